What follows belongs to an exercise in optimizing a design on an open flow for small area, a short achievable clock period and few clock cycles per item; a production flow would make more cautious choices. Only simulation tests tie the RTL to the original design; equivalence was not proved. Runs are listed by start time; runs that overlapped did not see each other's results, and the first one shown may already differ from the original design. Some runs may be left out. An edit can pass the tests and still lose a function that they never use. No activity file was given, so power comes from the tool's default toggle rates.

==> flow/constraint.sdc <==
create_clock -name core_clock -period 10.5 [get_ports {clk}]
set_input_delay 2.1000 -clock core_clock [delete_from_list [all_inputs] [get_ports {clk}]]
set_output_delay 2.1000 -clock core_clock [all_outputs]
set_load 0.01 [all_outputs]
==> flow/design.v <==
`default_nettype none
package rar_pkg;
    localparam logic [1:0] KIND_ADD = 2'd0;
    localparam logic [1:0] KIND_SUB = 2'd1;
    localparam logic [1:0] KIND_MUL = 2'd2;
    localparam logic [1:0] KIND_DIV = 2'd3;
    localparam logic [1:0] C_IDLE = 2'd0;
    localparam logic [1:0] C_ABS  = 2'd1;
    localparam logic [1:0] C_GCD  = 2'd2;
endpackage
`default_nettype wire
`default_nettype none
module rational_arith_reduce (
    input  wire logic               clk,
    input  wire logic               rst_n,
    input  wire logic               in_valid,
    output logic                    in_stall,
    input  wire logic [1:0]         kind,
    input  wire logic signed [31:0] a_num,
    input  wire logic [30:0]        a_den,
    input  wire logic signed [31:0] b_num,
    input  wire logic [30:0]        b_den,
    output logic                    out_valid,
    input  wire logic               out_stall,
    output logic signed [31:0]      res_num,
    output logic [30:0]             res_den,
    output logic                    div_zero,
    output logic                    overflow
);
    logic [4:0]  m_cnt;         
    logic        m_full;        
    logic [33:0] n_hi;          
    logic [31:0] n_lo;          
    logic [31:0] d_hi;          
    logic [31:0] d_lo;          
    logic        m_dsgn;        
    logic        m_step, m_last, m_take_n, m_take_d;
    logic        is_add, is_sub, is_mul, is_div;
    logic [31:0] bn_u, bd_x, ad_x;
    logic        y1, y2, y3;
    logic        n1, n2, n3;
    logic [34:0] x1, x2, x3;
    logic [34:0] t1, t2;
    logic [32:0] t3;
    logic [34:0] nh_in;
    logic [34:0] csa_s, csa_c;
    logic [35:0] n_sum;
    logic [32:0] d_sum;
    logic [31:0] dh_in;
    assign is_add = (kind == rar_pkg::KIND_ADD);
    assign is_sub = (kind == rar_pkg::KIND_SUB);
    assign is_mul = (kind == rar_pkg::KIND_MUL);
    assign is_div = (kind == rar_pkg::KIND_DIV);
    assign m_step   = in_valid && !m_full;
    assign m_last   = (m_cnt == 5'd31);
    assign in_stall = !(m_last && !m_full);
    assign bn_u = b_num;
    assign bd_x = {1'b0, b_den};
    assign ad_x = {1'b0, a_den};
    assign y1 = is_mul ? bn_u[m_cnt] : bd_x[m_cnt];
    assign y2 = (is_add || is_sub) ? ad_x[m_cnt] : 1'b0;
    assign y3 = is_div ? ad_x[m_cnt] : bd_x[m_cnt];
    assign n1 = y1 && is_mul && m_last;
    assign n2 = y2 && is_sub;
    assign x1 = {{3{a_num[31]}}, a_num};
    assign x2 = {{3{b_num[31]}}, b_num};
    assign t1 = y1 ? (x1 ^ {35{n1}}) : 35'd0;
    assign t2 = y2 ? (x2 ^ {35{n2}}) : 35'd0;
    assign nh_in = (m_cnt == 5'd0) ? 35'd0 : {n_hi[33], n_hi};
    assign csa_s = nh_in ^ t1 ^ t2;
    assign csa_c = {(nh_in[33:0] & t1[33:0]) | (nh_in[33:0] & t2[33:0]) | (t1[33:0] & t2[33:0]), n1};
    assign n_sum = {csa_s, 1'b1} + {csa_c, n2};
    assign n3 = is_div && b_num[31];
    assign x3 = is_div ? x2 : {4'd0, a_den};
    assign t3 = y3 ? (x3[32:0] ^ {33{n3}}) : 33'd0;
    assign dh_in = (m_cnt == 5'd0) ? 32'd0 : d_hi;
    assign d_sum = {1'b0, dh_in} + t3 + {32'd0, y3 && n3};
    always_ff @(posedge clk or negedge rst_n)
    begin
        if (!rst_n)
        begin
            m_cnt  <= 5'd0;
            m_full <= 1'b0;
        end
        else
        begin
            if (m_step)
                m_cnt <= m_cnt + 5'd1;
            if (m_step && m_last)
                m_full <= 1'b1;
            else if (m_take_d)
                m_full <= 1'b0;
        end
    end
    always_ff @(posedge clk)
    begin
        if (m_step)
        begin
            n_hi <= n_sum[35:2];
            n_lo <= {n_sum[1], n_lo[31:1]};
            d_hi <= d_sum[32:1];
            d_lo <= {d_sum[0], d_lo[31:1]};
            if (m_last)
                m_dsgn <= n3;
        end
    end
    logic [1:0]  c_state;
    logic [63:0] u, v;
    logic signed [31:0] ca, cb;
    logic [30:0] cc, ce;
    logic        ca_o, cb_o, cc_o, ce_o;
    logic        nsgn, dz;
    logic        vz, uz, done, take, load;
    logic        in_abs, in_gcd;
    logic        u0, v0, bo, be, mask;
    logic [64:0] sub_u, sub_v;
    logic        ugt;
    logic        u_upd, v_upd, sh2_u, sh2_v;
    logic [63:0] u_sh, v_sh;
    logic        npath, dzero, sigma;
    logic [63:0] d_val;
    assign vz     = (v == 64'd0);
    assign uz     = (u == 64'd0);
    assign in_abs = (c_state == rar_pkg::C_ABS);
    assign in_gcd = (c_state == rar_pkg::C_GCD);
    assign done   = in_gcd && vz;
    assign take   = done && !out_stall;
    assign load   = m_full && ((c_state == rar_pkg::C_IDLE) || take);
    assign m_take_n = load;
    assign m_take_d = in_abs;
    assign u0   = u[0];
    assign v0   = v[0];
    assign bo   = u0 && v0;
    assign be   = !u0 && !v0;
    assign mask = bo || in_abs;
    assign sub_u = {1'b0, u} - {1'b0, (mask ? v : 64'd0)};
    assign sub_v = {1'b0, v} - {1'b0, (mask ? u : 64'd0)};
    assign ugt   = sub_v[64];
    assign u_upd = !u0 || (bo && ugt);
    assign v_upd = !v0 || (bo && !ugt);
    assign sh2_u = !in_abs && !sub_u[1] && !(be && v[1]);
    assign sh2_v = !in_abs && !sub_v[1] && !(be && u[1]);
    assign u_sh  = sh2_u ? {2'b00, sub_u[63:2]} : {1'b0, sub_u[63:1]};
    assign v_sh  = sh2_v ? {2'b00, sub_v[63:2]} : {1'b0, sub_v[63:1]};
    assign dzero = (d_hi == 32'd0) && (d_lo == 32'd0);
    assign d_val = {2'b00, d_hi[29:0], d_lo[31:1], d_lo[0] | dzero};
    assign npath = nsgn || uz;
    assign sigma = nsgn ^ (m_dsgn && !dzero);
    logic signed [31:0] ab_sum;
    logic [31:0] ce_sum;
    logic        ab_ovf, ce_ovf;
    logic [31:0] a_sh, b_sh;
    logic [30:0] c_sh, e_sh;
    logic        a_sho, b_sho, c_sho, e_sho;
    logic        a_shift, b_shift, a_add, b_add;
    assign ab_sum = ca + cb;
    assign ab_ovf = (ca[31] == cb[31]) && (ab_sum[31] != ca[31]);
    assign ce_sum = {1'b0, cc} + {1'b0, ce};
    assign ce_ovf = ce_sum[31];
    assign a_sh  = sh2_u ? {ca[29:0], 2'b00} : {ca[30:0], 1'b0};
    assign a_sho = sh2_u ? !((ca[31] == ca[30]) && (ca[30] == ca[29])) : (ca[31] != ca[30]);
    assign c_sh  = sh2_u ? {cc[28:0], 2'b00} : {cc[29:0], 1'b0};
    assign c_sho = sh2_u ? (cc[30] || cc[29]) : cc[30];
    assign b_sh  = sh2_v ? {cb[29:0], 2'b00} : {cb[30:0], 1'b0};
    assign b_sho = sh2_v ? !((cb[31] == cb[30]) && (cb[30] == cb[29])) : (cb[31] != cb[30]);
    assign e_sh  = sh2_v ? {ce[28:0], 2'b00} : {ce[29:0], 1'b0};
    assign e_sho = sh2_v ? (ce[30] || ce[29]) : ce[30];
    assign a_shift = u_upd && !be;
    assign b_shift = v_upd && !be;
    assign a_add   = bo && !ugt;
    assign b_add   = bo && ugt;
    always_ff @(posedge clk or negedge rst_n)
    begin
        if (!rst_n)
            c_state <= rar_pkg::C_IDLE;
        else if (load)
            c_state <= rar_pkg::C_ABS;
        else if (in_abs)
            c_state <= rar_pkg::C_GCD;
        else if (take)
            c_state <= rar_pkg::C_IDLE;
    end
    always_ff @(posedge clk)
    begin
        if (load)
        begin
            u    <= {n_hi[30:0], n_lo, 1'b0};
            v    <= 64'd0;
            nsgn <= n_hi[33];
        end
        else if (in_abs)
        begin
            dz <= dzero;
            if (npath)
            begin
                u  <= d_val;
                v  <= {1'b0, sub_v[63:1]};
                ca <= 32'd0;
                cb <= sigma ? -32'sd1 : 32'sd1;
                cc <= (dzero && !uz) ? 31'd0 : 31'd1;
                ce <= 31'd0;
            end
            else
            begin
                u  <= {1'b0, sub_u[63:1]};
                v  <= d_val;
                ca <= sigma ? -32'sd1 : 32'sd1;
                cb <= 32'd0;
                cc <= 31'd0;
                ce <= dzero ? 31'd0 : 31'd1;
            end
            ca_o <= 1'b0;
            cb_o <= 1'b0;
            cc_o <= 1'b0;
            ce_o <= 1'b0;
        end
        else if (in_gcd && !vz)
        begin
            if (u_upd)
                u <= u_sh;
            if (v_upd)
                v <= v_sh;
            if (a_shift)
            begin
                ca   <= a_sh;
                ca_o <= ca_o || a_sho;
                cc   <= c_sh;
                cc_o <= cc_o || c_sho;
            end
            else if (a_add)
            begin
                ca   <= ab_sum;
                ca_o <= ca_o || cb_o || ab_ovf;
                cc   <= ce_sum[30:0];
                cc_o <= cc_o || ce_o || ce_ovf;
            end
            if (b_shift)
            begin
                cb   <= b_sh;
                cb_o <= cb_o || b_sho;
                ce   <= e_sh;
                ce_o <= ce_o || e_sho;
            end
            else if (b_add)
            begin
                cb   <= ab_sum;
                cb_o <= ca_o || cb_o || ab_ovf;
                ce   <= ce_sum[30:0];
                ce_o <= cc_o || ce_o || ce_ovf;
            end
        end
    end
    assign out_valid = done;
    assign res_num   = ca;
    assign res_den   = cc;
    assign div_zero  = dz;
    assign overflow  = ca_o || cc_o;
endmodule
`default_nettype wire
==> flow/run.sh <==
#!/bin/bash
# synth_recipe.tcl (not shown) runs the flow's synth.tcl, then flattens the netlist and writes it again
# the make line also repeats each setting of config.mk as NAME=value (left out here)
make -C /OpenROAD-flow-scripts/flow DESIGN_CONFIG=/design/flow/config.mk WORK_HOME=/design/flow/orfs CLKGATE_MAP_FILE= SYNTH_SCRIPT=/design/flow/synth_recipe.tcl finish
==> flow/config.mk <==
export PLATFORM = sky130hd
export DESIGN_NAME = rational_arith_reduce
export DESIGN_NICKNAME = rational_arith_reduce
export VERILOG_FILES = /design/flow/design.v
export SDC_FILE = /design/flow/constraint.sdc
export NUM_CORES = 4
export LEC_CHECK = 0
export CAP_MARGIN = 20
export CORE_MARGIN = 2
export CORE_UTILIZATION = 40
export SLEW_MARGIN = 20
==> notes.md, run 1 <==
- I/O pins: 199
- Synthesized area: 35800 um2
- Initial Util: 40.4%
- Max Buffers Root-to-Sink: 3
- HP Class: reg2reg
- Antenna viol nets, final: 0
- DPL Wire Length: 90700 um
- RSZ-0062 raised after global routing: false
- Fin Setup TNS: 0 ps
- CP Cell Sequence: clkdlybuf4s50_1 > mux4_2 > mux2_2 > nand3b_1 > and4_1 > or2_1 > inv_1 > nand2_1 > fa_1 > inv_1 > ha_1 > nor2b_1 > o21a_1 > o32ai_1 > o21ai_1 > nand4_1 > a21oi_1 > a31o_2 > a21oi_1 > o2111ai_1 > a21oi_1 > xnor2_1
- CP Launch Type: input pin
- Synth area leaders: edfxtp_1 27%, ha_1 8.8%, nand2_1 6.5%, a21oi_1 5.5%, xnor2_1 4.7%
- Yosys top cell area share: 27.3%
- Max Slew Vio Count: 0
- Worst R2R Start: m_cnt[1]$_DFFE_PN0P_
- Filler Cell Count: 8847
- Family with the most delay on the worst path: compound AO/OA/AOI/OAI gates
- Critical path startpoint: a_den[14]
- Clock Tree Root: clkbuf_16
- Synth-to-Final Area Change: 12.4%
- Post-synthesis instance total: 4271
- Vias in the first global route: 31900
- Die ar.: 92000 um2
- Arrival time worst endpoint: 8360 ps
- Core Region: 88600 um2
- Initial antenna violation count: 6
- Worst skew pair latency: 630 ps
- Req. time, crit path: 10880 ps
- Cell with the largest stage delay on the worst path: or2_1
- Most common cell after layout, fill and taps aside: nand2_1
- Final hold viol count: 0
- Main synth FF type: edfxtp_1
- Global-route wire length before repair: 190000 um
- Register area share after synthesis: 31.4%
- Total track usage: 26.1%
- Vias per cell: 6.03
- Library cells used by synthesis: 98
- Initial drt markers: 3115
- Die height: 303 um
- Hold path start: n_lo[6]$_DFFE_PP_
- Routed vias: 33200
- Setup-failing EPs final: 0
- Dpl cells: 5409
- Fraction of layout cells with a size suffix above 1: 5.21%
- Non-Filler Instances: 5508
- Nets: 4723
- Yosys warnings: 1
- Number of flops mapped to enable cells by yosys: 326
- Clk sinks: 398
- Max-slew headroom: 31.9%
- Max Cap Violations: 0
- Remaining global-route overflow: 0
- Post-Syn Area per Cell: 8.39 um2
- WL/cell: 22.2 um
- Final worst path period share: 76.1%
- Cell taking the most area after synthesis: edfxtp_1
- Hold_buf cts: 0
- H-tree levels: 2
- Row cnt: 109
- First-pass detailed-route iteration total: 7
- Status: timing/DRC/antenna clean
- Worst Path Buf+Inv: 3
- DRC Markers: 0
- Resize count post-CTS: 0
- Min Hold Slack: 428 ps
- Crit path kind: in2reg
- CP max FO: 27
- Clock-pin slew on the worst setup and hold paths: 60 ps
- F_max: 125 MHz
- Area of the multi-input gates: 23300 um2
- Storage element area: 11300 um2
- Most frequent cells in the layout: 615 x nand2_1, 396 x nor2_1, 391 x a21oi_1
- # port buffers: 198
- CTS Buf Count: 51
- Slew @ Worst Pin: 1010 ps
- Worst path max stage delay: 790 ps
- Crit path top cell by count: a21oi_1
- Post-CTS setup buffers: 0
- Fin Clk Skew: 39.5 ps
- Chip width: 303 um
- Net Count, Synth: 4697
- Global placer's final weighted congestion: 0.957
- Worst setup EP type: register
- TritonCTS clock tree: built
- Post-route minimum period: 7990 ps
- Post-synth ARST share: 2.01%
- #FFs+latches synth: 398
- Total wire length: 122000 um
- Largest net degree at the start of global routing: 77
==> area by class of cell <==
cell class | count | share of cell area, %
Clock buffer | 74 | 3.61
Timing Repair Buffer | 239 | 5.66
Sequential cell | 398 | 28.0
Multi-Input combinational cell | 3501 | 57.7
Clock inverter | 20 | 0.373
Inverter | 106 | 0.994
Antenna cell | 5 | 0.0311
Tap cell | 1165 | 3.62
==> registers in the layout, summed over array words and instances, names as in the netlist, 2 cells and up <==
signal	count
d_lo	32
u	64
n_lo	32
ca	32
cb	32
v	63
d_hi	32
ce	31
c_state	2
n_hi	34
m_cnt	5
cc	31
==> synth_stat cells, types with 24 or more instances <==
cell and number:
edfxtp_1 326, nand4_1 68, xnor2_1 194, nor3_1 48, nand2b_1 25, o21ai_0 183
dfxtp_1 64, mux2i_1 47, fa_1 41, a22oi_1 35, o21ai_1 82, nor2b_1 30
a31oi_1 52, a221oi_1 59, a311oi_1 60, a21oi_1 391, nor2_1 401, buf_2 24
nand2_1 621, nand3_1 87, clkbuf_1 224, and2_1 63, o21bai_1 43, a21o_1 127
o21a_1 44, o211ai_1 24, inv_1 106, nor4_1 56, ha_1 253, a211oi_1 55
xor2_1 108
==> kinds of logic after synthesis <==
kind of cell	Yosys count	synth area share [%]
AO/OA/AOI/OAI	1338	24.5
XOR/XNOR	302	7.38
adder cells (fa/ha/maj)	294	11.1
buffers and inverters	372	3.99
flip-flops	398	31.4
multiplexers	80	3.04
AND/OR/NAND/NOR	1487	18.6
==> final timing paths <==
path / endpoint / slack, ps / cells past startpoint
worst min-delay path: n_lo[5]$_DFFE_PP_ / 430 / 0
worst max register to register: n_hi[32]$_DFFE_PP_ / 3590 / 22
worst max-delay path: n_hi[32]$_DFFE_PP_ / 2510 / 22
worst min register to register: n_lo[5]$_DFFE_PP_ / 430 / 0
max in group asynchronous: c_state[1]$_DFFE_PN0P_ / 8210 / 1
min in group asynchronous: m_cnt[1]$_DFFE_PN0P_ / 1860 / 1
==> layer usage <==
layer  vias to the layer above  track usage [%]  share of wire (%)
li1                      15900                -                  -
met1                     16000             36.1                 45
met2                      1174             42.6                 46
met3                       191             3.31                6.7
met4                         0             7.48                2.9
met5                         -                0                  0
==> metrics by stage <==
step	worst slack (ps)	instance area, um2	util (%)
global placement	2030	38700	43.6
global route	2080	40300	45.5
detailed placement	1960	38700	43.6
CTS	2600	40300	45.4
finish	2510	40300	45.5
floorplan	1720	35800	-
Testbench counts, summed over its fixed seeds: cycles 71,679, items 1,920.
Power of run 1 is not shown: default switching activity piles up to over one toggle a cycle in this logic, so the estimate is an artifact.
==> run 2: changes to the inputs <==
==> flow/design.v (replaced) <==
`default_nettype none
package rar_pkg;
    localparam logic [1:0] KIND_ADD = 2'd0;
    localparam logic [1:0] KIND_SUB = 2'd1;
    localparam logic [1:0] KIND_MUL = 2'd2;
    localparam logic [1:0] KIND_DIV = 2'd3;
    localparam logic [2:0] C_IDLE = 3'd0;
    localparam logic [2:0] C_ABS  = 3'd1;
    localparam logic [2:0] C_GCD  = 3'd2;
    localparam logic [2:0] C_DONE = 3'd3;
    localparam logic [2:0] C_ABSD = 3'd4;
endpackage
`default_nettype wire
`default_nettype none
module rar_add #(
    parameter int W = 64,
    parameter int L = 6          
) (
    input  wire logic [W-1:0] a,
    input  wire logic [W-1:0] b,
    input  wire logic         ci,
    output logic [W-1:0]      s,
    output logic              co
);
    logic [W-1:0] gg [0:2*L];
    logic [W-1:0] pp [0:2*L];
    logic [W:0]   c;
    assign gg[0] = a & b;
    assign pp[0] = a ^ b;
    for (genvar k = 0; k < L; k++) begin : g_up
        for (genvar i = 0; i < W; i++) begin : g_b
            if (((i + 1) % (2 << k)) == 0) begin : g_c
                assign gg[k+1][i] = gg[k][i] | (pp[k][i] & gg[k][i - (1 << k)]);
                assign pp[k+1][i] = pp[k][i] & pp[k][i - (1 << k)];
            end else begin : g_p
                assign gg[k+1][i] = gg[k][i];
                assign pp[k+1][i] = pp[k][i];
            end
        end
    end
    for (genvar k = L - 2; k >= 0; k--) begin : g_dn
        for (genvar i = 0; i < W; i++) begin : g_b
            if (((i + 1) % (2 << k)) == (1 << k) && i >= (2 << k)) begin : g_c
                assign gg[2*L-1-k][i] = gg[2*L-2-k][i] | (pp[2*L-2-k][i] & gg[2*L-2-k][i - (1 << k)]);
                assign pp[2*L-1-k][i] = pp[2*L-2-k][i] & pp[2*L-2-k][i - (1 << k)];
            end else begin : g_p
                assign gg[2*L-1-k][i] = gg[2*L-2-k][i];
                assign pp[2*L-1-k][i] = pp[2*L-2-k][i];
            end
        end
    end
    assign c[0] = ci;
    for (genvar i = 0; i < W; i++) begin : g_c2
        assign c[i+1] = gg[2*L-1][i] | (pp[2*L-1][i] & ci);
    end
    assign s  = pp[0] ^ c[W-1:0];
    assign co = c[W];
endmodule
module rational_arith_reduce (
    input  wire logic               clk,
    input  wire logic               rst_n,
    input  wire logic               in_valid,
    output logic                    in_stall,
    input  wire logic [1:0]         kind,
    input  wire logic signed [31:0] a_num,
    input  wire logic [30:0]        a_den,
    input  wire logic signed [31:0] b_num,
    input  wire logic [30:0]        b_den,
    output logic                    out_valid,
    input  wire logic               out_stall,
    output logic signed [31:0]      res_num,
    output logic [30:0]             res_den,
    output logic                    div_zero,
    output logic                    overflow
);
    logic [4:0]  m_cnt;         
    logic        m_full;        
    logic [33:0] n_hi;          
    logic [31:0] n_lo;          
    logic [32:0] d_hi;          
    logic [31:0] d_lo;          
    logic        m_dsgn;        
    logic        k_sub, k_div;  
    logic [2:0]  dg1, dg2, dg3;   
    logic        m_step, m_acc, m_last, m_take_d;
    logic        is_add, is_sub, is_mul, is_div;
    logic [32:0] y1_src, y2_src, y3_src;
    logic [2:0]  y1, y2, y3;
    logic [3:0]  dsel;
    logic [35:0] x1, x2, x3;
    logic [35:0] t1, t2, t3;
    logic [35:0] nh_in, dh_in;
    logic [35:0] csa_s, csa_c;
    logic [36:0] n_sum;
    logic [35:0] d_sum;
    logic        sgn_b;
    assign is_add = (kind == rar_pkg::KIND_ADD);
    assign is_sub = (kind == rar_pkg::KIND_SUB);
    assign is_mul = (kind == rar_pkg::KIND_MUL);
    assign is_div = (kind == rar_pkg::KIND_DIV);
    assign m_step   = in_valid && !m_full;
    assign m_acc    = m_step && (m_cnt != 5'd0);
    assign m_last   = (m_cnt == 5'd16);
    assign in_stall = !(m_last && !m_full);
    assign y1_src = {(is_mul ? b_num : {1'b0, b_den}), 1'b0};
    assign y2_src = {((is_add || is_sub) ? {1'b0, a_den} : 32'd0), 1'b0};
    assign y3_src = {(is_div ? {1'b0, a_den} : {1'b0, b_den}), 1'b0};
    assign dsel = m_cnt[3:0];
    assign y1 = y1_src[{dsel, 1'b0} +: 3];
    assign y2 = y2_src[{dsel, 1'b0} +: 3];
    assign y3 = y3_src[{dsel, 1'b0} +: 3];
    function automatic logic [2:0] booth(input logic [2:0] b, input logic flip);
        logic one, two;
        one = b[1] ^ b[0];
        two = (b[2] && !b[1] && !b[0]) || (!b[2] && b[1] && b[0]);
        booth = {one, two, (b[2] ^ flip) && (one || two)};
    endfunction
    assign sgn_b = is_div && b_num[31];
    assign x1 = {{4{a_num[31]}}, a_num};
    assign x2 = {{4{b_num[31]}}, b_num};
    assign x3 = k_div ? x2 : {5'd0, a_den};
    assign t1 = (dg1[2] ? x1 : dg1[1] ? {x1[34:0], 1'b0} : 36'd0) ^ {36{dg1[0]}};
    assign t2 = (dg2[2] ? x2 : dg2[1] ? {x2[34:0], 1'b0} : 36'd0) ^ {36{dg2[0]}};
    assign t3 = (dg3[2] ? x3 : dg3[1] ? {x3[34:0], 1'b0} : 36'd0) ^ {36{dg3[0]}};
    assign nh_in = (m_cnt == 5'd1) ? 36'd0 : {{2{n_hi[33]}}, n_hi};
    assign csa_s = nh_in ^ t1 ^ t2;
    assign csa_c = {(nh_in[34:0] & t1[34:0]) | (nh_in[34:0] & t2[34:0]) | (t1[34:0] & t2[34:0]), dg1[0]};
    rar_add #(.W(36), .L(6)) u_nadd (.a(csa_s), .b(csa_c), .ci(dg2[0]), .s(n_sum[36:1]), .co());
    assign n_sum[0] = 1'b0;
    assign dh_in = (m_cnt == 5'd1) ? 36'd0 : {{3{d_hi[32]}}, d_hi};
    rar_add #(.W(36), .L(6)) u_dadd (.a(dh_in), .b(t3), .ci(dg3[0]), .s(d_sum), .co());
    always_ff @(posedge clk or negedge rst_n)
    begin
        if (!rst_n)
        begin
            m_cnt  <= 5'd0;
            m_full <= 1'b0;
        end
        else
        begin
            if (m_step)
                m_cnt <= m_last ? 5'd0 : m_cnt + 5'd1;
            if (m_step && m_last)
                m_full <= 1'b1;
            else if (m_take_d)
                m_full <= 1'b0;
        end
    end
    always_ff @(posedge clk)
    begin
        if (m_step)
        begin
            dg1 <= booth(y1, 1'b0);
            dg2 <= booth(y2, is_sub);
            dg3 <= booth(y3, sgn_b);
            if (m_cnt == 5'd0)
            begin
                k_sub <= is_sub;
                k_div <= is_div;
            end
            if (m_last)
                m_dsgn <= sgn_b;
        end
        if (m_acc)
        begin
            n_hi <= n_sum[36:3];
            n_lo <= {n_sum[2:1], n_lo[31:2]};
            d_hi <= d_sum[34:2];
            d_lo <= {d_sum[1:0], d_lo[31:2]};
        end
    end
    logic [2:0]  c_state;
    logic [63:0] u, v;
    logic signed [31:0] ca, cb;
    logic [30:0] cc, ce;
    logic        ca_o, cb_o, cc_o, ce_o;
    logic        nsgn, nz, dz;
    logic        msk;           
    logic        take, load, last, abs_do;
    logic        in_idle, in_abs, in_absd, in_gcd, in_done;
    logic        u0, v0, bo, be, eq;
    logic [64:0] sub_u, sub_v;
    logic        ugt;
    logic        u_upd, v_upd;
    logic        su1, su2, sv1, sv2;
    logic [63:0] u_sh, v_sh, u_nx, v_nx;
    logic        npath, dzero, sigma;
    logic [63:0] d_val;
    assign in_idle = (c_state == rar_pkg::C_IDLE);
    assign in_abs  = (c_state == rar_pkg::C_ABS);
    assign in_absd = (c_state == rar_pkg::C_ABSD);
    assign in_gcd  = (c_state == rar_pkg::C_GCD);
    assign in_done = (c_state == rar_pkg::C_DONE);
    assign u0   = u[0];
    assign v0   = v[0];
    assign bo   = u0 && v0;
    assign be   = !u0 && !v0;
    assign eq   = (u == v);
    assign last   = in_gcd && bo && eq;
    assign take   = (in_done || in_absd) && !out_stall;
    assign load   = m_full && (in_idle || in_done || last);
    assign abs_do = in_abs || (in_absd && !out_stall);
    assign m_take_d = abs_do;
    logic bu, bv;
    rar_add #(.W(64), .L(6)) u_subu (.a(u), .b(~(msk ? v : 64'd0)), .ci(1'b1), .s(sub_u[63:0]), .co(bu));
    rar_add #(.W(64), .L(6)) u_subv (.a(v), .b(~(msk ? u : 64'd0)), .ci(1'b1), .s(sub_v[63:0]), .co(bv));
    assign sub_u[64] = !bu;
    assign sub_v[64] = !bv;
    assign ugt   = sub_v[64];
    assign u_upd = !u0 || (bo && ugt);
    assign v_upd = !v0 || (bo && !ugt);
    assign su1 = in_abs || in_absd || sub_u[1] || (be && v[1]);
    assign su2 = !su1;
    assign sv1 = in_abs || in_absd || sub_v[1] || (be && u[1]);
    assign sv2 = !sv1;
    assign u_sh = su1 ? {1'b0, sub_u[63:1]} : su2 ? {2'b00, sub_u[63:2]} : {3'b000, sub_u[63:3]};
    assign v_sh = sv1 ? {1'b0, sub_v[63:1]} : sv2 ? {2'b00, sub_v[63:2]} : {3'b000, sub_v[63:3]};
    assign dzero = (d_hi == 33'd0) && (d_lo == 32'd0);
    assign d_val = {2'b00, d_hi[29:0], d_lo[31:1], d_lo[0] | dzero};
    assign npath = nsgn || nz;
    assign sigma = nsgn ^ (m_dsgn && !dzero);
    always_comb
    begin
        u_nx = u;
        v_nx = v;
        if (load)
        begin
            u_nx = {n_hi[30:0], n_lo, 1'b0};
            v_nx = 64'd0;
        end
        else if (abs_do)
        begin
            u_nx = npath ? d_val : {1'b0, sub_u[63:1]};
            v_nx = npath ? {1'b0, sub_v[63:1]} : d_val;
        end
        else if (in_gcd)
        begin
            if (u_upd)
                u_nx = u_sh;
            if (v_upd)
                v_nx = v_sh;
        end
    end
    logic signed [31:0] ab_sum;
    logic [31:0] ce_sum;
    logic        ab_ovf, ce_ovf;
    logic [31:0] a_sh, b_sh;
    logic [30:0] c_sh, e_sh;
    logic        a_sho, b_sho, c_sho, e_sho;
    logic        a_shift, b_shift, a_add, b_add;
    rar_add #(.W(32), .L(5)) u_abadd (.a(ca), .b(cb), .ci(1'b0), .s(ab_sum), .co());
    assign ab_ovf = (ca[31] == cb[31]) && (ab_sum[31] != ca[31]);
    rar_add #(.W(31), .L(5)) u_ceadd (.a(cc), .b(ce), .ci(1'b0), .s(ce_sum[30:0]), .co(ce_sum[31]));
    assign ce_ovf = ce_sum[31];
    function automatic logic [32:0] shs(input logic [31:0] x, input logic s1, input logic s2);
        if (s1)
            shs = {x[31] != x[30], x[30:0], 1'b0};
        else if (s2)
            shs = {!((x[31] == x[30]) && (x[30] == x[29])), x[29:0], 2'b00};
        else
            shs = {!((x[31] == x[30]) && (x[30] == x[29]) && (x[29] == x[28])), x[28:0], 3'b000};
    endfunction
    function automatic logic [31:0] shu(input logic [30:0] x, input logic s1, input logic s2);
        if (s1)
            shu = {x[30], x[29:0], 1'b0};
        else if (s2)
            shu = {x[30] || x[29], x[28:0], 2'b00};
        else
            shu = {x[30] || x[29] || x[28], x[27:0], 3'b000};
    endfunction
    assign {a_sho, a_sh} = shs(ca, su1, su2);
    assign {b_sho, b_sh} = shs(cb, sv1, sv2);
    assign {c_sho, c_sh} = shu(cc, su1, su2);
    assign {e_sho, e_sh} = shu(ce, sv1, sv2);
    assign a_shift = u_upd && !be;
    assign b_shift = v_upd && !be;
    assign a_add   = bo && !ugt;
    assign b_add   = bo && ugt;
    always_ff @(posedge clk or negedge rst_n)
    begin
        if (!rst_n)
            c_state <= rar_pkg::C_IDLE;
        else if (abs_do)
            c_state <= nz ? rar_pkg::C_DONE : rar_pkg::C_GCD;
        else if (load)
            c_state <= (in_done && !out_stall) ? rar_pkg::C_ABS : (in_idle ? rar_pkg::C_ABS : rar_pkg::C_ABSD);
        else if (last)
            c_state <= rar_pkg::C_DONE;
        else if (take)
            c_state <= rar_pkg::C_IDLE;
    end
    always_ff @(posedge clk)
    begin
        u   <= u_nx;
        v   <= v_nx;
        msk <= load || (in_absd && out_stall) || (u_nx[0] && v_nx[0]);
        if (load)
        begin
            nsgn <= n_hi[33];
            nz   <= (n_hi == 34'd0) && (n_lo == 32'd0);
        end
        if (abs_do)
        begin
            dz <= dzero;
            if (npath)
            begin
                ca <= 32'd0;
                cb <= sigma ? -32'sd1 : 32'sd1;
                cc <= (dzero && !nz) ? 31'd0 : 31'd1;
                ce <= 31'd0;
            end
            else
            begin
                ca <= sigma ? -32'sd1 : 32'sd1;
                cb <= 32'd0;
                cc <= 31'd0;
                ce <= dzero ? 31'd0 : 31'd1;
            end
            ca_o <= 1'b0;
            cb_o <= 1'b0;
            cc_o <= 1'b0;
            ce_o <= 1'b0;
        end
        else if (in_gcd)
        begin
            if (a_shift)
            begin
                ca   <= a_sh;
                ca_o <= ca_o || a_sho;
                cc   <= c_sh;
                cc_o <= cc_o || c_sho;
            end
            else if (a_add)
            begin
                ca   <= ab_sum;
                ca_o <= ca_o || cb_o || ab_ovf;
                cc   <= ce_sum[30:0];
                cc_o <= cc_o || ce_o || ce_ovf;
            end
            if (b_shift)
            begin
                cb   <= b_sh;
                cb_o <= cb_o || b_sho;
                ce   <= e_sh;
                ce_o <= ce_o || e_sho;
            end
            else if (b_add)
            begin
                cb   <= ab_sum;
                cb_o <= ca_o || cb_o || ab_ovf;
                ce   <= ce_sum[30:0];
                ce_o <= cc_o || ce_o || ce_ovf;
            end
        end
    end
    assign out_valid = in_done || in_absd;
    assign res_num   = ca;
    assign res_den   = cc;
    assign div_zero  = dz;
    assign overflow  = ca_o || cc_o;
endmodule
`default_nettype wire
--- a/flow/config.mk
+++ b/flow/config.mk
@@ -9,3 +9,4 @@
 export CORE_MARGIN = 2
-export CORE_UTILIZATION = 40
+export CORE_UTILIZATION = 50
+export SETUP_SLACK_MARGIN = 5
 export SLEW_MARGIN = 20
==> notes.md, run 2 <==
- Max Buffers Root-to-Sink: 3
- Max Slew Vio Count: 0
- Main synth FF type: edfxtp_1
- H-tree levels: 2
- Worst path max stage delay: 530 ps
- Post-synthesis instance total: 4129
- Die ar.: 76300 um2
- Total track usage: 32.5%
- #FFs+latches synth: 412
- Library cells used by synthesis: 91
- Max-slew headroom: 16.2%
- Hold Path Stages: 2
- DRC Markers: 0
- Max Cap Violations: 0
- Fraction of layout cells with a size suffix above 1: 8.47%
- Worst slack, placed: 3720 ps
- Largest regs: u (64), v (63), n_hi (34)
- Synth cell count leaders: 590 x nand2_1, 334 x edfxtp_1, 316 x nor2_1
- Yosys warnings: 13
- Routed vias: 33100
- Chip width: 276 um
- RSZ-0062 raised after global routing: false
- Family with the most delay on the worst path: compound AO/OA/AOI/OAI gates
- Synth-to-Final Area Change: 13.6%
- Worst skew pair latency: 640 ps
- Reg2Reg Setup Slack: 5140 ps
- Final worst path period share: 51.3%
- F_max: 186 MHz
- WL/cell: 24.6 um
- Setup-failing EPs final: 0
- Synthesized area: 37100 um2
- DP Area: 39800 um2
- Row cnt: 99
- Post-Syn Area per Cell: 8.98 um2
- Req. time, crit path: 10890 ps
- I/O pins: 199
- Number of flops mapped to enable cells by yosys: 334
- R2r endpoint: u[58]$_DFFE_PP_
- Synth area leaders: edfxtp_1 27%, ha_1 8.8%, xnor2_1 6.4%, nand2_1 6.0%, dfxtp_1 3.7%
- Die height: 276 um
- # port buffers: 198
- Post-synth ARST share: 2.18%
- Antenna viol nets, final: 0
- Worst setup EP type: register
- Most frequent cells in the layout: 585 x nand2_1, 334 x edfxtp_1, 311 x nor2_1
- HP Class: reg2reg
- Net Count, Synth: 4588
- Cell with the largest stage delay on the worst path: clkdlybuf4s50_1
- CP max FO: 5
- Global placer's final weighted congestion: 0.983
- Post-route minimum period: 5390 ps
- Initial antenna violation count: 2
- N_diodes: 0
- Most common cell after layout, fill and taps aside: nand2_1
- First-pass detailed-route iteration total: 6
- Fin Clk Skew: 37.2 ps
- CP Launch Type: input pin
- Clock-pin slew on the worst setup and hold paths: 60 ps
- Hold_buf cts: 0
- Slew @ Worst Pin: 1250 ps
- R2R depth: 13
- Vias per cell: 6.36
- Status: timing/DRC/antenna clean
- Total wire length: 128000 um
- CTS Buf Count: 52
- Vias in the first global route: 31100
- Yosys top cell area share: 27.1%
- Clock Tree Root: clkbuf_16
- Remaining global-route overflow: 0
- TritonCTS clock tree: built
- Final hold viol count: 0
- Top reg by flops: u
- Core Region: 73200 um2
- Global-route wire length before repair: 194000 um
- Initial Util: 50.6%
- Clk sinks: 412
- Dpl cells: 5093
- Register area share after synthesis: 31.4%
- Max FFs per register: 64
- Hold Crit Endpoint: ce_o$_SDFFE_PN0P_
- Most common cell in the netlist: nand2_1
- Crit path kind: in2reg
- Fin area: 42100 um2
- Arrival time worst endpoint: 5780 ps
- DPL Wire Length: 91600 um
- Worst R2R Start: msk$_DFF_P_
- Hold path start: ce_o$_SDFFE_PN0P_
- CP Cell Sequence: clkdlybuf4s50_1 > a22oi_2 > xnor2_1 > fa_1 > ha_1 > and3_4 > a32o_1 > a211oi_4 > a21oi_2 > o21ai_2 > a21boi_4 > a31oi_4 > nand2b_1 > a21oi_2 > xnor2_1
- Nets: 4655
- Cell taking the most area after synthesis: edfxtp_1
- Worst Path Buf+Inv: 1
- Non-Filler Instances: 5197
- Final worst slack: 5110 ps
- Fin Setup TNS: 0 ps
- Initial drt markers: 3469
- Largest net degree at the start of global routing: 89
==> run 2: worst max-delay path by stage <==
| stage | startpoint | endpoint | slack, ps | depth (start not counted) |
|---|---|---|---|---|
| after floorplan | b_num[0] | n_hi[30]$_DFFE_PP_ | 5040 | 16 |
| after global placement | b_num[0] | n_hi[30]$_DFFE_PP_ | 3720 | 17 |
| after detailed placement | b_num[0] | n_hi[30]$_DFFE_PP_ | 3720 | 17 |
| after CTS | msk$_DFF_P_ | ca[23]$_DFFE_PP_ | 4980 | 16 |
| after global routing | msk$_DFF_P_ | u[58]$_DFFE_PP_ | 4970 | 13 |
| final | a_num[7] | n_hi[30]$_DFFE_PP_ | 5110 | 15 |
==> run 2: layout make-up <==
| cell class | instances | area, um2 |
|---|---|---|
| fillers | 6613 | 31100 |
| well taps | 959 | 1200 |
| flip-flops and latches | 412 | 11600 |
| clock buffers | 65 | 1380 |
| clock inverters | 31 | 407 |
| multi-input cells | 3383 | 24600 |
| repair buffers | 257 | 2520 |
| inverters | 90 | 344 |
==> run 2: per-layer routing <==
metal  GRT usage [%]  part of all wire, %
met1            45.6                   43
met2            50.3                   44
met3            5.32                  8.8
met4            12.3                  4.4
met5               0               0.0078
==> run 2: through the flow <==
step	hold slack (ps)	utilization [%]
floorplan	426	-
global placement	440	54.4
detailed placement	445	54.4
CTS	460	57.1
global route	482	57.5
finish	462	57.5
==> run 2: logic make-up (layout without fill, tap and decap cells) <==
family	count (synthesis)	in the layout	synth area share (%)
AOI/OAI and AO/OA	1139	1139	21.0
xor gates and xnor gates	352	352	8.32
adders and majority gates	327	327	12.4
buffers and inverters	334	443	3.56
DFF	412	412	31.4
muxes	182	182	6.30
and+or+nand+nor	1383	1383	17.0
==> run 2: what timing repair did <==
item,in CTS,in global routing
pin swaps,7,26
setup buffers,4,4
gates cloned,0,0
setup endpoints to repair,369,341
resized for setup,29,60
==> run 2: worst reg2reg max path: cells and delay by family, from the launching register on <==
family / cells / cell delay [ps]
simple gates: 3 / 700
compound gates: 9 / 3470
fa+ha+maj: 1 / 340
flops: 1 / 600
Testbench counts for the RTL of run 2, summed over its fixed seeds: cycles 60,878, items 1,920.
Power of run 2 is left out for the same reason.
==> run 3: changes to the inputs <==
--- a/flow/design.v
+++ b/flow/design.v
@@ -75,4 +75,8 @@
 );
-    logic [4:0]  m_cnt;         
+    logic        m_busy;        
     logic        m_full;        
+    logic [3:0]  m_cnt;         
+    logic [31:0] xa, xb;        
+    logic [30:0] xd;            
+    logic        k_sub, k_div, k_two;
     logic [33:0] n_hi;          
@@ -81,12 +85,10 @@
     logic [31:0] d_lo;          
+    logic [2:0]  dg1, dga;      
     logic        m_dsgn;        
-    logic        k_sub, k_div;  
-    logic [2:0]  dg1, dg2, dg3;   
-    logic        m_step, m_acc, m_last, m_take_d;
+    logic        m_acc, m_take, m_take_d;
     logic        is_add, is_sub, is_mul, is_div;
-    logic [32:0] y1_src, y2_src, y3_src;
-    logic [2:0]  y1, y2, y3;
-    logic [3:0]  dsel;
+    logic [31:0] y1_in;
     logic [35:0] x1, x2, x3;
     logic [35:0] t1, t2, t3;
+    logic        c1, c2, c3;
     logic [35:0] nh_in, dh_in;
@@ -95,3 +97,2 @@
     logic [35:0] d_sum;
-    logic        sgn_b;
     assign is_add = (kind == rar_pkg::KIND_ADD);
@@ -100,33 +101,25 @@
     assign is_div = (kind == rar_pkg::KIND_DIV);
-    assign m_step   = in_valid && !m_full;
-    assign m_acc    = m_step && (m_cnt != 5'd0);
-    assign m_last   = (m_cnt == 5'd16);
-    assign in_stall = !(m_last && !m_full);
-    assign y1_src = {(is_mul ? b_num : {1'b0, b_den}), 1'b0};
-    assign y2_src = {((is_add || is_sub) ? {1'b0, a_den} : 32'd0), 1'b0};
-    assign y3_src = {(is_div ? {1'b0, a_den} : {1'b0, b_den}), 1'b0};
-    assign dsel = m_cnt[3:0];
-    assign y1 = y1_src[{dsel, 1'b0} +: 3];
-    assign y2 = y2_src[{dsel, 1'b0} +: 3];
-    assign y3 = y3_src[{dsel, 1'b0} +: 3];
-    function automatic logic [2:0] booth(input logic [2:0] b, input logic flip);
-        logic one, two;
-        one = b[1] ^ b[0];
-        two = (b[2] && !b[1] && !b[0]) || (!b[2] && b[1] && b[0]);
-        booth = {one, two, (b[2] ^ flip) && (one || two)};
+    assign in_stall = m_busy || m_full;
+    assign m_take   = in_valid && !in_stall;
+    assign m_acc    = m_busy;
+    function automatic logic [2:0] booth(input logic [2:0] b);
+        booth = {b[1] ^ b[0], (b[2] && !b[1] && !b[0]) || (!b[2] && b[1] && b[0]), b[2]};
     endfunction
-    assign sgn_b = is_div && b_num[31];
-    assign x1 = {{4{a_num[31]}}, a_num};
-    assign x2 = {{4{b_num[31]}}, b_num};
-    assign x3 = k_div ? x2 : {5'd0, a_den};
-    assign t1 = (dg1[2] ? x1 : dg1[1] ? {x1[34:0], 1'b0} : 36'd0) ^ {36{dg1[0]}};
-    assign t2 = (dg2[2] ? x2 : dg2[1] ? {x2[34:0], 1'b0} : 36'd0) ^ {36{dg2[0]}};
-    assign t3 = (dg3[2] ? x3 : dg3[1] ? {x3[34:0], 1'b0} : 36'd0) ^ {36{dg3[0]}};
-    assign nh_in = (m_cnt == 5'd1) ? 36'd0 : {{2{n_hi[33]}}, n_hi};
+    assign y1_in = is_mul ? b_num : {1'b0, b_den};
+    assign x1 = {{4{xa[31]}}, xa};
+    assign x2 = {{4{xb[31]}}, xb};
+    assign x3 = k_div ? x2 : {5'd0, xd};
+    assign c1 = dg1[0] && (dg1[2] || dg1[1]);
+    assign c2 = (dga[0] ^ k_sub) && (dga[2] || dga[1]) && k_two;
+    assign c3 = (dga[0] ^ (k_div && xb[31])) && (dga[2] || dga[1]);
+    assign t1 = (dg1[2] ? x1 : dg1[1] ? {x1[34:0], 1'b0} : 36'd0) ^ {36{c1}};
+    assign t2 = (!k_two ? 36'd0 : dga[2] ? x2 : dga[1] ? {x2[34:0], 1'b0} : 36'd0) ^ {36{c2}};
+    assign t3 = (dga[2] ? x3 : dga[1] ? {x3[34:0], 1'b0} : 36'd0) ^ {36{c3}};
+    assign nh_in = (m_cnt == 4'd0) ? 36'd0 : {{2{n_hi[33]}}, n_hi};
     assign csa_s = nh_in ^ t1 ^ t2;
-    assign csa_c = {(nh_in[34:0] & t1[34:0]) | (nh_in[34:0] & t2[34:0]) | (t1[34:0] & t2[34:0]), dg1[0]};
-    rar_add #(.W(36), .L(6)) u_nadd (.a(csa_s), .b(csa_c), .ci(dg2[0]), .s(n_sum[36:1]), .co());
+    assign csa_c = {(nh_in[34:0] & t1[34:0]) | (nh_in[34:0] & t2[34:0]) | (t1[34:0] & t2[34:0]), c1};
+    rar_add #(.W(36), .L(6)) u_nadd (.a(csa_s), .b(csa_c), .ci(c2), .s(n_sum[36:1]), .co());
     assign n_sum[0] = 1'b0;
-    assign dh_in = (m_cnt == 5'd1) ? 36'd0 : {{3{d_hi[32]}}, d_hi};
-    rar_add #(.W(36), .L(6)) u_dadd (.a(dh_in), .b(t3), .ci(dg3[0]), .s(d_sum), .co());
+    assign dh_in = (m_cnt == 4'd0) ? 36'd0 : {{3{d_hi[32]}}, d_hi};
+    rar_add #(.W(36), .L(6)) u_dadd (.a(dh_in), .b(t3), .ci(c3), .s(d_sum), .co());
     always_ff @(posedge clk or negedge rst_n)
@@ -135,4 +128,5 @@
         begin
-            m_cnt  <= 5'd0;
+            m_busy <= 1'b0;
             m_full <= 1'b0;
+            m_cnt  <= 4'd0;
         end
@@ -140,5 +134,7 @@
         begin
-            if (m_step)
-                m_cnt <= m_last ? 5'd0 : m_cnt + 5'd1;
-            if (m_step && m_last)
+            if (m_take)
+                m_busy <= 1'b1;
+            else if (m_busy && (m_cnt == 4'd15))
+                m_busy <= 1'b0;
+            if (m_busy && (m_cnt == 4'd15))
                 m_full <= 1'b1;
@@ -146,2 +142,6 @@
                 m_full <= 1'b0;
+            if (m_take)
+                m_cnt <= 4'd0;
+            else if (m_busy)
+                m_cnt <= m_cnt + 4'd1;
         end
@@ -150,16 +150,17 @@
     begin
-        if (m_step)
+        if (m_take)
         begin
-            dg1 <= booth(y1, 1'b0);
-            dg2 <= booth(y2, is_sub);
-            dg3 <= booth(y3, sgn_b);
-            if (m_cnt == 5'd0)
-            begin
-                k_sub <= is_sub;
-                k_div <= is_div;
-            end
-            if (m_last)
-                m_dsgn <= sgn_b;
+            xa     <= a_num;
+            xb     <= b_num;
+            xd     <= b_den;
+            k_sub  <= is_sub;
+            k_div  <= is_div;
+            k_two  <= is_add || is_sub;
+            m_dsgn <= is_div && b_num[31];
+            n_lo   <= y1_in;
+            d_lo   <= {1'b0, a_den};
+            dg1    <= booth({y1_in[1:0], 1'b0});
+            dga    <= booth({a_den[1:0], 1'b0});
         end
-        if (m_acc)
+        else if (m_acc)
         begin
@@ -169,2 +170,4 @@
             d_lo <= {d_sum[1:0], d_lo[31:2]};
+            dg1  <= booth(n_lo[3:1]);
+            dga  <= booth(d_lo[3:1]);
         end
@@ -212,5 +215,5 @@
     assign su1 = in_abs || in_absd || sub_u[1] || (be && v[1]);
-    assign su2 = !su1;
+    assign su2 = !su1 && (sub_u[2] || (be && v[2]));
     assign sv1 = in_abs || in_absd || sub_v[1] || (be && u[1]);
-    assign sv2 = !sv1;
+    assign sv2 = !sv1 && (sub_v[2] || (be && u[2]));
     assign u_sh = su1 ? {1'b0, sub_u[63:1]} : su2 ? {2'b00, sub_u[63:2]} : {3'b000, sub_u[63:3]};
==> flow/flow/run.sh (new file) <==
#!/bin/bash
set -euo pipefail
bash standard.sh SETUP_SLACK_MARGIN=6 finish > orfs_make.log 2>&1
==> flow/standard.sh (new file) <==
#!/bin/bash
# synth_recipe.tcl (not shown) runs the flow's synth.tcl, then flattens the netlist and writes it again
# the make line also repeats each setting of config.mk as NAME=value (left out here)
make -C /OpenROAD-flow-scripts/flow DESIGN_CONFIG=/design/flow/config.mk WORK_HOME=/design/flow/orfs CLKGATE_MAP_FILE= SYNTH_SCRIPT=/design/flow/synth_recipe.tcl "${@:-finish}"
--- a/flow/config.mk
+++ b/flow/config.mk
@@ -10,3 +10,2 @@
 export CORE_UTILIZATION = 50
-export SETUP_SLACK_MARGIN = 5
 export SLEW_MARGIN = 20
removed: flow/run.sh
==> notes.md, run 3 <==
- WL/cell: 25.9 um
- DPL Wire Length: 109000 um
- Main synth FF type: edfxtp_1
- Number of flops mapped to enable cells by yosys: 425
- CP Cell Sequence: buf_6 > buf_4 > xor2_1 > a22oi_2 > nor2b_2 > fa_1 > ha_1 > a31oi_1 > o21bai_2 > a21oi_2 > o211ai_1 > buf_4 > a2111oi_4 > buf_4 > nor3_4 > o21a_1 > o21a_1 > o21a_1 > nor2_2 > xnor2_1
- I/O pins: 199
- Remaining global-route overflow: 0
- Global-route wire length before repair: 230000 um
- Antenna viol nets, final: 0
- Initial Util: 50.2%
- Largest regs: u (64), v (63), n_hi (34)
- Chip width: 293 um
- Hold Crit Endpoint: ce_o$_SDFFE_PN0P_
- Status: timing/DRC/antenna clean
- Worst skew pair latency: 680 ps
- Most common cell after layout, fill and taps aside: nand2_1
- Post-synth ARST share: 1.79%
- Total track usage: 35.1%
- # port buffers: 198
- Max FFs per register: 64
- Initial antenna violation count: 3
- Register area share after synthesis: 34.4%
- Max Cap Violations: 0
- Worst setup EP type: register
- Most common cell in the netlist: nand2_1
- Filler Cell Count: 7517
- Post-route minimum period: 4660 ps
- Reg2Reg Setup Slack: 5840 ps
- Vias in the first global route: 35900
- Max Buffers Root-to-Sink: 3
- Family with the most delay on the worst path: compound AO/OA/AOI/OAI gates
- Cell taking the most area after synthesis: edfxtp_1
- Clock Tree Root: clkbuf_16
- CP Launch Type: register
- Setup-failing EPs final: 0
- Post-Syn Area per Cell: 8.55 um2
- Row cnt: 106
- Core Region: 83300 um2
- Fraction of layout cells with a size suffix above 1: 10.9%
- Yosys warnings: 13
- HP Class: reg2reg
- CP max FO: 4
- First-pass detailed-route iteration total: 6
- Hold Path Stages: 2
- Top reg by flops: u
- F_max: 214 MHz
- Worst path max stage delay: 440 ps
- Die height: 293 um
- Fin Clk Skew: 39.8 ps
- Routed vias: 39200
- Hold path start: ce_o$_SDFFE_PN0P_
- N_diodes: 0
- Clk sinks: 504
- Largest net degree at the start of global routing: 153
- Library cells used by synthesis: 101
- DRC Markers: 0
- Max Slew Vio Count: 0
- Worst Path Buf+Inv: 4
- Final worst path period share: 44.4%
- RSZ-0062 raised after global routing: true
- Cell with the largest stage delay on the worst path: fa_1
- Synth-to-Final Area Change: 17.8%
- Initial drt markers: 3991
- R2r endpoint: n_hi[25]$_DFFE_PP_
- R2R depth: 20
- Clock-pin slew on the worst setup and hold paths: 70 ps
- Vias per cell: 6.38
- Total wire length: 159000 um
- #FFs+latches synth: 504
- Req. time, crit path: 10930 ps
- CTS Buf Count: 61
- Fin Setup TNS: 0 ps
- Stages on worst setup path: 20
- Worst R2R Start: dga[0]$_DFFE_PP_
- TritonCTS clock tree: built
- Slew @ Worst Pin: 1040 ps
- Die ar.: 86000 um2
- Net Count, Synth: 5349
- Yosys top cell area share: 30.5%
- Synthesized area: 41800 um2
- Global placer's final weighted congestion: 0.988
- Most frequent cells in the layout: 846 x nand2_1, 425 x edfxtp_1, 406 x a21oi_1
- Final hold viol count: 0
- Synth cell count leaders: 859 x nand2_1, 427 x a21oi_1, 425 x edfxtp_1
- Nets: 5473
- Arrival time worst endpoint: 5090 ps
- H-tree levels: 2
- Post-synthesis instance total: 4891
- Max-slew headroom: 30.2%
- Crit path kind: reg2reg
- Synth area leaders: edfxtp_1 31%, ha_1 7.7%, nand2_1 7.7%, a21oi_1 5.1%, xor2_1 4.1%
## run 3: changes by cell type in the layout (fill, tap and decap cells not counted), moves of 38 or more
cell      delta
buf_4       +60
xnor2_1    -120
o31ai_1     -38
o211ai_1    +40
a21oi_1    +165
o21ai_1     +45
nand2_1    +261
nor2_1      +73
edfxtp_1    +91
xor2_1     +114
## run 3: repair_timing
item,4_1_cts,5_1_grt
resized for setup,116,185
cloned,13,13
pin swaps,23,107
hold buffers,0,0
setup endpoints to repair,499,339
setup buffers,40,64
## run 3: worst max-delay path by stage
stage / start / endpoint / slack, ps
2_1_floorplan: dga[0]$_DFFE_PP_ / n_hi[25]$_DFFE_PP_ / 6030
3_3_place_gp: out_stall / cb[31]$_DFFE_PP_ / 4580
3_5_place_dp: out_stall / cb[31]$_DFFE_PP_ / 4510
4_1_cts: k_sub$_DFFE_PP_ / n_hi[21]$_DFFE_PP_ / 5900
5_1_grt: dga[0]$_DFFE_PP_ / n_hi[25]$_DFFE_PP_ / 5640
6_report: dga[0]$_DFFE_PP_ / n_hi[25]$_DFFE_PP_ / 5840
## run 3: cells by family after synthesis
group | Yosys count | share of synthesized area, %
buffers and inverters | 418 | 3.97
adders and majority gates | 326 | 11.0
xor gates and xnor gates | 353 | 7.39
muxes | 99 | 2.51
AOI/OAI and AO/OA | 1408 | 21.9
and+or+nand+nor | 1783 | 18.9
DFF | 504 | 34.4
## run 3: metrics by stage
step | worst slack, ps | utilization, % | area [um2] | std cells | hold slack [ps]
6_report | 5840 | 59.2 | 49300 | 6147 | 444
4_1_cts | 5900 | 57.2 | 47600 | 6070 | 447
3_3_place_gp | 4580 | 53.4 | 44500 | 5902 | 433
5_1_grt | 5640 | 59.2 | 49300 | 6147 | 475
2_1_floorplan | 6030 | - | 41900 | 4891 | 423
3_5_place_dp | 4510 | 53.4 | 44500 | 5902 | 436
## run 3: layer usage
metal | up-vias | wire (um) | GRT usage [%]
met5 | - | 0 | 0
met4 | 0 | 10900 | 19.4
met3 | 378 | 14700 | 5.45
met2 | 1994 | 70200 | 54.0
met1 | 18700 | 63400 | 47.4
li1 | 18100 | - | -
## run 3: cell type report
type	count	area (um2)	area share, %
clock buffer	74	1610	3.26
tap	1080	1350	2.74
timing repair buffer	366	3880	7.87
sequential	504	14400	29.2
clock inverter	41	463	0.939
multi-input combinational	3983	27200	55.2
inverter	99	387	0.784
## run 3: worst register-to-register path: stages, from the launching register on
cell and delay (ps):
edfxtp_1 410, buf_6 160, buf_4 180, xor2_1 320, a22oi_2 140, nor2b_2 160, fa_1 440, ha_1 300
a31oi_1 210, o21bai_2 120, a21oi_2 220, o211ai_1 130, buf_4 160, a2111oi_4 430, buf_4 190, nor3_4 60
o21a_1 230, o21a_1 190, o21a_1 210, nor2_2 90, xnor2_1 70
Testbench counts for the RTL of run 3, summed over its fixed seeds: cycles 53,752, items 1,920.
Power of run 3 is not shown: the default activity estimate is doubtful for this run.
==> run 4: changes to the inputs <==
--- a/flow/design.v
+++ b/flow/design.v
@@ -58,2 +58,44 @@
 endmodule
+module rar_add2 #(
+    parameter int W = 63,
+    parameter int L = 6          
+) (
+    input  wire logic [W-1:0] a,
+    input  wire logic [W-1:0] b,
+    output logic [W-1:0]      s0,
+    output logic [W-1:0]      s1,
+    output logic              co0,
+    output logic              pall
+);
+    logic [W-1:0] gg [0:2*L];
+    logic [W-1:0] pp [0:2*L];
+    assign gg[0] = a & b;
+    assign pp[0] = a ^ b;
+    for (genvar k = 0; k < L; k++) begin : g_up
+        for (genvar i = 0; i < W; i++) begin : g_b
+            if (((i + 1) % (2 << k)) == 0) begin : g_c
+                assign gg[k+1][i] = gg[k][i] | (pp[k][i] & gg[k][i - (1 << k)]);
+                assign pp[k+1][i] = pp[k][i] & pp[k][i - (1 << k)];
+            end else begin : g_p
+                assign gg[k+1][i] = gg[k][i];
+                assign pp[k+1][i] = pp[k][i];
+            end
+        end
+    end
+    for (genvar k = L - 2; k >= 0; k--) begin : g_dn
+        for (genvar i = 0; i < W; i++) begin : g_b
+            if (((i + 1) % (2 << k)) == (1 << k) && i >= (2 << k)) begin : g_c
+                assign gg[2*L-1-k][i] = gg[2*L-2-k][i] | (pp[2*L-2-k][i] & gg[2*L-2-k][i - (1 << k)]);
+                assign pp[2*L-1-k][i] = pp[2*L-2-k][i] & pp[2*L-2-k][i - (1 << k)];
+            end else begin : g_p
+                assign gg[2*L-1-k][i] = gg[2*L-2-k][i];
+                assign pp[2*L-1-k][i] = pp[2*L-2-k][i];
+            end
+        end
+    end
+    assign s0   = pp[0] ^ {gg[2*L-1][W-2:0], 1'b0};
+    assign s1   = pp[0] ^ {gg[2*L-1][W-2:0] | pp[2*L-1][W-2:0], 1'b1};
+    assign co0  = gg[2*L-1][W-1];
+    assign pall = pp[2*L-1][W-1];
+endmodule
 module rational_arith_reduce (
@@ -78,5 +120,5 @@
     logic [3:0]  m_cnt;         
-    logic [31:0] xa, xb;        
+    logic [31:0] xb;            
     logic [30:0] xd;            
-    logic        k_sub, k_div, k_two;
+    logic        k_sub, k_mul, k_div, k_two;
     logic [33:0] n_hi;          
@@ -89,3 +131,2 @@
     logic        is_add, is_sub, is_mul, is_div;
-    logic [31:0] y1_in;
     logic [35:0] x1, x2, x3;
@@ -107,5 +148,4 @@
     endfunction
-    assign y1_in = is_mul ? b_num : {1'b0, b_den};
-    assign x1 = {{4{xa[31]}}, xa};
     assign x2 = {{4{xb[31]}}, xb};
+    assign x1 = k_mul ? x2 : {5'd0, xd};
     assign x3 = k_div ? x2 : {5'd0, xd};
@@ -152,3 +192,2 @@
         begin
-            xa     <= a_num;
             xb     <= b_num;
@@ -156,2 +195,3 @@
             k_sub  <= is_sub;
+            k_mul  <= is_mul;
             k_div  <= is_div;
@@ -159,5 +199,5 @@
             m_dsgn <= is_div && b_num[31];
-            n_lo   <= y1_in;
+            n_lo   <= a_num;
             d_lo   <= {1'b0, a_den};
-            dg1    <= booth({y1_in[1:0], 1'b0});
+            dg1    <= booth({a_num[1:0], 1'b0});
             dga    <= booth({a_den[1:0], 1'b0});
@@ -180,11 +220,15 @@
     logic        nsgn, nz, dz;
-    logic        msk;           
-    logic        take, load, last, abs_do;
+    logic        dsg, dzn;      
+    logic        mu, mv;        
+    logic        pend;          
+    logic        ps1, ps2;      
+    logic        take, load, last, abs_do, abs_any;
     logic        in_idle, in_abs, in_absd, in_gcd, in_done;
-    logic        u0, v0, bo, be, eq;
-    logic [64:0] sub_u, sub_v;
-    logic        ugt;
-    logic        u_upd, v_upd;
-    logic        su1, su2, sv1, sv2;
+    logic        u0, v0, bo, be;
+    logic [62:0] y, xn, x0;
+    logic        ugt, eq;
+    logic        u_upd, v_upd, be_e;
+    logic        su1, su2, sv1, sv2, sbe1, sbe2;
     logic [63:0] u_sh, v_sh, u_nx, v_nx;
+    logic        pend_nx;
     logic        npath, dzero, sigma;
@@ -200,3 +244,9 @@
     assign be   = !u0 && !v0;
-    assign eq   = (u == v);
+    assign be_e = be && !pend;
+    rar_add2 #(.W(63), .L(6)) u_sub (
+        .a(mu ? 63'd0 : u[63:1]),
+        .b(~(mv ? 63'd0 : v[63:1])),
+        .s0(x0), .s1(y), .co0(ugt), .pall(eq)
+    );
+    assign xn = ~x0;
     assign last   = in_gcd && bo && eq;
@@ -205,17 +255,38 @@
     assign abs_do = in_abs || (in_absd && !out_stall);
-    assign m_take_d = abs_do;
-    logic bu, bv;
-    rar_add #(.W(64), .L(6)) u_subu (.a(u), .b(~(msk ? v : 64'd0)), .ci(1'b1), .s(sub_u[63:0]), .co(bu));
-    rar_add #(.W(64), .L(6)) u_subv (.a(v), .b(~(msk ? u : 64'd0)), .ci(1'b1), .s(sub_v[63:0]), .co(bv));
-    assign sub_u[64] = !bu;
-    assign sub_v[64] = !bv;
-    assign ugt   = sub_v[64];
-    assign u_upd = !u0 || (bo && ugt);
-    assign v_upd = !v0 || (bo && !ugt);
-    assign su1 = in_abs || in_absd || sub_u[1] || (be && v[1]);
-    assign su2 = !su1 && (sub_u[2] || (be && v[2]));
-    assign sv1 = in_abs || in_absd || sub_v[1] || (be && u[1]);
-    assign sv2 = !sv1 && (sub_v[2] || (be && u[2]));
-    assign u_sh = su1 ? {1'b0, sub_u[63:1]} : su2 ? {2'b00, sub_u[63:2]} : {3'b000, sub_u[63:3]};
-    assign v_sh = sv1 ? {1'b0, sub_v[63:1]} : sv2 ? {2'b00, sub_v[63:2]} : {3'b000, sub_v[63:3]};
+    assign abs_any = in_abs || in_absd;
+    assign m_take_d = load;
+    assign u_upd = !pend && (!u0 || (bo && ugt));
+    assign v_upd = pend || (u0 && !v0) || (bo && !ugt);
+    assign sbe1 = u[1] || v[1];
+    assign sbe2 = u[2] || v[2];
+    assign su1 = abs_any || (be_e ? sbe1 : y[0]);
+    assign su2 = !su1 && (be_e ? sbe2 : y[1]);
+    assign sv1 = abs_any || (pend ? ps1 : xn[0]);
+    assign sv2 = !sv1 && (pend ? ps2 : xn[1]);
+    assign u_sh = su1 ? {1'b0, y} : su2 ? {2'b00, y[62:1]} : {3'b000, y[62:2]};
+    assign v_sh = sv1 ? {1'b0, xn} : sv2 ? {2'b00, xn[62:1]} : {3'b000, xn[62:2]};
+    logic u0n, v0n;
+    always_comb
+    begin
+        if (abs_do)
+        begin
+            u0n = npath ? v[0] : y[0];
+            v0n = npath ? xn[0] : v[0];
+        end
+        else if (pend)
+        begin
+            u0n = u[0];
+            v0n = ps1 ? v[1] : ps2 ? v[2] : v[3];
+        end
+        else if (be)
+        begin
+            u0n = sbe1 ? u[1] : sbe2 ? u[2] : u[3];
+            v0n = 1'b0;
+        end
+        else
+        begin
+            u0n = u_upd ? (y[0] || y[1] || y[2]) : 1'b1;
+            v0n = v_upd ? (xn[0] || xn[1] || xn[2]) : 1'b1;
+        end
+    end
     assign dzero = (d_hi == 33'd0) && (d_lo == 32'd0);
@@ -223,3 +294,3 @@
     assign npath = nsgn || nz;
-    assign sigma = nsgn ^ (m_dsgn && !dzero);
+    assign sigma = nsgn ^ (dsg && !dzn);
     always_comb
@@ -228,2 +299,3 @@
         v_nx = v;
+        pend_nx = pend;
         if (load)
@@ -231,3 +303,4 @@
             u_nx = {n_hi[30:0], n_lo, 1'b0};
-            v_nx = 64'd0;
+            v_nx = d_val;
+            pend_nx = 1'b0;
         end
@@ -235,4 +308,5 @@
         begin
-            u_nx = npath ? d_val : {1'b0, sub_u[63:1]};
-            v_nx = npath ? {1'b0, sub_v[63:1]} : d_val;
+            u_nx = npath ? v : {1'b0, y};
+            v_nx = npath ? {1'b0, xn} : v;
+            pend_nx = 1'b0;
         end
@@ -244,2 +318,3 @@
                 v_nx = v_sh;
+            pend_nx = be_e;
         end
@@ -278,3 +353,3 @@
     assign a_shift = u_upd && !be;
-    assign b_shift = v_upd && !be;
+    assign b_shift = v_upd && !pend;
     assign a_add   = bo && !ugt;
@@ -296,5 +371,20 @@
     begin
-        u   <= u_nx;
-        v   <= v_nx;
-        msk <= load || (in_absd && out_stall) || (u_nx[0] && v_nx[0]);
+        u    <= u_nx;
+        v    <= v_nx;
+        pend <= pend_nx;
+        if (in_gcd && be_e)
+        begin
+            ps1 <= sbe1;
+            ps2 <= sbe2;
+        end
+        if (load || (in_absd && out_stall))
+        begin
+            mu <= 1'b0;
+            mv <= 1'b1;
+        end
+        else
+        begin
+            mu <= (u0n && !v0n) || pend_nx;
+            mv <= !u0n && (v0n || !pend_nx);
+        end
         if (load)
@@ -303,2 +393,4 @@
             nz   <= (n_hi == 34'd0) && (n_lo == 32'd0);
+            dsg  <= m_dsgn;
+            dzn  <= dzero;
         end
@@ -306,3 +398,3 @@
         begin
-            dz <= dzero;
+            dz <= dzn;
             if (npath)
@@ -311,3 +403,3 @@
                 cb <= sigma ? -32'sd1 : 32'sd1;
-                cc <= (dzero && !nz) ? 31'd0 : 31'd1;
+                cc <= (dzn && !nz) ? 31'd0 : 31'd1;
                 ce <= 31'd0;
@@ -319,3 +411,3 @@
                 cc <= 31'd0;
-                ce <= dzero ? 31'd0 : 31'd1;
+                ce <= dzn ? 31'd0 : 31'd1;
             end
==> flow/flow/run.sh (replaced) <==
#!/bin/bash
set -euo pipefail
bash standard.sh SETUP_SLACK_MARGIN=6 "BUFFER_PORTS_ARGS=-buffer_cell sky130_fd_sc_hd__buf_2" finish > orfs_make.log 2>&1
--- a/flow/config.mk
+++ b/flow/config.mk
@@ -9,3 +9,3 @@
 export CORE_MARGIN = 2
-export CORE_UTILIZATION = 50
+export CORE_UTILIZATION = 55
 export SLEW_MARGIN = 20
==> notes.md, run 4 <==
- Status: timing/DRC/antenna clean
- Max FFs per register: 64
- Non-Filler Instances: 5446
- Max Slew Vio Count: 0
- #FFs+latches synth: 479
- Fin Setup TNS: 0 ps
- Post-synthesis instance total: 4270
- Arrival time worst endpoint: 5010 ps
- Initial Util: 55.7%
- First-pass detailed-route iteration total: 6
- Largest net degree at the start of global routing: 175
- Hold_buf cts: 0
- Filler Cell Count: 5694
- End-of-flow core utilization: 67.3%
- Yosys top cell area share: 36.0%
- Crit path kind: reg2reg
- Fin Clk Skew: 34.9 ps
- Number of flops mapped to enable cells by yosys: 460
- Routed vias: 34200
- Synth cell count leaders: 670 x nand2_1, 460 x edfxtp_1, 455 x a21oi_1
- Clock Tree Root: clkbuf_16
- Total wire length: 127000 um
- Global placer's final weighted congestion: 0.882
- Fin area: 46300 um2
- Remaining global-route overflow: 0
- CP max FO: 8
- Die height: 268 um
- Max Cap Violations: 0
- HP Class: reg2reg
- Worst setup EP type: register
- CTS Buf Count: 59
- Final hold viol count: 0
- Post-synth ARST share: 1.88%
- TritonCTS clock tree: built
- Net Count, Synth: 4693
- DP Area: 39900 um2
- DRC Markers: 0
- Synth-to-Final Area Change: 20.8%
- Initial antenna violation count: 1
- Antenna viol nets, final: 0
- Register area share after synthesis: 37.1%
- Worst skew pair latency: 660 ps
- Synth area leaders: edfxtp_1 36%, nand2_1 6.6%, ha_1 6.3%, a21oi_1 5.9%, fa_1 5.1%
- Synthesized area: 38300 um2
- Largest regs: u (64), v (63), n_hi (34)
- CP Launch Type: register
- Nets: 4886
- I/O pins: 199
- Slew @ Worst Pin: 1070 ps
- Yosys warnings: 13
- Core Region: 68800 um2
- Die ar.: 71800 um2
- Setup-failing EPs final: 0
- Most frequent cells in the layout: 646 x nand2_1, 460 x edfxtp_1, 381 x a21oi_1
- Cell taking the most area after synthesis: edfxtp_1
- Post-route minimum period: 4650 ps
- Most common cell in the netlist: nand2_1
- Top reg by flops: u
- Library cells used by synthesis: 95
- Row cnt: 96
- WL/cell: 23.3 um
- Main synth FF type: edfxtp_1
- Dpl cells: 5164
- Clock-pin slew on the worst setup and hold paths: 60 ps
- Global-route wire length before repair: 185000 um
- RSZ-0062 raised after global routing: true
- F_max: 215 MHz
- Fraction of layout cells with a size suffix above 1: 20.6%
- Final worst path period share: 44.3%
- Req. time, crit path: 10860 ps
- Vias in the first global route: 32000
- Vias per cell: 6.28
- # port buffers: 198
- Post-Syn Area per Cell: 8.98 um2
- Clk sinks: 479
- Total track usage: 33.1%
- Max-slew headroom: 28.4%
- Initial drt markers: 3394
- Max Buffers Root-to-Sink: 3
- H-tree levels: 2
- Chip width: 268 um
- DPL Wire Length: 78100 um
- Most common cell after layout, fill and taps aside: nand2_1
[run 4: logic make-up after synthesis]
group | after synthesis | share of synthesized area [%]
flops | 479 | 37.1
compound gates | 1223 | 20.3
mux | 109 | 2.96
buf+inv | 393 | 3.96
xor+xnor | 267 | 6.10
simple gates | 1508 | 18.1
fa+ha+maj | 291 | 11.4
[run 4: layer usage]
metal / up-vias / global-route usage [%] / wire length, um
met5: - / 0 / 0
met4: 0 / 9.07 / 3920
met3: 231 / 5.59 / 11200
met2: 1552 / 53.4 / 59300
met1: 16500 / 46.0 / 52700
li1: 15900 / - / -
[run 4: metrics by stage]
step	hold slack [ps]	setup WS (ps)
4_1_cts	475	5930
5_1_grt	516	5680
2_1_floorplan	400	6000
3_3_place_gp	461	4450
3_5_place_dp	463	4210
6_report	479	5850
[run 4: worst paths after layout]
kind / endpoint / slack [ps] / depth (start not counted) / start
max: cb[3]$_DFFE_PP_ / 5850 / 19 / mv$_SDFF_PP1_
min: ce_o$_SDFFE_PN0P_ / 480 / 2 / ce_o$_SDFFE_PN0P_
max reg2reg: cb[3]$_DFFE_PP_ / 5850 / 19 / mv$_SDFF_PP1_
min reg2reg: ce_o$_SDFFE_PN0P_ / 480 / 2 / ce_o$_SDFFE_PN0P_
max in group asynchronous: m_busy$_DFFE_PN0P_ / 8990 / 1 / rst_n
min in group asynchronous: m_cnt[0]$_DFFE_PN0P_ / 1280 / 1 / rst_n
[run 4: cell type report]
class,instances,area (um2),area share (%)
Clock inverter,34,405,0.875
Antenna cell,3,7.51,0.0162
Sequential cell,479,14200,30.8
Inverter,112,423,0.913
Tap cell,931,1160,2.52
Clock buffer,76,1580,3.41
Timing Repair Buffer,394,3490,7.54
Multi-Input combinational cell,3417,25000,54.0
[run 4: timing repair]
action	4_1_cts	5_1_grt
endpoints found under the setup margin	525	452
hold endpoints to repair	0	0
pin swaps	33	119
cloned	22	25
gates resized for setup	180	370
setup buffers	54	67
[run 4: worst max-delay path: stages, from the launching register on]
cell       delay (ps)
dfxtp_4           380
buf_12            150
buf_16            140
nand2b_1          200
ha_4              330
nand4_1           190
buf_4             210
or3_4             380
nor3_4            210
a2111oi_4         120
or2_1             280
o21ai_2           180
a21o_1            150
a21oi_2            50
ha_2              200
nand2b_4          150
buf_4             160
a21oi_2           440
or2_4             280
buf_12            140
Testbench counts for the RTL of run 4, summed over its fixed seeds: cycles 54,254, items 1,920.
Power of run 4 is not shown: default switching activity piles up to over one toggle a cycle in this logic, so the estimate is an artifact.
==> run 5: changes to the inputs <==
==> flow/run.sh (new file) <==
#!/bin/bash
# synth_recipe.tcl (not shown) runs the flow's synth.tcl, then flattens the netlist and writes it again
# the make line also repeats each setting of config.mk as NAME=value (left out here)
make -C /OpenROAD-flow-scripts/flow DESIGN_CONFIG=/design/flow/config.mk WORK_HOME=/design/flow/orfs CLKGATE_MAP_FILE= SYNTH_SCRIPT=/design/flow/synth_recipe.tcl finish
--- a/flow/config.mk
+++ b/flow/config.mk
@@ -10,2 +10,3 @@
 export CORE_UTILIZATION = 55
+export SETUP_SLACK_MARGIN = 5
 export SLEW_MARGIN = 20
removed: flow/flow/run.sh
removed: flow/standard.sh
==> notes.md, run 5 <==
- TritonCTS clock tree: built
- Arrival time worst endpoint: 5550 ps
- Worst slack, placed: 4120 ps
- Post-synthesis adder-cell area fraction: 11.4%
- Hold_buf cts: 0
- Initial antenna violation count: 1
- I/O pins: 199
- Most frequent cells in the layout: 668 x nand2_1, 460 x edfxtp_1, 455 x a21oi_1
- Cell with the largest stage delay on the worst path: buf_4
- Largest family of logic cells by synthesized area: compound AO/OA/AOI/OAI gates
- Vias in the first global route: 30700
- Vias per cell: 6.18
- Largest regs: u (64), v (63), n_hi (34)
- Chip width: 268 um
- CP Cell Sequence: clkdlybuf4s50_1 > nor2_1 > nor2_1 > or2_1 > inv_2 > buf_4 > or2_2 > buf_8
- Cell taking the most area after synthesis: edfxtp_1
- Initial Util: 55.7%
- Post-synthesis mux area share: 2.96%
- CTS Buf Count: 56
- Die height: 268 um
- Most common cell in the netlist: nand2_1
- Final worst path period share: 50.3%
- CP max FO: 94
- Total wire length: 113000 um
- Register area share after synthesis: 37.1%
- Final worst slack: 5220 ps
- Crit path top cell by count: nor2_1
- Crit path kind: in2reg
- Remaining global-route overflow: 0
- DP Area: 40900 um2
- Post-route minimum period: 5280 ps
- Row cnt: 96
- Slew @ Worst Pin: 1220 ps
- Fin area: 42900 um2
- Post-synth ARST share: 1.88%
- H-tree levels: 2
- Status: timing/DRC/antenna clean
- # port buffers: 198
- Worst skew pair latency: 630 ps
- Routed vias: 32700
- Synth-to-Final Area Change: 12.0%
- First-pass detailed-route iteration total: 6
- Net Count, Synth: 4693
- Fin Clk Skew: 17.2 ps
- Fraction of layout cells with a size suffix above 1: 5.90%
- Worst path max stage delay: 870 ps
- Nets: 4730
- HP Class: reg2reg
- WL/cell: 21.4 um
- Synthesized area: 38300 um2
- Synth cell count leaders: 670 x nand2_1, 460 x edfxtp_1, 455 x a21oi_1
- Max Cap Violations: 0
- Library cells used by synthesis: 95
- DPL Wire Length: 77500 um
- Max FFs per register: 64
- Req. time, crit path: 10760 ps
- DRC Markers: 0
- Global-route wire length before repair: 176000 um
- Setup-failing EPs final: 0
- Antenna viol nets, final: 0
- Max Buffers Root-to-Sink: 3
- Clock Tree Root: clkbuf_16
- Compound-cell area share of the yosys netlist: 20.3%
- Worst setup EP type: register
- Yosys warnings: 13
- Clock-pin slew on the worst setup and hold paths: 60 ps
- Initial drt markers: 2953
- Post-synthesis instance total: 4270
- Synth area leaders: edfxtp_1 36%, nand2_1 6.6%, ha_1 6.3%, a21oi_1 5.9%, fa_1 5.1%
- Number of flops mapped to enable cells by yosys: 460
- CP Launch Type: input pin
- Clk sinks: 479
- Die ar.: 71800 um2
- Max-slew headroom: 18.1%
- Largest net degree at the start of global routing: 168
- Simple-gate share of the synthesized area: 18.1%
- Post-Syn Area per Cell: 8.98 um2
- Max Slew Vio Count: 0
- Final hold viol count: 0
- Xor and xnor area share after synthesis: 6.10%
- Core Region: 68800 um2
- Total track usage: 31.1%
- Most common cell after layout, fill and taps aside: nand2_1
- Top reg by flops: u
- F_max: 189 MHz
- Main synth FF type: edfxtp_1
- #FFs+latches synth: 479
- Yosys top cell area share: 36.0%
- Global placer's final weighted congestion: 0.922
- Fin Setup TNS: 0 ps
- RSZ-0062 raised after global routing: true
## run 5: cell count changes in the layout (fill, tap and decap cells not counted), moves of 63 or more
cell	previous run	this run
a21oi_2	68	1
a21oi_1	381	455
o21ai_0	158	221
buf_2	198	0
buf_4	111	40
clkdlybuf4s50_1	0	198
## run 5: cell families after synthesis
logic type                 count (synthesis)
and+or+nand+nor                         1508
muxes                                    109
adders and majority gates                291
AOI/OAI and AO/OA                       1223
xor gates and xnor gates                 267
DFF                                      479
buffers and inverters                    393
## run 5: layout make-up
type	instances	area, um2
Timing Repair Buffer	255	2560
Tap cell	931	1160
Sequential cell	479	14200
Inverter	112	423
Antenna cell	1	2.50
Multi-Input combinational cell	3403	22800
Fill cell	6017	25900
Clock buffer	73	1500
Clock inverter	31	229
## run 5: per-stage QoR
stage	utilization (%)	std cells	hold slack, ps
finish	62.4	5285	487
detailed placement	59.4	5159	475
floorplan	-	4270	400
CTS	62.0	5268	487
global placement	59.4	5159	477
global route	62.4	5284	511
## run 5: worst paths after layout
| kind | start | end | slack (ps) | cells after the start |
|---|---|---|---|---|
| setup reg to reg | dg1[1]$_DFFE_PP_ | n_hi[31]$_DFFE_PP_ | 5260 | 14 |
| hold reg to reg | ce_o$_SDFFE_PN0P_ | ce_o$_SDFFE_PN0P_ | 490 | 2 |
| min in group asynchronous | rst_n | m_cnt[0]$_DFFE_PN0P_ | 1790 | 1 |
| setup / recovery | out_stall | ca[22]$_DFFE_PP_ | 5220 | 8 |
| max in group asynchronous | rst_n | m_busy$_DFFE_PN0P_ | 8380 | 1 |
| hold / removal | ce_o$_SDFFE_PN0P_ | ce_o$_SDFFE_PN0P_ | 490 | 2 |
## run 5: worst max-delay path, delay by kind of cell
family	cells	cell delay, ps
simple gates	4	1320
buf+inv	4	2040
## run 5: layer usage
| metal | GRT usage [%] | up-vias | wire length (um) |
|---|---|---|---|
| li1 | - | 15600 | - |
| met2 | 49.4 | 1259 | 51300 |
| met1 | 44.7 | 15700 | 50300 |
| met5 | 0 | - | 0 |
| met4 | 8.71 | 0 | 2910 |
| met3 | 4.26 | 151 | 8860 |
## run 5: what timing repair did
action	in CTS	in global routing
endpoints found under the setup margin	368	310
pin swaps	2	2
gates resized for setup	15	18
setup buffers	2	14
gates cloned	3	2
Power of run 5 is left out for the same reason.
==> run 6: changes to the inputs <==
--- a/flow/design.v
+++ b/flow/design.v
@@ -327,3 +327,3 @@
     logic        a_sho, b_sho, c_sho, e_sho;
-    logic        a_shift, b_shift, a_add, b_add;
+    logic        a_add, b_add;
     rar_add #(.W(32), .L(5)) u_abadd (.a(ca), .b(cb), .ci(1'b0), .s(ab_sum), .co());
@@ -352,4 +352,2 @@
     assign {e_sho, e_sh} = shu(ce, sv1, sv2);
-    assign a_shift = u_upd && !be;
-    assign b_shift = v_upd && !pend;
     assign a_add   = bo && !ugt;
@@ -418,31 +416,17 @@
         end
-        else if (in_gcd)
+        else if (in_gcd && !pend)
         begin
-            if (a_shift)
+            if (v0)
             begin
-                ca   <= a_sh;
-                ca_o <= ca_o || a_sho;
-                cc   <= c_sh;
-                cc_o <= cc_o || c_sho;
+                ca   <= a_add ? ab_sum : a_sh;
+                ca_o <= a_add ? (ca_o || cb_o || ab_ovf) : (ca_o || a_sho);
+                cc   <= a_add ? ce_sum[30:0] : c_sh;
+                cc_o <= a_add ? (cc_o || ce_o || ce_ovf) : (cc_o || c_sho);
             end
-            else if (a_add)
+            if (u0)
             begin
-                ca   <= ab_sum;
-                ca_o <= ca_o || cb_o || ab_ovf;
-                cc   <= ce_sum[30:0];
-                cc_o <= cc_o || ce_o || ce_ovf;
-            end
-            if (b_shift)
-            begin
-                cb   <= b_sh;
-                cb_o <= cb_o || b_sho;
-                ce   <= e_sh;
-                ce_o <= ce_o || e_sho;
-            end
-            else if (b_add)
-            begin
-                cb   <= ab_sum;
-                cb_o <= ca_o || cb_o || ab_ovf;
-                ce   <= ce_sum[30:0];
-                ce_o <= cc_o || ce_o || ce_ovf;
+                cb   <= b_add ? ab_sum : b_sh;
+                cb_o <= b_add ? (ca_o || cb_o || ab_ovf) : (cb_o || b_sho);
+                ce   <= b_add ? ce_sum[30:0] : e_sh;
+                ce_o <= b_add ? (cc_o || ce_o || ce_ovf) : (ce_o || e_sho);
             end
==> flow/flow/run.sh (new file) <==
#!/bin/bash
set -euo pipefail
bash standard.sh SETUP_SLACK_MARGIN=6 "BUFFER_PORTS_ARGS=-buffer_cell sky130_fd_sc_hd__buf_2" finish > orfs_make.log 2>&1
==> flow/standard.sh (new file) <==
#!/bin/bash
# synth_recipe.tcl (not shown) runs the flow's synth.tcl, then flattens the netlist and writes it again
# the make line also repeats each setting of config.mk as NAME=value (left out here)
make -C /OpenROAD-flow-scripts/flow DESIGN_CONFIG=/design/flow/config.mk WORK_HOME=/design/flow/orfs CLKGATE_MAP_FILE= SYNTH_SCRIPT=/design/flow/synth_recipe.tcl "${@:-finish}"
--- a/flow/config.mk
+++ b/flow/config.mk
@@ -10,3 +10,2 @@
 export CORE_UTILIZATION = 55
-export SETUP_SLACK_MARGIN = 5
 export SLEW_MARGIN = 20
removed: flow/run.sh
==> notes.md, run 6 <==
- Status: timing/DRC/antenna clean
- Worst skew pair latency: 630 ps
- Fin Setup TNS: 0 ps
- Cell taking the most area after synthesis: edfxtp_1
- Global-route wire length before repair: 184000 um
- Register area share after synthesis: 37.3%
- TritonCTS clock tree: built
- CTS Buf Count: 56
- Max Cap Violations: 0
- Post-Syn Area per Cell: 8.96 um2
- Global placer's final weighted congestion: 0.909
- Req. time, crit path: 10870 ps
- Die ar.: 71600 um2
- Top reg by flops: u
- Routed vias: 33900
- Most common cell in the netlist: nand2_1
- First-pass detailed-route iteration total: 6
- Cell with the largest stage delay on the worst path: or4b_4
- Hold_buf cts: 0
- Crit path kind: reg2reg
- Initial Util: 55.6%
- Filler Cell Count: 5794
- Clk sinks: 479
- Post-synth ARST share: 1.88%
- H-tree levels: 2
- Net Count, Synth: 4685
- DPL Wire Length: 77800 um
- Worst Path Buf+Inv: 3
- Max-slew headroom: 26.0%
- Largest regs: u (64), v (63), n_hi (34)
- Post-synthesis instance total: 4262
- Worst path max stage delay: 600 ps
- Total wire length: 124000 um
- Remaining global-route overflow: 0
- Antenna viol nets, final: 0
- Chip width: 267 um
- Synth area leaders: edfxtp_1 36%, nand2_1 6.4%, ha_1 6.3%, fa_1 5.1%, a21oi_1 4.8%
- Setup-failing EPs final: 0
- HP Class: reg2reg
- # port buffers: 198
- Most frequent cells in the layout: 643 x nand2_1, 460 x edfxtp_1, 420 x nor2_1
- Row cnt: 96
- Synth-to-Final Area Change: 16.1%
- Clock-pin slew on the worst setup and hold paths: 60 ps
- Initial drt markers: 3816
- Arrival time worst endpoint: 4790 ps
- Vias per cell: 6.32
- Max Slew Vio Count: 0
- Synth cell count leaders: 654 x nand2_1, 460 x edfxtp_1, 425 x nor2_1
- Yosys top cell area share: 36.2%
- CP Launch Type: register
- Fin Clk Skew: 16.2 ps
- Family with the most delay on the worst path: simple AND/OR/NAND/NOR gates
- DRC Markers: 0
- Most common cell after layout, fill and taps aside: nand2_1
- Die height: 267 um
- Synthesized area: 38200 um2
- Max Buffers Root-to-Sink: 3
- Number of flops mapped to enable cells by yosys: 460
- Initial antenna violation count: 2
- Core Region: 68700 um2
- CP max FO: 6
- Post-route minimum period: 4420 ps
- CP Cell Sequence: inv_1 > ha_1 > nor3b_4 > buf_6 > clkbuf_16 > nor2b_1 > fa_2 > ha_4 > nand3_1 > nor4_4 > nor4_4 > or4b_4 > a21boi_4 > o41ai_4 > o211ai_2 > a31oi_4 > o21bai_1 > xor2_1
- Post-synthesis mux area share: 2.87%
- Crit path top cell by count: nor4_4
- Min Hold Slack: 479 ps
- Largest family of logic cells by synthesized area: compound AO/OA/AOI/OAI gates
- Main synth FF type: edfxtp_1
- Xor and xnor area share after synthesis: 6.33%
- Library cells used by synthesis: 94
- Simple-gate share of the synthesized area: 18.4%
- Post-synthesis adder-cell area fraction: 11.5%
- Slew @ Worst Pin: 1110 ps
- Worst setup EP type: register
- #FFs+latches synth: 479
- Fraction of layout cells with a size suffix above 1: 15.7%
- Final worst path period share: 42.1%
- WL/cell: 23.1 um
- Max FFs per register: 64
- I/O pins: 199
- Total track usage: 32.8%
- F_max: 226 MHz
- RSZ-0062 raised after global routing: true
- Yosys warnings: 13
- Clock Tree Root: clkbuf_16
- Vias in the first global route: 31800
- Largest net degree at the start of global routing: 116
- Final hold viol count: 0
- Nets: 4809
- Compound-cell area share of the yosys netlist: 19.6%
-- run 6: changes by cell type after synthesis, sizes merged, moves of 8 or more --
cell	delta
nand3	+23
xor2	+26
a311oi	+55
o22a	-10
o211ai	+42
nor2	+89
nand2	-15
nand2b	-8
a31oi	+9
a211oi	-60
o21ai	-9
a311o	-15
xnor2	-18
a21oi	-90
-- run 6: metrics by stage --
stage	std cells	setup WS, ps	util [%]	instance area [um2]
2_1_floorplan	4262	5830	-	38200
4_1_cts	5298	5970	62.2	42800
5_1_grt	5364	5950	64.5	44300
6_report	5365	6080	64.6	44400
3_3_place_gp	5139	4390	57.7	39700
3_5_place_dp	5140	4290	57.8	39700
-- run 6: worst min-delay path: stages, from the launching register on --
cell	delay (ps)
dfxtp_1	330
a31oi_1	40
nor2_1	70
-- run 6: cells by family after synthesis --
family,Yosys count
and+or+nand+nor,1566
adders and majority gates,291
buffers and inverters,395
AOI/OAI and AO/OA,1151
muxes,105
DFF,479
xor gates and xnor gates,275
-- run 6: final timing paths --
kind	startpoint	endpoint	slack (ps)	cells after the start
max in group asynchronous	rst_n	m_busy$_DFFE_PN0P_	8970	1
min in group asynchronous	rst_n	m_cnt[1]$_DFFE_PN0P_	1320	1
max	m_cnt[0]$_DFFE_PN0P_	n_hi[32]$_DFFE_PP_	6080	18
max reg2reg	m_cnt[0]$_DFFE_PN0P_	n_hi[32]$_DFFE_PP_	6080	18
min	ce_o$_SDFFE_PN0P_	ce_o$_SDFFE_PN0P_	480	2
min reg2reg	ce_o$_SDFFE_PN0P_	ce_o$_SDFFE_PN0P_	480	2
-- run 6: cell type report --
class                           instances  area [um2]  area share (%)
Inverter                              105         424           0.956
Antenna cell                            1        2.50         0.00564
Timing Repair Buffer                  348        2960            6.68
Tap cell                              931        1160            2.63
Clock inverter                         30         282           0.635
Clock buffer                           75        1510            3.41
Multi-Input combinational cell       3396       23800            53.6
Sequential cell                       479       14200            32.1
-- run 6: timing repair --
| action | 4_1_cts | 5_1_grt |
|---|---|---|
| cloned | 13 | 13 |
| pin swaps | 25 | 69 |
| setup endpoints to repair | 432 | 320 |
| setup buffers | 40 | 51 |
| gates resized for setup | 147 | 172 |
-- run 6: layer usage --
metal	vias to the layer above	global-route usage, %	part of all wire [%]
met5	-	0	0.0073
met4	2	9.51	3.2
met3	230	5.52	9.0
met2	1568	52.6	46
met1	16400	45.8	42
li1	15700	-	-
Testbench counts for the RTL of run 6, summed over its fixed seeds: cycles 54,254, items 1,920.
Power of run 6 is left out for the same reason.
==> run 7: changes to the inputs <==
--- a/flow/design.v
+++ b/flow/design.v
@@ -157,3 +157,3 @@
     assign t3 = (dga[2] ? x3 : dga[1] ? {x3[34:0], 1'b0} : 36'd0) ^ {36{c3}};
-    assign nh_in = (m_cnt == 4'd0) ? 36'd0 : {{2{n_hi[33]}}, n_hi};
+    assign nh_in = {{2{n_hi[33]}}, n_hi};
     assign csa_s = nh_in ^ t1 ^ t2;
@@ -162,3 +162,3 @@
     assign n_sum[0] = 1'b0;
-    assign dh_in = (m_cnt == 4'd0) ? 36'd0 : {{3{d_hi[32]}}, d_hi};
+    assign dh_in = {{3{d_hi[32]}}, d_hi};
     rar_add #(.W(36), .L(6)) u_dadd (.a(dh_in), .b(t3), .ci(c3), .s(d_sum), .co());
@@ -199,3 +199,5 @@
             m_dsgn <= is_div && b_num[31];
+            n_hi   <= 34'd0;
             n_lo   <= a_num;
+            d_hi   <= 33'd0;
             d_lo   <= {1'b0, a_den};
==> notes.md, run 7 <==
- Status: timing/DRC/antenna clean
- Req. time, crit path: 10900 ps
- Die height: 266 um
- Worst slack, placed: 4260 ps
- Synth cell count leaders: 692 x nand2_1, 418 x nor2_1, 393 x edfxtp_1
- Main synth FF type: edfxtp_1
- Routed vias: 34200
- Reg2Reg Setup Slack: 5970 ps
- Dpl cells: 5156
- Initial Util: 55.3%
- Initial drt markers: 3328
- R2r endpoint: v[27]$_DFFE_PP_
- Hold path start: ce_o$_SDFFE_PN0P_
- Vias per cell: 6.32
- TritonCTS clock tree: built
- Post-synth ARST share: 1.88%
- Setup-failing EPs final: 0
- Chip width: 266 um
- Min Hold Slack: 492 ps
- Final hold viol count: 0
- CP Cell Sequence: buf_12 > buf_16 > nand2b_4 > ha_4 > nand4_1 > or4_4 > or3_4 > o211ai_1 > nand2_1 > nand2_1 > a21o_1 > a31oi_4 > ha_4 > nand2b_4 > a21oi_4 > buf_6 > o21ai_4 > buf_12 > nand2b_4 > clkbuf_16
- Clock-pin slew on the worst setup and hold paths: 60 ps
- Die ar.: 70700 um2
- DRC Markers: 0
- Slew @ Worst Pin: 1350 ps
- Number of flops mapped to enable cells by yosys: 393
- Post-route minimum period: 4530 ps
- PwrDens: 223 nW/um2
- CP max FO: 8
- F_max: 221 MHz
- Final worst path period share: 43.2%
- Global-route wire length before repair: 181000 um
- Vias in the first global route: 31500
- Hold Path Stages: 2
- Total track usage: 32.2%
- Max-slew headroom: 10.2%
- Worst path max stage delay: 600 ps
- Remaining global-route overflow: 0
- Hold Crit Endpoint: ce_o$_SDFFE_PN0P_
- Antenna viol nets, final: 0
- First-pass detailed-route iteration total: 7
- # port buffers: 198
- Most common cell in the netlist: nand2_1
- RSZ-0062 raised after global routing: true
- Max Buffers Root-to-Sink: 3
- Fin Clk Skew: 14.0 ps
- #FFs+latches synth: 479
- WL/cell: 23.2 um
- Library cells used by synthesis: 86
- DP Area: 39200 um2
- Largest regs: u (64), v (63), n_hi (34)
- Post-synthesis instance total: 4324
- Most common cell after layout, fill and taps aside: nand2_1
- Non-Filler Instances: 5409
- Leak: 18.3 nW
- I/O pins: 199
- Post-Syn Area per Cell: 8.73 um2
- CP Launch Type: register
- Synthesized area: 37700 um2
- Yosys warnings: 13
- Cell taking the most area after synthesis: edfxtp_1
- Global placer's final weighted congestion: 0.921
- HP Class: reg2reg
- Family with the most delay on the worst path: simple AND/OR/NAND/NOR gates
- Worst Path Buf+Inv: 5
- Clock Power Share: 21.1%
- Synth-to-Final Area Change: 18.4%
- Crit path kind: reg2reg
- R2R depth: 20
- Max FFs per register: 64
- Crit path top cell by count: nand2b_4
- Synth area leaders: edfxtp_1 31%, nand2_1 6.9%, ha_1 6.4%, fa_1 5.2%, a21oi_1 5.2%
- Internal: 0.00589 W
- Initial antenna violation count: 0
- Row cnt: 96
- Core Region: 68200 um2
- Worst skew pair latency: 630 ps
- Comb pwr share: 48.0%
- Max Slew Vio Count: 0
- H-tree levels: 2
- Fin Setup TNS: 0 ps
- Cell with the largest stage delay on the worst path: or4_4
- Hold_buf cts: 0
- CTS Buf Count: 57
- Most frequent cells in the layout: 682 x nand2_1, 406 x nor2_1, 393 x edfxtp_1
- Final worst slack: 5970 ps
- Clock Tree Root: clkbuf_16
- Worst R2R Start: mv$_SDFF_PP1_
- Worst setup EP type: register
- Fraction of layout cells with a size suffix above 1: 16.7%
- Yosys top cell area share: 31.3%
- Max Cap Violations: 0
- Net Count, Synth: 4746
- Total wire length: 125000 um
- Clk sinks: 479
- Fin area: 44700 um2
- Switching Fraction: 40.8%
- Worst vdd ir: 0.000246 V
- Nets: 4897
- Seq pwr share: 30.9%
- Net Switching: 0.00407 W
- Largest net degree at the start of global routing: 93
- Arrival time worst endpoint: 4930 ps
- Top reg by flops: u
- Register area share after synthesis: 36.0%
- DPL Wire Length: 77600 um
## run 7: cell count changes in the layout (fill, tap and decap cells not counted), sizes merged, moves of 34 or more
| cell | previous run | this run |
|---|---|---|
| dfxtp | 10 | 77 |
| mux2 | 35 | 1 |
| nor2b | 145 | 82 |
| a22o | 37 | 76 |
| edfxtp | 460 | 393 |
| o21ai | 225 | 270 |
| nand2 | 657 | 695 |
| a22oi | 47 | 12 |
## run 7: area by class of cell
cell class,instances,area [um2]
Multi-Input combinational cell,3439,24300
Fill cell,5827,23600
Sequential cell,479,13600
Timing Repair Buffer,372,3180
Clock buffer,74,1610
Tap cell,882,1100
Inverter,126,499
Clock inverter,34,352
Antenna cell,3,7.51
## run 7: kinds of logic after synthesis
logic type / share of synthesized area [%]
and+or+nand+nor: 17.8
AOI/OAI and AO/OA: 21.1
DFF: 36.0
buffers and inverters: 4.25
adders and majority gates: 11.6
xor gates and xnor gates: 6.64
muxes: 2.71
## run 7: power by group through the flow
stage / Sequential, W / Combinational, W / Clock [W]
finish: 0.00308 / 0.00478 / 0.00210
global placement: 0.00310 / 0.00439 / 0
global route: 0.00310 / 0.00534 / 0.00219
detailed placement: 0.00310 / 0.00444 / 0
CTS: 0.00306 / 0.00455 / 0.00213
floorplan: 0.00278 / 0.00360 / 0
## run 7: routing by layer
metal	wire, um	track usage [%]	part of all wire, %
met2	57200	51.7	46
met4	4450	8.50	3.5
met5	0	0	0
met3	11400	6.12	9.1
met1	52400	44.7	42
## run 7: what timing repair did
item                                    in CTS  in global routing
endpoints found under the setup margin     428                361
setup buffers                               28                 72
pin swaps                                   18                 81
resized for setup                          107                304
cloned                                      11                 31
## run 7: how the worst max path moves through the flow
stage,slack (ps),end,cells after the start,start
after global placement,4460,u[41]$_DFFE_PP_,12,mu$_SDFF_PP0_
after global routing,5830,mu$_SDFF_PP0_,22,mv$_SDFF_PP1_
after floorplan,5890,ca[0]$_DFFE_PP_,6,out_stall
after CTS,5950,u[18]$_DFFE_PP_,18,mu$_SDFF_PP0_
after detailed placement,4260,u[41]$_DFFE_PP_,12,mu$_SDFF_PP0_
final,5970,v[27]$_DFFE_PP_,20,mv$_SDFF_PP1_
## run 7: worst reg2reg max path: cells and delay by family (launching register included)
family | cells | cell delay [ps]
compound gates | 5 | 810
fa+ha+maj | 2 | 500
buf+inv | 5 | 790
flops | 1 | 370
simple gates | 8 | 1850
## run 7: metrics by stage
stage,util [%],total power (W)
finish,65.4,0.00996
global placement,57.4,0.00748
CTS,61.8,0.00974
floorplan,-,0.00638
detailed placement,57.4,0.00753
global route,65.4,0.0106
Testbench counts for the RTL of run 7, summed over its fixed seeds: cycles 54,254, items 1,920.
==> run 8: changes to the inputs <==
==> flow/flow/run.sh (replaced) <==
#!/bin/bash
set -euo pipefail
bash standard.sh SETUP_SLACK_MARGIN=6.2 "BUFFER_PORTS_ARGS=-buffer_cell sky130_fd_sc_hd__buf_2" finish > orfs_make.log 2>&1
==> notes.md, run 8 <==
- Final worst path period share: 42.8%
- Worst skew pair latency: 630 ps
- CP Launch Type: register
- Yosys top cell area share: 31.3%
- Storage element area: 13600 um2
- PwrDens: 228 nW/um2
- WL/cell: 23.5 um
- Post-synthesis instance total: 4324
- HP Class: reg2reg
- Nets: 4918
- Max Buffers Root-to-Sink: 3
- # port buffers: 198
- Worst vdd ir: 0.000238 V
- Leak: 18.4 nW
- Arrival time worst endpoint: 4990 ps
- Final hold viol count: 0
- TritonCTS clock tree: built
- Chip width: 266 um
- I/O pins: 199
- Fin Setup TNS: 0 ps
- Req. time, crit path: 11000 ps
- PnR Total Power: 0.0102 W
- Cell with the largest stage delay on the worst path: or4_4
- Worst path max stage delay: 540 ps
- Global placer's final weighted congestion: 0.902
- Clock-pin slew on the worst setup and hold paths: 60 ps
- Largest family of logic cells by synthesized area: compound AO/OA/AOI/OAI gates
- Status: timing/DRC/antenna clean
- Most common cell after layout, fill and taps aside: nand2_1
- Library cells used by synthesis: 86
- Clk sinks: 479
- Largest net degree at the start of global routing: 89
- Worst Path Buf+Inv: 2
- Post-synth ARST share: 1.88%
- DP Area: 39200 um2
- Crit path kind: reg2reg
- Initial drt markers: 3740
- Antenna viol nets, final: 0
- Most common cell in the netlist: nand2_1
- Register area share after synthesis: 36.0%
- Main synth FF type: edfxtp_1
- Vias per cell: 6.35
- Worst setup EP type: register
- Cell taking the most area after synthesis: edfxtp_1
- Top reg by flops: u
- Largest regs: u (64), v (63), n_hi (34)
- Area of the multi-input gates: 24500 um2
- Synth area leaders: edfxtp_1 31%, nand2_1 6.9%, ha_1 6.4%, fa_1 5.2%, a21oi_1 5.2%
- Fin area: 44800 um2
- Fin Clk Skew: 22.4 ps
- Total track usage: 32.8%
- Slew @ Worst Pin: 1240 ps
- Post-synthesis mux area share: 2.71%
- Xor and xnor area share after synthesis: 6.64%
- Filler Cell Count: 5777
- Family with the most delay on the worst path: simple AND/OR/NAND/NOR gates
- Post-synthesis adder-cell area fraction: 11.6%
- First-pass detailed-route iteration total: 7
- Synth cell count leaders: 692 x nand2_1, 418 x nor2_1, 393 x edfxtp_1
- Clock Tree Root: clkbuf_16
- Die height: 266 um
- RSZ-0062 raised after global routing: true
- CP Cell Sequence: buf_12 > nand2b_1 > ha_4 > nand4_1 > or4_4 > or3_4 > o211ai_1 > nand2_1 > nand2_1 > a21o_1 > a31oi_1 > ha_2 > nand2b_4 > a21oi_4 > nand4_1 > a22oi_1 > o21ai_1 > o21ai_1 > inv_1 > a21oi_1 > nor2_1
- Total wire length: 128000 um
- Most frequent cells in the layout: 681 x nand2_1, 406 x nor2_1, 393 x edfxtp_1
- Setup-failing EPs final: 0
- Initial antenna violation count: 1
- #FFs+latches synth: 479
- Row cnt: 96
- Compound-cell area share of the yosys netlist: 21.1%
- CP max FO: 16
- Yosys warnings: 13
- Hold_buf cts: 0
- Min Hold Slack: 476 ps
- Post-Syn Area per Cell: 8.73 um2
- Simple-gate share of the synthesized area: 17.8%
- End-of-flow core utilization: 65.7%
- Max-slew headroom: 16.7%
- CTS Buf Count: 56
- F_max: 223 MHz
- Net Count, Synth: 4746
- Fraction of layout cells with a size suffix above 1: 16.7%
- Initial Util: 55.3%
- Die ar.: 70700 um2
- Number of flops mapped to enable cells by yosys: 393
- DRC Markers: 0
- Max Cap Violations: 0
- H-tree levels: 2
- Routed vias: 34400
- Synthesized area: 37700 um2
- Remaining global-route overflow: 0
- Max FFs per register: 64
- Core Region: 68200 um2
- DPL Wire Length: 77900 um
- Global-route wire length before repair: 184000 um
- Max Slew Vio Count: 0
- Vias in the first global route: 31900
- Post-route minimum period: 4490 ps
- Synth-to-Final Area Change: 18.7%
[run 8: cell counts after synthesis]
No cell type changed its count.
[run 8: area by class of cell]
cell class,instances,area share (%)
diodes,1,0.00559
clock inverters,36,0.620
multi-input cells,3441,54.6
repair buffers,392,7.56
well taps,882,2.46
clock buffers,67,3.27
inverters,126,1.13
flip-flops and latches,479,30.3
[run 8: path summary, 6_finish.rpt]
kind                                        start                     end  slack, ps  cells after the start
worst max-delay path                mv$_SDFF_PP1_           mu$_SDFF_PP0_       6010                     21
worst min-delay path            ce_o$_SDFFE_PN0P_       ce_o$_SDFFE_PN0P_        480                      2
worst max register to register      mv$_SDFF_PP1_           mu$_SDFF_PP0_       6010                     21
worst min register to register  ce_o$_SDFFE_PN0P_       ce_o$_SDFFE_PN0P_        480                      2
max in group asynchronous                   rst_n      m_busy$_DFFE_PN0P_       8800                      1
min in group asynchronous                   rst_n  c_state[2]$_DFFE_PN0P_       1400                      1
[run 8: power by group]
group,internal (W),switching (W),leakage [nW]
Clock,0.00108,0.000855,0.854
Combinational,0.00241,0.00279,12.9
Sequential,0.00252,0.000569,4.64
[run 8: worst reg2reg max path, cell delays in order, from the launching register on]
cell	delay (ps)
dfxtp_4	380
buf_12	160
nand2b_1	210
ha_4	310
nand4_1	200
or4_4	540
or3_4	360
o211ai_1	320
nand2_1	100
nand2_1	80
a21o_1	150
a31oi_1	90
ha_2	240
nand2b_4	170
a21oi_4	180
nand4_1	160
a22oi_1	200
o21ai_1	80
o21ai_1	160
inv_1	70
a21oi_1	120
nor2_1	90
[run 8: cells by family after synthesis]
kind of cell,after synthesis
compound gates,1229
xor+xnor,286
fa+ha+maj,290
buf+inv,417
flops,479
mux,102
simple gates,1521
[run 8: layer usage]
metal  GRT usage, %  vias to the layer above  wire, um
met3           6.26                      271     11100
li1               -                    16000         -
met2           51.2                     1573     58200
met5              0                        -         0
met4           10.3                        0      4480
met1           46.2                    16600     53900
[run 8: stage by stage]
stage          worst slack (ps)  cells
6_report                   6010   5424
5_1_grt                    5930   5423
4_1_cts                    6120   5325
3_5_place_dp               4590   5158
3_3_place_gp               4780   5158
2_1_floorplan              5890   4324
[run 8: repair_timing]
action | 4_1_cts | 5_1_grt
resized for setup | 179 | 218
endpoints found under the setup margin | 433 | 354
setup buffers | 54 | 66
pin swaps | 37 | 81
cloned | 10 | 32
==> run 9: changes to the inputs <==
==> flow/flow/run.sh (replaced) <==
#!/bin/bash
set -euo pipefail
bash standard.sh SETUP_SLACK_MARGIN=6 "BUFFER_PORTS_ARGS=-buffer_cell sky130_fd_sc_hd__buf_2" finish > orfs_make.log 2>&1
--- a/flow/config.mk
+++ b/flow/config.mk
@@ -9,3 +9,3 @@
 export CORE_MARGIN = 2
-export CORE_UTILIZATION = 55
+export CORE_UTILIZATION = 62
 export SLEW_MARGIN = 20
==> notes.md, run 9 <==
- Synth area leaders: edfxtp_1 31%, nand2_1 6.9%, ha_1 6.4%, fa_1 5.2%, a21oi_1 5.2%
- Hold_buf cts: 0
- CP max FO: 31
- Initial Util: 62.6%
- Net Count, Synth: 4746
- Die height: 251 um
- Most common cell in the netlist: nand2_1
- Seq pwr share: 31.4%
- Post-synthesis instance total: 4324
- Remaining global-route overflow: 0
- Met3 WL post-DR: 12800 um
- RSZ-0062 raised after global routing: true
- Global-route wire length before repair: 178000 um
- Worst skew pair latency: 630 ps
- Worst vdd ir: 0.000292 V
- Max Cap Violations: 0
- Slew @ Worst Pin: 1160 ps
- CP Launch Type: register
- Setup-failing EPs final: 0
- HP Class: reg2reg
- Final worst slack: 5970 ps
- Clk sinks: 479
- Most frequent cells in the layout: 683 x nand2_1, 408 x nor2_1, 393 x edfxtp_1
- Antenna viol nets, final: 0
- Worst path max stage delay: 560 ps
- Top reg by flops: u
- Post-Syn Area per Cell: 8.73 um2
- End-of-flow core utilization: 71.8%
- Leak: 17.9 nW
- DPL Wire Length: 74500 um
- Row cnt: 90
- Yosys warnings: 13
- Fin Clk Skew: 18.6 ps
- I/O pins: 199
- Initial antenna violation count: 1
- Most common cell after layout, fill and taps aside: nand2_1
- WL/cell: 22.8 um
- Largest net degree at the start of global routing: 118
- Worst setup EP type: register
- Cell taking the most area after synthesis: edfxtp_1
- Routed length on met2: 54000 um
- CTS Buf Count: 55
- Post-synth ARST share: 1.88%
- Synth-to-Final Area Change: 14.7%
- Family with the most delay on the worst path: simple AND/OR/NAND/NOR gates
- Req. time, crit path: 10790 ps
- Total track usage: 35.6%
- Main synth FF type: edfxtp_1
- TritonCTS clock tree: built
- Worst Path Buf+Inv: 3
- Vias in the first global route: 31600
- Chip width: 251 um
- N_diodes: 0
- Core Region: 60200 um2
- Post-route minimum period: 4530 ps
- Max Slew Vio Count: 0
- #FFs+latches synth: 479
- Initial drt markers: 4128
- Crit path kind: reg2reg
- Max-slew headroom: 21.9%
- Comb pwr share: 49.0%
- Internal: 0.00577 W
- Clock Power Share: 19.6%
- Worst slack, placed: 4790 ps
- Status: timing/DRC/antenna clean
- Routed vias: 34500
- Net Switching: 0.00409 W
- Clock-pin slew on the worst setup and hold paths: 60 ps
- DRC Markers: 0
- PwrDens: 228 nW/um2
- Final hold viol count: 0
- Max Buffers Root-to-Sink: 3
- Final worst path period share: 43.1%
- Library cells used by synthesis: 86
- F_max: 221 MHz
- Yosys top cell area share: 31.3%
- Non-Filler Instances: 5266
- Switching Fraction: 41.5%
- Crit path top cell by count: nand2_1
- First-pass detailed-route iteration total: 8
- CP Cell Sequence: buf_12 > clkbuf_16 > nand2b_1 > ha_4 > nand4_4 > or4_4 > or3_4 > o211ai_1 > nand2_1 > nand2_1 > a21o_1 > a31oi_1 > ha_2 > nand2b_4 > buf_4 > nand2_1 > nand2_2 > nand2_8
- Filler Cell Count: 4756
- Post-Route M1 WL: 48500 um
- Synth cell count leaders: 692 x nand2_1, 418 x nor2_1, 393 x edfxtp_1
- Arrival time worst endpoint: 4810 ps
- Nets: 4861
- Total wire length: 120000 um
- PnR Total Power: 0.00986 W
- # port buffers: 198
- Global placer's final weighted congestion: 0.966
- Die ar.: 62800 um2
- Dpl cells: 5054
- Fraction of layout cells with a size suffix above 1: 14.0%
- Highest routed layer: met5
- Number of flops mapped to enable cells by yosys: 393
- Fin Setup TNS: 0 ps
- Max FFs per register: 64
- Register area share after synthesis: 36.0%
- Cell with the largest stage delay on the worst path: or4_4
- Vias per cell: 6.54
- Largest regs: u (64), v (63), n_hi (34)
- H-tree levels: 2
- Clock Tree Root: clkbuf_16
- Synthesized area: 37700 um2
-- run 9: cell counts after synthesis --
Identical to the previous run, type by type.
-- run 9: area by class of cell --
class	count	area [um2]	area share [%]
Sequential cell	479	13600	31.4
Tap cell	782	978	2.26
Clock inverter	11	80.1	0.185
Inverter	126	493	1.14
Timing Repair Buffer	340	2740	6.34
Multi-Input combinational cell	3437	23700	54.8
Clock buffer	91	1690	3.90
-- run 9: logic make-up (layout without fill, tap and decap cells) --
group,Yosys count,in the layout,synth area share (%)
simple gates,1521,1530,17.8
compound gates,1229,1229,21.1
flops,479,479,36.0
buf+inv,417,568,4.25
fa+ha+maj,290,290,11.6
xor+xnor,286,286,6.64
mux,102,102,2.71
-- run 9: what timing repair did --
item | CTS | global route
pin swaps | 15 | 47
resized for setup | 95 | 167
setup endpoints to repair | 434 | 397
cloned | 12 | 19
setup buffers | 31 | 48
-- run 9: power by group through the flow --
| stage | clock, W | combinational (W) | sequential, W |
|---|---|---|---|
| final | 0.00194 | 0.00483 | 0.00310 |
| after global routing | 0.00201 | 0.00537 | 0.00310 |
| after CTS | 0.00194 | 0.00454 | 0.00306 |
| after detailed placement | 0 | 0.00441 | 0.00311 |
| after global placement | 0 | 0.00433 | 0.00312 |
| after floorplan | 0 | 0.00360 | 0.00278 |
-- run 9: stage by stage --
| stage | hold WS (ps) | instance area, um2 |
|---|---|---|
| after floorplan | 400 | 37800 |
| after global placement | 440 | 39000 |
| after detailed placement | 472 | 39000 |
| after CTS | 489 | 41800 |
| after global routing | 514 | 43300 |
| final | 486 | 43300 |
-- run 9: final timing paths --
path                            slack, ps  depth (start not counted)         startpoint              endpoint
worst max-delay path                 5970                         18      mv$_SDFF_PP1_        u[3]$_DFFE_PP_
worst min-delay path                  490                          2  cc_o$_SDFFE_PN0P_     cc_o$_SDFFE_PN0P_
worst max register to register       5970                         18      mv$_SDFF_PP1_        u[3]$_DFFE_PP_
worst min register to register        490                          2  cc_o$_SDFFE_PN0P_     cc_o$_SDFFE_PN0P_
max in group asynchronous            8800                          1              rst_n    m_busy$_DFFE_PN0P_
min in group asynchronous            1390                          1              rst_n  m_cnt[0]$_DFFE_PN0P_
-- run 9: worst reg2reg max path, delay by kind of cell, from the launching register on --
family	cells	cell delay, ps
AOI/OAI and AO/OA	3	470
and+or+nand+nor	10	2290
buffers and inverters	3	490
DFF	1	390
adders and majority gates	2	540
-- run 9: routing by layer --
layer / global-route usage [%] / up-vias
li1: - / 15800
met1: 49.2 / 16500
met2: 55.9 / 1850
met3: 6.64 / 314
met4: 13.4 / 2
met5: 0 / -
==> run 10: changes to the inputs <==
--- a/flow/config.mk
+++ b/flow/config.mk
@@ -9,3 +9,3 @@
 export CORE_MARGIN = 2
-export CORE_UTILIZATION = 62
+export CORE_UTILIZATION = 66
 export SLEW_MARGIN = 20
==> notes.md, run 10 <==
- Post-route minimum period: 4500 ps
- Remaining global-route overflow: 0
- Worst vdd ir: 0.000387 V
- RSZ-0062 raised after global routing: true
- Storage element area: 13600 um2
- Filler Cell Count: 4113
- Hold_buf cts: 0
- N_diodes: 0
- Yosys top cell area share: 31.3%
- DRC Markers: 0
- Core Region: 56500 um2
- R2r endpoint: v[57]$_DFFE_PP_
- Vias in the first global route: 32000
- End-of-flow core utilization: 76.1%
- Number of flops mapped to enable cells by yosys: 393
- Initial drt markers: 4445
- Largest regs: u (64), v (63), n_hi (34)
- Antenna viol nets, final: 0
- Total wire length: 119000 um
- Status: timing/DRC/antenna clean
- CP Capture Point: v[57]$_DFFE_PP_
- Post-synthesis instance total: 4324
- Synthesized area: 37700 um2
- #FFs+latches synth: 479
- DPL Wire Length: 73300 um
- Crit path kind: reg2reg
- Worst skew pair latency: 650 ps
- Die height: 243 um
- Crit path top cell by count: buf_12
- Cell taking the most area after synthesis: edfxtp_1
- Chip width: 243 um
- Total track usage: 37.6%
- Register area share after synthesis: 36.0%
- Synth-to-Final Area Change: 14.0%
- Most common cell after layout, fill and taps aside: nand2_1
- Post-synth ARST share: 1.88%
- Setup-failing EPs final: 0
- Global-route wire length before repair: 178000 um
- Routed vias: 34600
- Clock-pin slew on the worst setup and hold paths: 60 ps
- Reg2Reg Setup Slack: 6000 ps
- Max FFs per register: 64
- Max-slew headroom: 16.5%
- Row cnt: 87
- CP Cell Sequence: buf_12 > nand2b_1 > ha_2 > a21oi_1 > o21ai_2 > a221oi_2 > nand3_2 > a21oi_4 > o211ai_1 > nand2_1 > nand2_1 > a21o_1 > a31oi_4 > ha_4 > nand2b_4 > a21oi_4 > buf_4 > o21ai_4 > buf_12 > nand2b_4 > buf_12
- PwrDens: 234 nW/um2
- Initial Util: 66.8%
- Die ar.: 59100 um2
- Most frequent cells in the layout: 684 x nand2_1, 405 x nor2_1, 393 x edfxtp_1
- Fin Clk Skew: 46.8 ps
- Post-Syn Area per Cell: 8.73 um2
- First-pass detailed-route iteration total: 11
- CP Launch Type: register
- Most common cell in the netlist: nand2_1
- Leak: 17.8 nW
- Max Buffers Root-to-Sink: 3
- WL/cell: 22.7 um
- Req. time, crit path: 10830 ps
- Critical path startpoint: mv$_SDFF_PP1_
- Synth area leaders: edfxtp_1 31%, nand2_1 6.9%, ha_1 6.4%, fa_1 5.2%, a21oi_1 5.2%
- Max Cap Violations: 0
- H-tree levels: 2
- Worst path max stage delay: 430 ps
- Fin Setup TNS: 0 ps
- Vias per cell: 6.64
- Fraction of layout cells with a size suffix above 1: 13.3%
- Worst R2R Start: mv$_SDFF_PP1_
- Fin area: 43000 um2
- Top reg by flops: u
- Net Count, Synth: 4746
- R2R depth: 21
- # port buffers: 198
- CTS Buf Count: 55
- Yosys warnings: 13
- Main synth FF type: edfxtp_1
- Max Slew Vio Count: 0
- Synth cell count leaders: 692 x nand2_1, 418 x nor2_1, 393 x edfxtp_1
- Clock Tree Root: clkbuf_16
- I/O pins: 199
- Worst setup EP type: register
- Global placer's final weighted congestion: 0.956
- Initial antenna violation count: 2
- HP Class: reg2reg
- Slew @ Worst Pin: 1240 ps
- Final hold viol count: 0
- Arrival time worst endpoint: 4840 ps
- Area of the multi-input gates: 23600 um2
- Nets: 4838
- Clk sinks: 479
- F_max: 222 MHz
- Final worst path period share: 42.9%
- Largest net degree at the start of global routing: 210
- DP Area: 39000 um2
- Cell with the largest stage delay on the worst path: dfxtp_4
- Library cells used by synthesis: 86
- TritonCTS clock tree: built
- CP max FO: 16
-- run 10: cell counts after synthesis --
No cell type changed its count.
-- run 10: timing repair --
| action | 4_1_cts | 5_1_grt |
|---|---|---|
| setup endpoints to repair | 428 | 350 |
| endpoints found under the hold margin | 0 | 0 |
| pin swaps | 11 | 36 |
| cloned | 12 | 12 |
| resized for setup | 77 | 132 |
| setup buffers | 27 | 38 |
-- run 10: worst max-delay path, delay by kind of cell, from the launching register on --
family | cells | cell delay, ps
flip-flops | 1 | 430
AND/OR/NAND/NOR | 6 | 800
adder cells (fa/ha/maj) | 2 | 540
buffers and inverters | 4 | 680
AO/OA/AOI/OAI | 9 | 1720
-- run 10: cell families after synthesis --
| kind of cell | after synthesis | synth area share (%) |
|---|---|---|
| xor+xnor | 286 | 6.64 |
| buf+inv | 417 | 4.25 |
| mux | 102 | 2.71 |
| fa+ha+maj | 290 | 11.6 |
| simple gates | 1521 | 17.8 |
| compound gates | 1229 | 21.1 |
| flops | 479 | 36.0 |
-- run 10: worst min path at each step --
| stage | to | from | cells after the start | slack [ps] |
|---|---|---|---|---|
| after detailed placement | ce_o$_SDFFE_PN0P_ | ce_o$_SDFFE_PN0P_ | 2 | 450 |
| after global placement | ce_o$_SDFFE_PN0P_ | ce_o$_SDFFE_PN0P_ | 2 | 440 |
| final | ce_o$_SDFFE_PN0P_ | ce_o$_SDFFE_PN0P_ | 2 | 460 |
| after floorplan | dsg$_DFFE_PP_ | m_dsgn$_DFFE_PP_ | 0 | 400 |
| after global routing | cc_o$_SDFFE_PN0P_ | cc_o$_SDFFE_PN0P_ | 2 | 490 |
| after CTS | ce_o$_SDFFE_PN0P_ | ce_o$_SDFFE_PN0P_ | 2 | 460 |
-- run 10: per-stage QoR --
stage	setup slack (ps)	instances	hold slack [ps]	power, W
floorplan	5890	4324	400	0.00638
global placement	5000	5026	438	0.00737
detailed placement	4800	5026	448	0.00747
CTS	5910	5169	459	0.00979
global route	5800	5219	494	0.0107
finish	6000	5219	460	0.0101
-- run 10: final cells by class --
cell class,count,share of cell area [%]
inverter,126,1.14
timing repair buffer,314,5.49
multi-input combinational,3440,54.8
sequential,479,31.6
tap,756,2.20
clock buffer,71,3.48
clock inverter,33,1.32
-- run 10: report_power, final --
part	internal [W]	leakage (nW)	switching, W
Combinational	0.00211	12.2	0.00269
Sequential	0.00252	4.64	0.000549
Clock	0.00138	1.00	0.000851
-- run 10: layer usage --
layer  wire [um]  vias up  GRT usage, %
met1       46200    16400          51.0
met2       52600     2077          58.2
met5           8        -             0
li1            -    15800             -
met4        5710        2          15.5
met3       14100      402          8.59
==> run 11: changes to the inputs <==
--- a/flow/config.mk
+++ b/flow/config.mk
@@ -7,5 +7,5 @@
 export LEC_CHECK = 0
-export CAP_MARGIN = 20
+export CAP_MARGIN = 5
 export CORE_MARGIN = 2
-export CORE_UTILIZATION = 66
-export SLEW_MARGIN = 20
+export CORE_UTILIZATION = 62
+export SLEW_MARGIN = 5
==> notes.md, run 11 <==
- Global-route wire length before repair: 178000 um
- Reg2Reg Setup Slack: 5960 ps
- Final worst slack: 5960 ps
- Worst vdd ir: 0.000288 V
- RSZ-0062 raised after global routing: true
- Largest family of logic cells by synthesized area: compound AO/OA/AOI/OAI gates
- F_max: 220 MHz
- Register area share after synthesis: 36.0%
- Net Count, Synth: 4746
- Vias per cell: 6.53
- Max Buffers Root-to-Sink: 3
- Leak: 17.8 nW
- Total track usage: 35.6%
- Post-Syn Area per Cell: 8.73 um2
- Post-synth ARST share: 1.88%
- Nets: 4852
- H-tree levels: 2
- Row cnt: 90
- Total wire length: 119000 um
- Initial drt markers: 4260
- Vias in the first global route: 31600
- Routed vias: 34400
- Die ar.: 62800 um2
- Fraction of layout cells with a size suffix above 1: 13.6%
- Initial Util: 62.6%
- Yosys top cell area share: 31.3%
- Synthesized area: 37700 um2
- Compound-cell area share of the yosys netlist: 21.1%
- First-pass detailed-route iteration total: 8
- Post-synthesis mux area share: 2.71%
- CP Launch Type: register
- Synth-to-Final Area Change: 14.4%
- Max Slew Vio Count: 0
- TritonCTS clock tree: built
- Final worst path period share: 43.2%
- CP max FO: 16
- Core Region: 60200 um2
- Fin Clk Skew: 23.6 ps
- Top reg by flops: u
- Hold Crit Endpoint: cc_o$_SDFFE_PN0P_
- Synth area leaders: edfxtp_1 31%, nand2_1 6.9%, ha_1 6.4%, fa_1 5.2%, a21oi_1 5.2%
- Cell with the largest stage delay on the worst path: or4_4
- Largest regs: u (64), v (63), n_hi (34)
- CTS Buf Count: 55
- Setup-failing EPs final: 0
- Global placer's final weighted congestion: 0.966
- DPL Wire Length: 74500 um
- Worst slack, placed: 4790 ps
- Simple-gate share of the synthesized area: 17.8%
- R2r endpoint: u[43]$_DFFE_PP_
- Most frequent cells in the layout: 683 x nand2_1, 408 x nor2_1, 393 x edfxtp_1
- Die height: 251 um
- Yosys warnings: 13
- Clock-pin slew on the worst setup and hold paths: 60 ps
- # port buffers: 198
- Antenna viol nets, final: 0
- Library cells used by synthesis: 86
- Hold path start: cc_o$_SDFFE_PN0P_
- Worst path max stage delay: 540 ps
- #FFs+latches synth: 479
- CP Cell Sequence: buf_16 > nand2b_1 > ha_2 > or4_4 > o211ai_4 > nand2_2 > a21oi_4 > buf_4 > o21ai_2 > a21oi_2 > buf_4 > o21ai_0 > fa_1 > a31oi_1 > xor2_1 > o221ai_1 > a21oi_1 > o21ai_0 > o21a_1
- Initial antenna violation count: 2
- PnR Total Power: 0.00985 W
- Max FFs per register: 64
- Max-slew headroom: 16.9%
- Worst skew pair latency: 630 ps
- Clock Tree Root: clkbuf_16
- Post-route minimum period: 4540 ps
- DRC Markers: 0
- Synth cell count leaders: 692 x nand2_1, 418 x nor2_1, 393 x edfxtp_1
- Fin Setup TNS: 0 ps
- Arrival time worst endpoint: 4920 ps
- Worst setup EP type: register
- Post-synthesis adder-cell area fraction: 11.6%
- Main synth FF type: edfxtp_1
- WL/cell: 22.7 um
- Hold Path Stages: 2
- Final hold viol count: 0
- Chip width: 251 um
- PwrDens: 228 nW/um2
- R2R depth: 19
- Number of flops mapped to enable cells by yosys: 393
- Remaining global-route overflow: 0
- Slew @ Worst Pin: 1230 ps
- Req. time, crit path: 10880 ps
- Post-synthesis instance total: 4324
- Most common cell in the netlist: nand2_1
- I/O pins: 199
- Crit path kind: reg2reg
- Cell taking the most area after synthesis: edfxtp_1
- Largest net degree at the start of global routing: 118
- Xor and xnor area share after synthesis: 6.64%
- Most common cell after layout, fill and taps aside: nand2_1
- Clk sinks: 479
- Max Cap Violations: 0
- Status: timing/DRC/antenna clean
- HP Class: reg2reg
- Worst R2R Start: mv$_SDFF_PP1_
==> run 11: changes by cell type in the layout (fill, tap and decap cells not counted), moves of 7 or more <==
cell,before,now
ha_4,17,27
buf_4,76,88
bufinv_16,15,1
clkbuf_16,65,72
ha_1,166,155
clkbuf_1,11,23
==> run 11: layout make-up <==
class | count | area (um2)
timing repair buffer | 331 | 2580
tap | 782 | 978
fill | 4779 | 17100
clock buffer | 91 | 1690
inverter | 126 | 493
clock inverter | 11 | 80.1
sequential | 479 | 13600
multi-input combinational | 3437 | 23800
antenna | 2 | 5.00
==> run 11: metal layers <==
layer / track usage, % / up-vias / wire length, um
met5: 0 / - / 73
met1: 49.2 / 16400 / 48800
met3: 6.64 / 296 / 12200
li1: - / 15800 / -
met2: 55.9 / 1790 / 53900
met4: 13.4 / 4 / 4560
==> run 11: per-stage QoR <==
step / util [%] / cell area [um2] / hold WS, ps / cells
2_1_floorplan: - / 37800 / 400 / 4324
3_3_place_gp: 64.8 / 39000 / 440 / 5054
3_5_place_dp: 64.8 / 39000 / 472 / 5054
4_1_cts: 69.3 / 41800 / 489 / 5199
5_1_grt: 71.6 / 43200 / 514 / 5257
6_report: 71.7 / 43200 / 484 / 5259
==> run 11: kinds of logic after synthesis <==
| logic type | count (synthesis) |
|---|---|
| simple gates | 1521 |
| compound gates | 1229 |
| flops | 479 |
| buf+inv | 417 |
| fa+ha+maj | 290 |
| xor+xnor | 286 |
| mux | 102 |
==> run 11: power breakdown <==
part	switching, W	total [W]	internal [W]
registers	0.000575	0.00309	0.00252
logic	0.00269	0.00483	0.00214
clock network	0.000821	0.00193	0.00111
total	0.00409	0.00985	0.00577
==> run 11: what timing repair did <==
item,4_1_cts,5_1_grt
setup buffers,31,40
hold buffers,0,0
pin swaps,15,36
resized for setup,95,156
setup endpoints to repair,434,398
cloned,12,17
==> run 11: worst max path at each step <==
stage                     slack, ps               to          start  depth (start not counted)
after floorplan                5890  ca[0]$_DFFE_PP_      out_stall                          6
after global placement         4870  v[19]$_DFFE_PP_  mu$_SDFF_PP0_                         18
after detailed placement       4790  v[19]$_DFFE_PP_  mu$_SDFF_PP0_                         18
after CTS                      5920  u[46]$_DFFE_PP_  mv$_SDFF_PP1_                         20
after global routing           5830  u[43]$_DFFE_PP_  mu$_SDFF_PP0_                         20
final                          5960  u[43]$_DFFE_PP_  mv$_SDFF_PP1_                         19
==> run 11: critical path, delay by kind of cell (launching register included) <==
family                     cells  cell delay (ps)
AOI/OAI and AO/OA             10             1590
adders and majority gates      2              630
buffers and inverters          3              470
DFF                            1              420
and+or+nand+nor                3              840
xor gates and xnor gates       1              330

==> re-timing with driven ports <==
The flow's constraints put no driver on any port. The routed layouts listed below were extracted and timed again, unchanged, in two steps.
Step 1 sets driving cells, clkbuf_16 on the clock port and buf_2 on the other inputs (assumed; they add their load-dependent delay and slew).
Step 2 also shifts input and output timing later by t, the mid clock arrival at the registers, as if the neighbouring blocks saw the same clock.
a / b / c = no drivers / after step 1 / after step 2; a / b = the first two.
run | t (ns) | slack for setup (ns) | slew at the worst register clock pin (ns)
run 1 | 0.681 | 2.515 / 2.557 / 1.876 | 0.07 / 0.07
run 2 | 0.686 | 5.109 / 5.142 / 4.468 | 0.07 / 0.07
run 3 | 0.727 | 5.838 / 5.838 / 5.325 | 0.07 / 0.07
run 4 | 0.712 | 5.852 / 5.852 / 5.572 | 0.06 / 0.06
run 5 | 0.691 | 5.216 / 5.211 / 4.520 | 0.07 / 0.07
run 6 | 0.688 | 6.083 / 6.083 / 5.500 | 0.07 / 0.07
run 7 | 0.691 | 5.968 / 5.968 / 5.434 | 0.07 / 0.07
run 8 | 0.690 | 6.008 / 6.008 / 5.602 | 0.07 / 0.07
run 9 | 0.693 | 5.974 / 5.974 / 5.326 | 0.07 / 0.07
run 10 | 0.692 | 5.995 / 5.995 / 5.341 | 0.07 / 0.07
run 11 | 0.691 | 5.962 / 5.962 / 5.395 | 0.07 / 0.07
After both steps setup and hold are still met in every run listed. The setup slack of run 5, which loses most, moves by -0.005 ns with the drivers and by -0.696 ns with both steps.
